Context: an optimization exercise on an open-source flow, tuned for small area and a short achievable clock period. The choices shown serve that exercise and are no tape-out recipe.
RTL that was checked went through simulation tests only; none was proved equivalent to the original.
Runs are listed by start time; runs that overlapped did not see each other's results, and the first one shown may already differ from the original design.
Some runs may be left out. An edit can pass the tests and still lose a function that they never use.
For runs 2, 3 and 7, only the layout was checked, not whether the RTL still works.
Power figures rest on the tool's default switching activity, not on a simulated workload.

==> design.v <==
`timescale 1ns/1ps
package rpi_sample_fifo_irq_pkg;
  localparam int SAMPLE_WIDTH          = 32;
  localparam int DEFAULT_DEPTH_LOG2    = 6;
  localparam int DEFAULT_IRQ_THRESHOLD = 32;
  localparam int DEFAULT_SYNC_STAGES   = 2;
  typedef enum logic [1:0] {
    IRQ_IDLE    = 2'd0,
    IRQ_ASSERT  = 2'd1,
    IRQ_RELEASE = 2'd2
  } irq_state_e;
endpackage
`timescale 1ns/1ps
module sync_edge_detect #(
  parameter int   STAGES    = 2,
  parameter logic RESET_VAL = 1'b1
) (
  input  logic clk_in,
  input  logic reset,
  input  logic async_in,
  output logic sync_out,
  output logic rise_pulse
);
  logic [STAGES-1:0] sync_q, sync_d;
  logic              prev_q, prev_d;
  always_comb begin
    sync_d = {sync_q[STAGES-2:0], async_in};
    prev_d = sync_q[STAGES-1];
  end
  always_ff @(posedge clk_in) begin
    if (reset) begin
      sync_q <= {STAGES{RESET_VAL}};
      prev_q <= RESET_VAL;
    end else begin
      sync_q <= sync_d;
      prev_q <= prev_d;
    end
  end
  assign sync_out   = sync_q[STAGES-1];
  assign rise_pulse = sync_q[STAGES-1] & ~prev_q;
endmodule
`timescale 1ns/1ps
module rpi_sample_fifo_irq
#(
  parameter int DATA_WIDTH    = rpi_sample_fifo_irq_pkg::SAMPLE_WIDTH,
  parameter int DEPTH_LOG2    = rpi_sample_fifo_irq_pkg::DEFAULT_DEPTH_LOG2,
  parameter int IRQ_THRESHOLD = rpi_sample_fifo_irq_pkg::DEFAULT_IRQ_THRESHOLD,
  parameter int SYNC_STAGES   = rpi_sample_fifo_irq_pkg::DEFAULT_SYNC_STAGES
) (
  input  logic                  clk_in,
  input  logic                  reset,
  input  logic [DATA_WIDTH-1:0] sample_in,
  input  logic                  sample_valid,
  input  logic                  rpi_rd_strobe,
  output logic [DATA_WIDTH-1:0] rpi_data,
  output logic                  rpi_data_valid,
  output logic                  interrupt_enable,
  output logic [DEPTH_LOG2:0]   fifo_level,
  output logic                  overflow,
  output logic                  underflow
);
  localparam int DEPTH   = 2**DEPTH_LOG2;
  localparam int LEVEL_W = DEPTH_LOG2 + 1;
  logic [DATA_WIDTH-1:0] mem [DEPTH];
  logic [DATA_WIDTH-1:0] rpi_data_q;
  logic [DEPTH_LOG2-1:0] wr_ptr_q, wr_ptr_d;
  logic [DEPTH_LOG2-1:0] rd_ptr_q, rd_ptr_d;
  logic [LEVEL_W-1:0]    level_q, level_d;
  logic                  overflow_q, overflow_d;
  logic                  underflow_q, underflow_d;
  logic                  rpi_data_valid_q, rpi_data_valid_d;
  rpi_sample_fifo_irq_pkg::irq_state_e            state_q;
  logic                  irq_q;
  logic strobe_sync, strobe_rise, pop_pulse;
  logic full, empty, push_ok, pop_ok;
  sync_edge_detect #(
    .STAGES    (SYNC_STAGES),
    .RESET_VAL (1'b1)
  ) u_strobe_sync (
    .clk_in     (clk_in),
    .reset      (reset),
    .async_in   (rpi_rd_strobe),
    .sync_out   (strobe_sync),
    .rise_pulse (strobe_rise)
  );
  assign pop_pulse = strobe_rise & strobe_sync;
  always_comb begin
    full  = (level_q == LEVEL_W'(DEPTH));
    empty = (level_q == '0);
    pop_ok = pop_pulse && !empty;
    push_ok = sample_valid && (!full || pop_ok);
    wr_ptr_d         = push_ok ? wr_ptr_q + DEPTH_LOG2'(1) : wr_ptr_q;
    rd_ptr_d         = pop_ok  ? rd_ptr_q + DEPTH_LOG2'(1) : rd_ptr_q;
    rpi_data_valid_d = rpi_data_valid_q | pop_ok;
    overflow_d       = overflow_q  | (sample_valid && !push_ok);
    underflow_d      = underflow_q | (pop_pulse && empty);
    level_d = level_q;
    if (push_ok && !pop_ok) begin
      level_d = level_q + LEVEL_W'(1);
    end else if (pop_ok && !push_ok) begin
      level_d = level_q - LEVEL_W'(1);
    end
  end
  always_ff @(posedge clk_in) begin
    if (reset) begin
      wr_ptr_q         <= '0;
      rd_ptr_q         <= '0;
      level_q          <= '0;
      overflow_q       <= 1'b0;
      underflow_q      <= 1'b0;
      rpi_data_valid_q <= 1'b0;
    end else begin
      wr_ptr_q         <= wr_ptr_d;
      rd_ptr_q         <= rd_ptr_d;
      level_q          <= level_d;
      overflow_q       <= overflow_d;
      underflow_q      <= underflow_d;
      rpi_data_valid_q <= rpi_data_valid_d;
    end
  end
  always_ff @(posedge clk_in) begin
    if (push_ok) begin
      mem[wr_ptr_q] <= sample_in;
    end
  end
  always_ff @(posedge clk_in) begin
    if (reset) begin
      rpi_data_q <= '0;
    end else if (pop_ok) begin
      rpi_data_q <= mem[rd_ptr_q];
    end
  end
  always_ff @(posedge clk_in) begin
    if (reset) begin
      state_q <= rpi_sample_fifo_irq_pkg::IRQ_IDLE;
      irq_q   <= 1'b0;
    end else begin
      case (state_q)
        rpi_sample_fifo_irq_pkg::IRQ_IDLE: begin
          if (level_q >= LEVEL_W'(IRQ_THRESHOLD)) begin
            state_q <= rpi_sample_fifo_irq_pkg::IRQ_ASSERT;
            irq_q   <= 1'b1;
          end
        end
        rpi_sample_fifo_irq_pkg::IRQ_ASSERT: begin
          if (level_q == '0) begin
            state_q <= rpi_sample_fifo_irq_pkg::IRQ_RELEASE;
            irq_q   <= 1'b0;
          end
        end
        rpi_sample_fifo_irq_pkg::IRQ_RELEASE: begin
          state_q <= rpi_sample_fifo_irq_pkg::IRQ_IDLE;
          irq_q   <= 1'b0;
        end
        default: begin
          state_q <= rpi_sample_fifo_irq_pkg::IRQ_IDLE;
          irq_q   <= 1'b0;
        end
      endcase
    end
  end
  assign rpi_data         = rpi_data_q;
  assign rpi_data_valid   = rpi_data_valid_q;
  assign interrupt_enable = irq_q;
  assign fifo_level       = level_q;
  assign overflow         = overflow_q;
  assign underflow        = underflow_q;
endmodule
==> run.sh <==
#!/bin/bash
# synth_recipe.tcl (not shown) runs the flow's synth.tcl, then flattens the netlist and writes it again
# the make line also repeats each setting of config.mk as NAME=value (left out here)
make -C /OpenROAD-flow-scripts/flow DESIGN_CONFIG=/design/flow/config.mk WORK_HOME=/design/flow/orfs CLKGATE_MAP_FILE= SYNTH_SCRIPT=/design/flow/synth_recipe.tcl finish
==> config.mk <==
export PLATFORM = sky130hd
export DESIGN_NAME = rpi_sample_fifo_irq
export DESIGN_NICKNAME = rpi_sample_fifo_irq
export VERILOG_FILES = /design/flow/design.v
export SDC_FILE = /design/flow/constraint.sdc
export NUM_CORES = 4
export LEC_CHECK = 0
export CAP_MARGIN = 20
export CORE_MARGIN = 2
export CORE_UTILIZATION = 40
export SLEW_MARGIN = 20
==> constraint.sdc <==
create_clock -name core_clock -period 4.0 [get_ports {clk_in}]
set_input_delay 0.8000 -clock core_clock [delete_from_list [all_inputs] [get_ports {clk_in}]]
set_output_delay 0.8000 -clock core_clock [all_outputs]
set_load 0.01 [all_outputs]
==> metrics.md, run 1 <==
| Metric | Value |
|---|---|
| Drt first pass iters | `6` |
| Setup violators final | `0` |
| R2r setup slk | `0.34 ns` |
| CTS Hold Bufs | `0` |
| Rel. slew slack | `0.243` |
| R2R Path Start | `rd_ptr_q[2]` |
| Drt wl/cell | `31.7 microns` |
| Initial core utilization | `0.403` |
| CTS resizes | `0` |
| Synth top area share | `0.762` |
| Synth-to-layout area growth | `15.7%` |
| Crit Path Category | `flip-flop to flip-flop` |
| Synthesized area | `0.0807 sq mm` |
| Fillers | `between 15000 and 20000` |
| Pleak | `0.0284 uW` |
| Share of layout cells above drive strength 1 | `0.284` |
| DIE AREA | `between 0.2 and 0.25 sq mm` |
| DPL Wire Length | `~140000 microns` |
| Io pins | `between 70 and 80` |
| Worst-path clk slew | `around 0.060 ns` |
| Mux share of post-synthesis cell area | `0.156` |
| Rows | `164` |
| R2R depth | `7` |
| Fmax | `between 0.2 and 0.3 GHz` |
| Drt total wl | `roughly 220000 microns` |
| Period minus WS final | `3.66 ns` |
| Number of global-route vias before repair | `roughly 39000` |
| Synth area leader | `edfxtp_1` |
| Peak supply drop | `around 0.44 mV` |
| Number of enable flip-flop cells after synthesis | `between 2000 and 2500` |
| Cts bufs inserted | `roughly 200` |
| Global route overflow | `0` |
| WP buf/inv | `2` |
| Worst Clk Skew | `between 0.03 and 0.04 ns` |
| Core area | `approximately 0.2 sq mm` |
| Status | `no timing/DRC/antenna violations` |
| Worst path top cell family by delay | `compound AO/OA/AOI/OAI gates` |
| Least-Margin Pin Slew | `~1.1 ns` |
| FF-to-FF End | `rpi_data_q[9]` |
| Clock root cell | `clkbuf_16` |
| Worst skew pair latency | `~0.86 ns` |
| Async S/R FF share, synth | `0` |
| Synth warnings | `2` |
| Largest net degree at the start of global routing | `68` |
| Largest family of logic cells by synthesized area | `multiplexers` |
| Buffers on Ports | `slightly below 80` |
| Starting DRT DRC Count | `~4500` |
| Post-synthesis simple-gate area fraction | `0.0196` |
| CTS tree | `built` |
| Hold Path Depth | `1` |
| DRC Markers | `0` |
| Setup crit end kind | `flip-flop` |
| Post-synthesis xor/xnor area fraction | `0.00141` |
| Worst Path Required | `approximately 4.7 ns` |
| All-Layer GR Usage | `0.211` |
| Final net count | `just over 4000` |
| Fin crit share | `0.916` |
| Synth area leaders | `edfxtp_1 (76%), mux4_2 (13%), mux2i_1 (2.3%), dfxtp_1 (1.5%), a22oi_1 (0.71%)` |
| Ys flop type | `edfxtp_1` |
| Worst min-delay path startpoint | `sample_in[19]` |
| Worst Hold Class | `input port to flip-flop` |
| Distinct cells, synth | `between 70 and 80` |
| Vias/cell | `just under 6` |
| Syn nets | `3728` |
| Wire length of the first global-routing pass | `between 300000 and 400000 microns` |
| Fraction of the mapped netlist area in compound gates | `0.0292` |
| Critical path cell sequence | `buf_4 > buf_4 > mux4_2 > a22oi_1 > nand4_1 > a32oi_1 > nand3_1` |
| Worst Setup SP | `rd_ptr_q[2]` |
| Area share of fa/ha/maj cells after synthesis | `0.00149` |
| Setup_tns | `0 ns` |
| Vias | `39700` |
| Post-DRT Antenna Nets | `0` |
| WP data arrival | `between 4 and 5 ns` |
| Synth Register Bits | `between 2000 and 2500` |
| Post-CTS setup buffer count | `0` |
| Maximum capacitance violations | `0` |
| Worst-path fanout max | `34` |
| WHS Endpoint | `mem[63][19]` |
| Pwr Density | `slightly below 500 mW/mm^2` |
| Die W | `453 microns` |
| GPL Wtd Cong | `roughly 0.83` |
| Chip Height | `453 microns` |
| Post-synthesis instance total | `approximately 3700` |
| Final-report max-slew violation count | `0` |
| Htree depth | `4` |
| Synth Area per Inst | `21.9 sq um` |
| Seq/Total Area, Yosys | `0.776` |
| Crit path top cell by count | `buf_4` |
| Final hold viol count | `0` |
| CP peak stage delay | `around 0.85 ns` |
| CTS Buffer Depth | `3` |
| CTS Sinks | `2107` |
| Final hold slack | `0.267 ns` |
| Initial antenna violation count | `9` |
| Crit path launch type | `flip-flop` |
| RSZ-0062 raised after global routing | `false` |
| CP max-delay cell | `dfxtp_4` |
[worst max path at each step]
stage / endpoint / slack (ns) / depth (start not counted)
after floorplan: mem[59][0] / 0.51 / 6
after global placement: rpi_data_q[9] / 0.38 / 7
after detailed placement: rpi_data_q[9] / 0.44 / 7
after CTS: rpi_data_q[9] / 0.43 / 7
after global routing: level_q[6] / 0.31 / 11
final: rpi_data_q[9] / 0.34 / 7
[power breakdown]
part	leakage (uW)	internal (uW)	switching (uW)	total (uW)
clock network	0.00326	10900	8200	19100
registers	0.0189	24400	131	24500
logic	0.00621	901	1390	2290
[cells by family after synthesis]
family / Yosys count
mux: 681
flops: 2107
buf+inv: 220
fa+ha+maj: 9
simple gates: 345
compound gates: 308
xor+xnor: 13
[synth_stat cells, types with 22 or more instances]
master    instances
a22oi_1          76
buf_2            57
buf_4            32
buf_6            22
clkbuf_1         75
dfxtp_1          59
edfxtp_1       2048
mux2_2           35
mux2i_1         186
mux4_2          460
nand2_1         108
nand3_1          43
nor2_1          111
o22ai_1          39
[metal layers]
layer	wire length (microns)	global-route usage	vias up
li1	-	-	16200
met1	89300	0.294	21500
met2	105000	0.338	1638
met3	14900	0.0328	326
met4	8010	0.0775	6
met5	46	0	-
[cells in the final DEF, fill, tap and decap left out, drive strengths merged, types with 9 or more instances in the layout]
| cell | Yosys | layout |
|---|---|---|
| clkbuf | 75 | 263 |
| o21ai | 15 | 15 |
| mux2i | 186 | 186 |
| nand3 | 44 | 44 |
| o211ai | 17 | 17 |
| nand2 | 114 | 114 |
| a21oi | 18 | 18 |
| a211oi | 18 | 18 |
| a22oi | 76 | 76 |
| a2111oi | 12 | 12 |
| nor2b | 9 | 9 |
| mux2 | 35 | 35 |
| nor2 | 112 | 112 |
| clkinv | 0 | 92 |
| mux4 | 460 | 460 |
| dfxtp | 59 | 59 |
| o22a | 9 | 9 |
| edfxtp | 2048 | 2048 |
| a32oi | 9 | 9 |
| inv | 9 | 9 |
| bufinv | 0 | 18 |
| and2 | 16 | 16 |
| buf | 136 | 304 |
| o221ai | 19 | 19 |
| clkdlybuf4s50 | 0 | 46 |
| a22o | 12 | 12 |
| o22ai | 39 | 39 |
| nand4 | 10 | 10 |
| nor3 | 9 | 9 |
| a211o | 11 | 11 |
[cell type report]
cell class | count | area (sq um) | share of cell area
sequential | 2107 | 62700 | 0.671
multi-input combinational | 1356 | 17300 | 0.185
clock buffer | 263 | 5530 | 0.0592
timing repair buffer | 350 | 3390 | 0.0362
tap | 2656 | 3320 | 0.0356
clock inverter | 113 | 1120 | 0.0120
inverter | 9 | 35.0 | 0.000375
antenna | 1 | 2.50 | 0.0000268
[state kept, by name (all words and copies together) (netlist names)]
signal,cells
level_q,7
mem,2048
overflow_q,1
rd_ptr_q,6
rpi_data_q,32
rpi_data_valid_q,1
state_q,2
u_strobe_sync.prev_q,1
u_strobe_sync.sync_q,2
underflow_q,1
wr_ptr_q,6
[worst reg2reg max path: cells and delay by family (launching register included)]
family	cells	cell delay [ns]
AOI/OAI and AO/OA	2	1.07
buffers and inverters	2	0.88
DFF	1	0.85
muxes	1	0.35
and+or+nand+nor	2	0.40
[per-stage QoR]
stage | setup WS [ns] | instance area, sq um | utilization | instances | total power [uW]
floorplan | 0.514 | 80700 | - | 3683 | 26300
global placement | 0.382 | 86700 | 0.433 | 6477 | 27300
detailed placement | 0.442 | 86800 | 0.433 | 6478 | 27300
CTS | 0.432 | 93400 | 0.466 | 6854 | 46300
global route | 0.309 | 93400 | 0.466 | 6854 | 47200
finish | 0.337 | 93400 | 0.466 | 6855 | 45900
==> run 2: changes to the inputs <==
==> design.v (replaced) <==
`timescale 1ns/1ps
package rpi_sample_fifo_irq_pkg;
  localparam int SAMPLE_WIDTH          = 32;
  localparam int DEFAULT_DEPTH_LOG2    = 6;
  localparam int DEFAULT_IRQ_THRESHOLD = 32;
  localparam int DEFAULT_SYNC_STAGES   = 2;
  typedef enum logic [1:0] {
    IRQ_IDLE    = 2'd0,
    IRQ_ASSERT  = 2'd1,
    IRQ_RELEASE = 2'd2
  } irq_state_e;
endpackage
`timescale 1ns/1ps
module sync_edge_detect #(
  parameter int   STAGES    = 2,
  parameter logic RESET_VAL = 1'b1
) (
  input  logic clk_in,
  input  logic reset,
  input  logic async_in,
  output logic sync_out,
  output logic rise_pulse
);
  logic [STAGES-1:0] sync_q, sync_d;
  logic              prev_q, prev_d;
  always_comb begin
    sync_d = {sync_q[STAGES-2:0], async_in};
    prev_d = sync_q[STAGES-1];
  end
  always_ff @(posedge clk_in) begin
    if (reset) begin
      sync_q <= {STAGES{RESET_VAL}};
      prev_q <= RESET_VAL;
    end else begin
      sync_q <= sync_d;
      prev_q <= prev_d;
    end
  end
  assign sync_out   = sync_q[STAGES-1];
  assign rise_pulse = sync_q[STAGES-1] & ~prev_q;
endmodule
`timescale 1ns/1ps
module rpi_sample_fifo_irq
#(
  parameter int DATA_WIDTH    = rpi_sample_fifo_irq_pkg::SAMPLE_WIDTH,
  parameter int DEPTH_LOG2    = rpi_sample_fifo_irq_pkg::DEFAULT_DEPTH_LOG2,
  parameter int IRQ_THRESHOLD = rpi_sample_fifo_irq_pkg::DEFAULT_IRQ_THRESHOLD,
  parameter int SYNC_STAGES   = rpi_sample_fifo_irq_pkg::DEFAULT_SYNC_STAGES
) (
  input  logic                  clk_in,
  input  logic                  reset,
  input  logic [DATA_WIDTH-1:0] sample_in,
  input  logic                  sample_valid,
  input  logic                  rpi_rd_strobe,
  output logic [DATA_WIDTH-1:0] rpi_data,
  output logic                  rpi_data_valid,
  output logic                  interrupt_enable,
  output logic [DEPTH_LOG2:0]   fifo_level,
  output logic                  overflow,
  output logic                  underflow
);
  localparam int DEPTH   = 2**DEPTH_LOG2;    
  localparam int LEVEL_W = DEPTH_LOG2 + 1;
  localparam int RING    = 8;                
  logic [DEPTH-1:0][DATA_WIDTH-1:0] mem_q;
  logic [DATA_WIDTH-1:0] rpi_data_q;
  logic [RING-1:0]    wr_lo_q, wr_hi_q;
  logic [RING-1:0]    rd_lo_q, rd_hi_q;
  logic [LEVEL_W-1:0] level_q, level_d;
  logic               empty_q, empty_d;
  logic               full_q, full_d;
  logic               overflow_q, underflow_q, rpi_data_valid_q;
  logic               irq_q, release_q;
  logic strobe_sync, strobe_rise, pop_pulse;
  logic push_ok, pop_ok;
  sync_edge_detect #(
    .STAGES    (SYNC_STAGES),
    .RESET_VAL (1'b1)
  ) u_strobe_sync (
    .clk_in     (clk_in),
    .reset      (reset),
    .async_in   (rpi_rd_strobe),
    .sync_out   (strobe_sync),
    .rise_pulse (strobe_rise)
  );
  assign pop_pulse = strobe_rise & strobe_sync;
  assign pop_ok    = pop_pulse & ~empty_q;
  logic push_room;
  assign push_room = ~full_q | pop_pulse;
  assign push_ok   = sample_valid & push_room;
  logic [LEVEL_W-1:0] level_inc, level_dec, level_if_push, level_if_idle;
  always_comb begin
    level_inc     = level_q + LEVEL_W'(1);
    level_dec     = level_q - LEVEL_W'(1);
    level_if_push = (pop_ok | full_q) ? level_q : level_inc;
    level_if_idle = pop_ok ? level_dec : level_q;
    level_d       = sample_valid ? level_if_push : level_if_idle;
    empty_d       = sample_valid ? 1'b0 : (pop_ok ? (level_q == LEVEL_W'(1)) : empty_q);
    full_d        = sample_valid ? (full_q | (~pop_ok & (level_q == LEVEL_W'(DEPTH-1))))
                                 : (~pop_ok & full_q);
  end
  always_ff @(posedge clk_in) begin
    if (reset) begin
      wr_lo_q          <= RING'(1);
      wr_hi_q          <= RING'(1);
      rd_lo_q          <= RING'(1);
      rd_hi_q          <= RING'(1);
      level_q          <= '0;
      empty_q          <= 1'b1;
      full_q           <= 1'b0;
      overflow_q       <= 1'b0;
      underflow_q      <= 1'b0;
      rpi_data_valid_q <= 1'b0;
    end else begin
      if (push_ok) begin
        wr_lo_q <= {wr_lo_q[RING-2:0], wr_lo_q[RING-1]};
        if (wr_lo_q[RING-1]) wr_hi_q <= {wr_hi_q[RING-2:0], wr_hi_q[RING-1]};
      end
      if (pop_ok) begin
        rd_lo_q <= {rd_lo_q[RING-2:0], rd_lo_q[RING-1]};
        if (rd_lo_q[RING-1]) rd_hi_q <= {rd_hi_q[RING-2:0], rd_hi_q[RING-1]};
      end
      level_q          <= level_d;
      empty_q          <= empty_d;
      full_q           <= full_d;
      overflow_q       <= overflow_q  | (sample_valid & ~push_ok);
      underflow_q      <= underflow_q | (pop_pulse & empty_q);
      rpi_data_valid_q <= rpi_data_valid_q | pop_ok;
    end
  end
  logic [RING-1:0] wr_hi_en;
  assign wr_hi_en = {RING{sample_valid}} & {RING{push_room}} & wr_hi_q;
  for (genvar i = 0; i < DEPTH; i++) begin : g_row
    always_ff @(posedge clk_in) begin
      if (wr_hi_en[i / RING] & wr_lo_q[i % RING]) begin
        mem_q[i] <= sample_in;
      end
    end
  end
  logic [DATA_WIDTH-1:0] rd_data;
  logic [RING-1:0][DATA_WIDTH-1:0] rd_grp;
  always_comb begin
    rd_data = '0;
    for (int j = 0; j < RING; j++) begin
      rd_grp[j] = '0;
      for (int k = 0; k < RING; k++) begin
        rd_grp[j] = rd_grp[j] | ({DATA_WIDTH{rd_lo_q[k]}} & mem_q[j*RING+k]);
      end
      rd_data = rd_data | ({DATA_WIDTH{rd_hi_q[j]}} & rd_grp[j]);
    end
  end
  always_ff @(posedge clk_in) begin
    if (reset) begin
      rpi_data_q <= '0;
    end else if (pop_ok) begin
      rpi_data_q <= rd_data;
    end
  end
  always_ff @(posedge clk_in) begin
    if (reset) begin
      irq_q     <= 1'b0;
      release_q <= 1'b0;
    end else begin
      irq_q     <= irq_q ? ~empty_q : (~release_q & (level_q >= LEVEL_W'(IRQ_THRESHOLD)));
      release_q <= irq_q & empty_q;
    end
  end
  assign rpi_data         = rpi_data_q;
  assign rpi_data_valid   = rpi_data_valid_q;
  assign interrupt_enable = irq_q;
  assign fifo_level       = level_q;
  assign overflow         = overflow_q;
  assign underflow        = underflow_q;
endmodule
--- a/config.mk
+++ b/config.mk
@@ -5,7 +5,11 @@
 export SDC_FILE = /design/flow/constraint.sdc
 export NUM_CORES = 4
 export LEC_CHECK = 0
+export ABC_CLOCK_PERIOD_IN_PS = 2000
 export CAP_MARGIN = 20
 export CORE_MARGIN = 2
-export CORE_UTILIZATION = 40
+export CORE_UTILIZATION = 50
+export CTS_CLUSTER_DIAMETER = 80
+export CTS_CLUSTER_SIZE = 30
+export SETUP_SLACK_MARGIN = 1.9
 export SLEW_MARGIN = 20
==> metrics.md, run 2 <==
| Metric | Value |
|---|---|
| Final net count | `~4600` |
| Number of flip-flops under the largest register name | `2048` |
| Least-Margin Pin Slew | `roughly 1.2 ns` |
| RSZ-0062 raised after global routing | `true` |
| GR Layer Usage met3 | `0.0542` |
| Worst Path Required | `4.63 ns` |
| Most common cell after layout, fill and taps aside | `edfxtp_1` |
| Number of global-route vias before repair | `around 43000` |
| WP data arrival | `3.39 ns` |
| Pwr Density | `~420 mW/mm^2` |
| Period minus WS final | `roughly 2.8 ns` |
| Largest net degree at the start of global routing | `between 70 and 80` |
| GRT met2 Usage | `0.467` |
| Wire length of the first global-routing pass | `339000 microns` |
| Synth top cells by count | `edfxtp_1 (2048), a22oi_1 (1088), nand4_1 (287)` |
| Post-synthesis instance total | `a little over 4000` |
| Seq/Total Area, Yosys | `0.824` |
| Final core utilization | `0.584` |
| Post-layout instance area | `0.0888 sq mm` |
| CP peak stage delay | `0.97 ns` |
| Post-DRT Antenna Nets | `0` |
| M1 GR Usage | `0.448` |
| Async S/R FF share, synth | `0` |
| Fillers | `approximately 11000` |
| DRC Markers | `0` |
| Number of diodes | `0` |
| Worst-path clk slew | `between 0.1 and 0.15 ns` |
| Ys flop type | `edfxtp_1` |
| Synthesized area | `around 0.077 sq mm` |
| Number of enable flip-flop cells after synthesis | `~2000` |
| Final hold viol count | `0` |
| Clock root cell | `clkbuf_16` |
| Final non-filler cell total | `approximately 6600` |
| All-Layer GR Usage | `0.308` |
| Core area | `0.152 sq mm` |
| Worst Hold Class | `flip-flop to flip-flop` |
| Drt first pass iters | `7` |
| Htree depth | `3` |
| Peak supply drop | `between 0.3 and 0.4 mV` |
| Initial core utilization | `0.504` |
| DIE AREA | `0.156 sq mm` |
| Setup crit end kind | `flip-flop` |
| Drt wl/cell | `37.2 microns` |
| Critical path cell sequence | `buf_4 > buf_8 > a22oi_2 > nand4_1 > a222oi_1 > and3_4 > a211oi_2` |
| Status | `no timing/DRC/antenna violations` |
| Share of layout cells above drive strength 1 | `0.209` |
| Die W | `about 400 microns` |
| Worst-path fanout max | `10` |
| Cts bufs inserted | `90` |
| Initial antenna violation count | `5` |
| Fmax | `around 0.36 GHz` |
| Buffers on Ports | `78` |
| Distinct cells, synth | `39` |
| Rel. slew slack | `0.207` |
| Rows | `approximately 140` |
| Synth area leader | `edfxtp_1` |
| Vias/cell | `6.91` |
| Synth-to-layout area growth | `15.9%` |
| Layer with the highest usage | `met2` |
| Most frequent cells in the layout | `edfxtp_1 (2048), a22oi_1 (993), nand4_1 (287)` |
| Syn nets | `4198` |
| CTS Hold Bufs | `0` |
| Biggest register | `mem_q` |
| Dpl cell area | `between 0.08 and 0.09 sq mm` |
| Maximum capacitance violations | `0` |
| Drt total wl | `about 250000 microns` |
| Synth warnings | `2` |
| Synth Register Bits | `2129` |
| Starting DRT DRC Count | `approximately 7000` |
| Vias | `between 40000 and 50000` |
| CTS tree | `built` |
| Synth top area share | `0.803` |
| Crit path launch type | `flip-flop` |
| CTS Buffer Depth | `3` |
| DPL Wire Length | `about 130000 microns` |
| Final-report max-slew violation count | `0` |
| GPL Wtd Cong | `approximately 0.84` |
| Most frequent cell after synthesis | `edfxtp_1` |
| Synth area leaders | `edfxtp_1 (80%), a22oi_1 (11%), nand4_1 (2.3%), dfxtp_1 (2.1%), buf_2 (1.1%)` |
| Biggest regs | `mem_q x2048, rpi_data_q x32` |
| Chip Height | `approximately 400 microns` |
| Worst Clk Skew | `between 0.04 and 0.05 ns` |
| WP buf/inv | `2` |
| Pleak | `approximately 0.027 uW` |
| Synth Area per Inst | `~18 sq um` |
| Worst skew pair latency | `around 0.76 ns` |
| CP max-delay cell | `a222oi_1` |
| Fin crit share | `0.691` |
| Global route overflow | `0` |
| Worst path top cell family by delay | `compound AO/OA/AOI/OAI gates` |
| Io pins | `between 70 and 80` |
| Setup_tns | `0 ns` |
| Placed cells | `approximately 6000` |
| Crit Path Category | `flip-flop to flip-flop` |
| Setup violators final | `0` |
| CTS Sinks | `about 2100` |
-- run 2: timing repair --
item	4_1_cts	5_1_grt
setup endpoints to repair	2131	1248
setup buffers	155	66
resized for setup	489	73
pin swaps	104	59
gates cloned	70	6
-- run 2: cells by family (layout without fill, tap and decap cells) --
logic type / Yosys count / after routing / share of synthesized area
flops: 2129 / 2129 / 0.824
xor+xnor: 6 / 6 / 0.000686
fa+ha+maj: 4 / 4 / 0.000653
mux: 1 / 1 / 0.000131
compound gates: 1203 / 1203 / 0.117
simple gates: 513 / 566 / 0.0387
buf+inv: 302 / 687 / 0.0194
-- run 2: path summary, 6_finish.rpt --
| kind | start | to | slack, ns | cells after the start |
|---|---|---|---|---|
| setup / recovery | rd_lo_q[6] | rpi_data_q[13] | 1.24 | 7 |
| hold / removal | u_strobe_sync.sync_q[0] | u_strobe_sync.sync_q[1] | 0.42 | 1 |
| setup reg to reg | rd_lo_q[6] | rpi_data_q[13] | 1.24 | 7 |
| hold reg to reg | u_strobe_sync.sync_q[0] | u_strobe_sync.sync_q[1] | 0.42 | 1 |
-- run 2: final cells by class --
class | count | area (sq um) | share of cell area
Clock buffer | 117 | 2420 | 0.0272
Clock inverter | 39 | 533 | 0.00600
Inverter | 10 | 63.8 | 0.000718
Multi-Input combinational cell | 1780 | 13500 | 0.152
Sequential cell | 2129 | 63300 | 0.712
Tap cell | 2030 | 2540 | 0.0286
Timing Repair Buffer | 520 | 6450 | 0.0726
Timing Repair inverter | 1 | 7.51 | 0.0000845
-- run 2: where the power goes --
part / leakage (uW) / switching, uW / internal (uW)
sequential: 0.0191 / 59.0 / 24400
clock: 0.00141 / 7010 / 4770
combinational: 0.00633 / 676 / 201
total: 0.0269 / 7750 / 29400
-- run 2: worst register-to-register path, cell delays in order (launching register included) --
cell and delay [ns]:
dfxtp_4 0.49, buf_4 0.20, buf_8 0.14, a22oi_2 0.16, nand4_1 0.18, a222oi_1 0.97, and3_4 0.40, a211oi_2 0.08
-- run 2: per-stage QoR --
step	worst slack [ns]	hold slack, ns	power, uW
6_report	1.24	0.418	37100
5_1_grt	1.29	0.434	38000
4_1_cts	1.43	0.417	37200
3_5_place_dp	0.844	0.393	25800
3_3_place_gp	0.863	0.393	25800
2_1_floorplan	1.82	0.389	25200
-- run 2: routing by layer --
layer	vias up	routed length, microns
met5	-	33
met4	6	11100
met3	414	28600
met2	3056	112000
met1	24000	94700
li1	18300	-
==> run 3: changes to the inputs <==
--- a/design.v
+++ b/design.v
@@ -129,7 +129,12 @@
     end
   end
   logic [RING-1:0] wr_hi_en;
-  assign wr_hi_en = {RING{sample_valid}} & {RING{push_room}} & wr_hi_q;
+  fifo_ring_gate #(.N(RING)) u_wr_gate (
+    .en_a (sample_valid),
+    .en_b (push_room),
+    .ring (wr_hi_q),
+    .out  (wr_hi_en)
+  );
   for (genvar i = 0; i < DEPTH; i++) begin : g_row
     always_ff @(posedge clk_in) begin
       if (wr_hi_en[i / RING] & wr_lo_q[i % RING]) begin
@@ -137,18 +142,16 @@
       end
     end
   end
+  logic [DEPTH-1:0]      rd_sel;
   logic [DATA_WIDTH-1:0] rd_data;
-  logic [RING-1:0][DATA_WIDTH-1:0] rd_grp;
-  always_comb begin
-    rd_data = '0;
-    for (int j = 0; j < RING; j++) begin
-      rd_grp[j] = '0;
-      for (int k = 0; k < RING; k++) begin
-        rd_grp[j] = rd_grp[j] | ({DATA_WIDTH{rd_lo_q[k]}} & mem_q[j*RING+k]);
-      end
-      rd_data = rd_data | ({DATA_WIDTH{rd_hi_q[j]}} & rd_grp[j]);
-    end
-  end
+  always_comb begin
+    for (int i = 0; i < DEPTH; i++) rd_sel[i] = rd_hi_q[i / RING] & rd_lo_q[i % RING];
+  end
+  fifo_read_mux #(.DEPTH(DEPTH), .WIDTH(DATA_WIDTH)) u_rd_mux (
+    .sel  (rd_sel),
+    .data (mem_q),
+    .out  (rd_data)
+  );
   always_ff @(posedge clk_in) begin
     if (reset) begin
       rpi_data_q <= '0;
@@ -172,3 +175,38 @@
   assign overflow         = overflow_q;
   assign underflow        = underflow_q;
 endmodule
+module fifo_ring_gate #(
+  parameter int N = 8
+) (
+  input  logic         en_a,
+  input  logic         en_b,
+  input  logic [N-1:0] ring,
+  output logic [N-1:0] out
+);
+  assign out = {N{en_a & en_b}} & ring;
+endmodule
+module fifo_read_mux #(
+  parameter int DEPTH = 64,
+  parameter int WIDTH = 32
+) (
+  input  logic [DEPTH-1:0]            sel,
+  input  logic [DEPTH-1:0][WIDTH-1:0] data,
+  output logic [WIDTH-1:0]            out
+);
+  localparam int G = 8;
+  logic [DEPTH/G-1:0][WIDTH-1:0] grp;
+  always_comb begin
+    for (int g = 0; g < DEPTH/G; g++) begin
+      for (int b = 0; b < WIDTH; b++) begin
+        logic [G-1:0] t;
+        for (int k = 0; k < G; k++) t[k] = sel[g*G+k] & data[g*G+k][b];
+        grp[g][b] = |t;
+      end
+    end
+    for (int b = 0; b < WIDTH; b++) begin
+      logic [DEPTH/G-1:0] u;
+      for (int g = 0; g < DEPTH/G; g++) u[g] = grp[g][b];
+      out[b] = |u;
+    end
+  end
+endmodule
==> config.mk (replaced) <==
export PLATFORM = sky130hd
export DESIGN_NAME = rpi_sample_fifo_irq
export DESIGN_NICKNAME = rpi_sample_fifo_irq
export VERILOG_FILES = /design/flow/design.v
export SDC_FILE = /design/flow/constraint.sdc
export NUM_CORES = 4
export LEC_CHECK = 0
export CAP_MARGIN = 20
export CORE_MARGIN = 2
export CORE_UTILIZATION = 40
export CTS_CLUSTER_DIAMETER = 80
export CTS_CLUSTER_SIZE = 30
export SETUP_SLACK_MARGIN = 1.95
export SLEW_MARGIN = 20
export SYNTH_HIERARCHICAL = 1
==> metrics.md, run 3 <==
| Metric | Value |
|---|---|
| Seq/Total Area, Yosys | `0.825` |
| GPL Wtd Cong | `roughly 0.96` |
| Buffers on Ports | `78` |
| Synth area leader | `edfxtp_1` |
| Final net count | `about 4400` |
| Synth-to-layout area growth | `19.1%` |
| Chip Height | `around 440 microns` |
| Final core utilization | `0.479` |
| Period minus WS final | `3.04 ns` |
| Most frequent cells in the layout | `edfxtp_1 (2048), a22o_1 (505), a221oi_1 (293)` |
| Io pins | `just under 80` |
| Post-synthesis instance total | `approximately 3900` |
| Fmax | `0.329 GHz` |
| Number of enable flip-flop cells after synthesis | `roughly 2000` |
| Maximum capacitance violations | `0` |
| Largest family of logic cells by synthesized area | `compound AO/OA/AOI/OAI gates` |
| Global route overflow | `0` |
| Post-DRT Antenna Nets | `0` |
| Area share of fa/ha/maj cells after synthesis | `0.000654` |
| Worst skew pair latency | `slightly below 0.8 ns` |
| Async S/R FF share, synth | `0` |
| Worst-path clk slew | `0.11 ns` |
| Synth top cells by count | `edfxtp_1 (2048), a221oi_1 (511), a22o_1 (510)` |
| Drt first pass iters | `5` |
| CP peak stage delay | `0.76 ns` |
| Final hold viol count | `0` |
| Starting DRT DRC Count | `around 7100` |
| Initial core utilization | `0.402` |
| Initial antenna violation count | `18` |
| WP data arrival | `between 3 and 4 ns` |
| Wire length of the first global-routing pass | `about 340000 microns` |
| CP max-delay cell | `or4_4` |
| Fraction of the mapped netlist area in compound gates | `0.123` |
| Mux share of post-synthesis cell area | `0.00155` |
| Biggest regs | `mem_q x2048, rpi_data_q x32` |
| Synth area leaders | `edfxtp_1 (80%), a221oi_1 (5.9%), a22o_1 (5.8%), dfxtp_1 (2.1%), nand4_1 (1.1%)` |
| Share of layout cells above drive strength 1 | `0.269` |
| Setup crit end kind | `flip-flop` |
| Post-synthesis xor/xnor area fraction | `0.000114` |
| Rel. slew slack | `0.182` |
| Distinct cells, synth | `47` |
| Number of flip-flops under the largest register name | `2048` |
| Worst-path fanout max | `32` |
| Die W | `441 microns` |
| Number of global-route vias before repair | `41200` |
| Worst Hold Class | `input port to flip-flop` |
| Synth warnings | `9` |
| Synth Register Bits | `roughly 2100` |
| DPL Wire Length | `between 100000 and 150000 microns` |
| Final-report max-slew violation count | `0` |
| Least-Margin Pin Slew | `approximately 1.2 ns` |
| Clock root cell | `clkbuf_16` |
| Cts bufs inserted | `101` |
| Largest net degree at the start of global routing | `65` |
| Peak supply drop | `0.378 mV` |
| R2r setup slk | `between 0.9 and 1 ns` |
| CTS tree | `built` |
| Fin crit share | `0.760` |
| Synth top area share | `0.804` |
| RSZ-0062 raised after global routing | `true` |
| Critical path cell sequence | `and2_1 > buf_12 > a221oi_4 > nand4_1 > or4_4 > nand2_4 > a21oi_2` |
| CTS Buffer Depth | `3` |
| Most common cell after layout, fill and taps aside | `edfxtp_1` |
| Crit Path Category | `flip-flop to flip-flop` |
| Worst Path Required | `about 4.6 ns` |
| Ys flop type | `edfxtp_1` |
| Worst Clk Skew | `around 0.05 ns` |
| Most frequent cell after synthesis | `edfxtp_1` |
| Drt wl/cell | `36.7 microns` |
| Biggest register | `mem_q` |
| DIE AREA | `between 0.15 and 0.2 sq mm` |
| Post-synthesis simple-gate area fraction | `0.0343` |
| All-Layer GR Usage | `0.254` |
| Syn nets | `approximately 4000` |
| Rows | `between 150 and 200` |
| Htree depth | `3` |
| Setup_tns | `0 ns` |
| Synthesized area | `between 0.07 and 0.08 sq mm` |
| Pwr Density | `about 420 mW/mm^2` |
| Core area | `0.190 sq mm` |
| Vias | `around 45000` |
| Drt total wl | `257000 microns` |
| Synth Area per Inst | `slightly below 20 sq um` |
| Crit path launch type | `flip-flop` |
| Pleak | `between 0.02 and 0.03 uW` |
| Status | `no timing/DRC/antenna violations` |
| Vias/cell | `6.37` |
| CTS Sinks | `2129` |
| Setup violators final | `0` |
| DRC Markers | `0` |
run 3: changes by cell type after synthesis, sizes merged, moves of 38 or more:
cell    previous run  this run
a22oi           1088         0
a221oi             0       512
and3              59         9
buf              195        87
and2               2       128
a22o               0       512
nand4            287       132
nand2             69       107
run 3: layer usage:
layer  GRT usage  wire length [microns]
met5           0                     39
met2       0.388                 116000
met1       0.358                 100000
met3      0.0380                  25800
met4       0.121                  15300
run 3: worst paths after layout:
kind	startpoint	to	cells past startpoint
setup / recovery	rd_hi_q[0]	rpi_data_q[13]	7
hold / removal	sample_in[4]	mem_q[1860]	1
setup reg to reg	rd_hi_q[0]	rpi_data_q[13]	7
hold reg to reg	u_strobe_sync.sync_q[0]	u_strobe_sync.sync_q[1]	1
run 3: through the flow:
stage	cell area [sq um]	setup WS, ns	total power [uW]	hold slack (ns)	std cells
floorplan	76700	1.97	25100	0.383	3925
global placement	81000	0.145	25700	0.395	6516
detailed placement	81000	0.167	25800	0.399	6516
CTS	89100	1.06	38400	0.211	6912
global route	91100	1.09	39200	0.234	6995
finish	91100	0.960	38300	0.255	7005
run 3: critical path, delay by kind of cell, from the launching register on:
kind / cells / cell delay [ns]
AND/OR/NAND/NOR: 4 / 1.71
AO/OA/AOI/OAI: 2 / 0.52
flip-flops: 1 / 0.40
buffers and inverters: 1 / 0.19
run 3: what timing repair did:
action / in CTS / in global routing
gates cloned: 81 / 19
hold buffers: 0 / 0
setup endpoints to repair: 2156 / 1029
hold endpoints to repair: 0 / 0
setup buffers: 130 / 62
gates resized for setup: 713 / 223
pin swaps: 68 / 75
run 3: where the power goes:
part	switching, uW	internal (uW)
sequential	69.4	24400
clock	7530	5500
combinational	668	171
total	8270	30100
run 3: cell families after synthesis:
| logic type | count (synthesis) |
|---|---|
| compound gates | 1099 |
| xor+xnor | 1 |
| fa+ha+maj | 4 |
| buf+inv | 219 |
| flops | 2129 |
| mux | 11 |
| simple gates | 462 |
run 3: area by class of cell:
cell class                      instances  area [sq um]
Tap cell                             2511          3140
Fill cell                           15500         99100
Clock buffer                          110          2670
Clock inverter                         75           895
Multi-Input combinational cell       1670         15600
Sequential cell                      2129         63300
Timing Repair Buffer                  494          5470
Antenna cell                           12          30.0
Inverter                                4          15.0
==> run 4: changes to the inputs <==
--- a/design.v
+++ b/design.v
@@ -62,10 +62,13 @@
   localparam int DEPTH   = 2**DEPTH_LOG2;    
   localparam int LEVEL_W = DEPTH_LOG2 + 1;
   localparam int RING    = 8;                
+  localparam int RD_GRPS = 4;                
+  localparam int RD_ROWS = DEPTH / RD_GRPS;  
   logic [DEPTH-1:0][DATA_WIDTH-1:0] mem_q;
   logic [DATA_WIDTH-1:0] rpi_data_q;
   logic [RING-1:0]    wr_lo_q, wr_hi_q;
-  logic [RING-1:0]    rd_lo_q, rd_hi_q;
+  logic [RD_ROWS-1:0] rd_lo_q;
+  logic [RD_GRPS-1:0] rd_hi_q;
   logic [LEVEL_W-1:0] level_q, level_d;
   logic               empty_q, empty_d;
   logic               full_q, full_d;
@@ -103,8 +106,8 @@
     if (reset) begin
       wr_lo_q          <= RING'(1);
       wr_hi_q          <= RING'(1);
-      rd_lo_q          <= RING'(1);
-      rd_hi_q          <= RING'(1);
+      rd_lo_q          <= RD_ROWS'(1);
+      rd_hi_q          <= RD_GRPS'(1);
       level_q          <= '0;
       empty_q          <= 1'b1;
       full_q           <= 1'b0;
@@ -117,8 +120,8 @@
         if (wr_lo_q[RING-1]) wr_hi_q <= {wr_hi_q[RING-2:0], wr_hi_q[RING-1]};
       end
       if (pop_ok) begin
-        rd_lo_q <= {rd_lo_q[RING-2:0], rd_lo_q[RING-1]};
-        if (rd_lo_q[RING-1]) rd_hi_q <= {rd_hi_q[RING-2:0], rd_hi_q[RING-1]};
+        rd_lo_q <= {rd_lo_q[RD_ROWS-2:0], rd_lo_q[RD_ROWS-1]};
+        if (rd_lo_q[RD_ROWS-1]) rd_hi_q <= {rd_hi_q[RD_GRPS-2:0], rd_hi_q[RD_GRPS-1]};
       end
       level_q          <= level_d;
       empty_q          <= empty_d;
@@ -142,16 +145,27 @@
       end
     end
   end
-  logic [DEPTH-1:0]      rd_sel;
+  logic [RD_GRPS-1:0][DATA_WIDTH-1:0] rd_grp_d, rd_grp_q;
+  for (genvar g = 0; g < RD_GRPS; g++) begin : g_rd_grp
+    fifo_read_mux #(.DEPTH(RD_ROWS), .WIDTH(DATA_WIDTH)) u_rd_mux (
+      .sel  (rd_lo_q),
+      .data (mem_q[g*RD_ROWS +: RD_ROWS]),
+      .out  (rd_grp_d[g])
+    );
+  end
+  logic [DATA_WIDTH-1:0] sample_prev_q;
+  logic                  bypass_q;
+  always_ff @(posedge clk_in) begin
+    rd_grp_q      <= rd_grp_d;
+    sample_prev_q <= sample_in;
+    bypass_q      <= push_ok & empty_q;
+  end
   logic [DATA_WIDTH-1:0] rd_data;
   always_comb begin
-    for (int i = 0; i < DEPTH; i++) rd_sel[i] = rd_hi_q[i / RING] & rd_lo_q[i % RING];
-  end
-  fifo_read_mux #(.DEPTH(DEPTH), .WIDTH(DATA_WIDTH)) u_rd_mux (
-    .sel  (rd_sel),
-    .data (mem_q),
-    .out  (rd_data)
-  );
+    rd_data = '0;
+    for (int g = 0; g < RD_GRPS; g++) rd_data = rd_data | ({DATA_WIDTH{rd_hi_q[g]}} & rd_grp_q[g]);
+    if (bypass_q) rd_data = sample_prev_q;
+  end
   always_ff @(posedge clk_in) begin
     if (reset) begin
       rpi_data_q <= '0;
@@ -186,14 +200,14 @@
   assign out = {N{en_a & en_b}} & ring;
 endmodule
 module fifo_read_mux #(
-  parameter int DEPTH = 64,
+  parameter int DEPTH = 16,
   parameter int WIDTH = 32
 ) (
   input  logic [DEPTH-1:0]            sel,
   input  logic [DEPTH-1:0][WIDTH-1:0] data,
   output logic [WIDTH-1:0]            out
 );
-  localparam int G = 8;
+  localparam int G = 4;
   logic [DEPTH/G-1:0][WIDTH-1:0] grp;
   always_comb begin
     for (int g = 0; g < DEPTH/G; g++) begin
--- a/config.mk
+++ b/config.mk
@@ -8,8 +8,8 @@
 export CAP_MARGIN = 20
 export CORE_MARGIN = 2
 export CORE_UTILIZATION = 40
-export CTS_CLUSTER_DIAMETER = 80
-export CTS_CLUSTER_SIZE = 30
+export CTS_CLUSTER_DIAMETER = 60
+export CTS_CLUSTER_SIZE = 25
 export SETUP_SLACK_MARGIN = 1.95
 export SLEW_MARGIN = 20
 export SYNTH_HIERARCHICAL = 1
==> metrics.md, run 4 <==
| Metric | Value |
|---|---|
| Wire length of the first global-routing pass | `roughly 330000 microns` |
| GPL Wtd Cong | `between 0.8 and 0.9` |
| Synth top area share | `0.765` |
| Setup violators final | `0` |
| Fmax | `0.462 GHz` |
| Number of global-route vias before repair | `around 41000` |
| Number of flip-flops under the largest register name | `a little over 2000` |
| Register share of total power | `0.606` |
| CTS Hold Bufs | `0` |
| Async S/R FF share, synth | `0` |
| Synth warnings | `9` |
| Seq/Total Area, Yosys | `0.826` |
| FF-to-FF End | `rd_grp_q[61]` |
| Initial core utilization | `0.402` |
| Starting DRT DRC Count | `slightly above 7000` |
| Synth-to-layout area growth | `15.3%` |
| Synthesized area | `approximately 0.080 sq mm` |
| Crit Path Category | `flip-flop to output pin` |
| Least-Margin Pin Slew | `1.19 ns` |
| Worst min-delay path startpoint | `sample_in[2]` |
| Drt wl/cell | `roughly 34 microns` |
| WP buf/inv | `1` |
| Post-synthesis instance total | `between 4000 and 5000` |
| Worst Hold Class | `input port to flip-flop` |
| Pwr Density | `approximately 470 mW/mm^2` |
| Cts bufs inserted | `138` |
| Crit path to | `rpi_data[12]` |
| Setup crit end kind | `output pin` |
| Ys flop type | `edfxtp_1` |
| Sw frac | `0.211` |
| Htree depth | `4` |
| Synth Area per Inst | `about 20 sq um` |
| Pint | `34100 uW` |
| Rel. slew slack | `0.206` |
| CTS Sinks | `approximately 2300` |
| Worst Clk Skew | `between 0.03 and 0.04 ns` |
| Worst path top cell family by delay | `flip-flops` |
| Largest net degree at the start of global routing | `90` |
| Fillers | `16700` |
| Synth Register Bits | `approximately 2300` |
| Most common cell after layout, fill and taps aside | `edfxtp_1` |
| WP data arrival | `around 1.4 ns` |
| Period minus WS final | `2.16 ns` |
| Final core utilization | `0.464` |
| Final total power | `between 40000 and 50000 uW` |
| Synth top cells by count | `edfxtp_1 (2048), a22o_1 (512), a221oi_1 (496)` |
| Biggest regs | `mem_q x2048, rd_grp_q x128` |
| Drt total wl | `roughly 240000 microns` |
| Post-DRT Antenna Nets | `0` |
| CTS tree | `built` |
| Worst Setup SP | `rpi_data_q[12]` |
| R2R Path Start | `rd_lo_q[4]` |
| Distinct cells, synth | `43` |
| CP peak stage delay | `between 0.4 and 0.5 ns` |
| Io pins | `between 70 and 80` |
| Biggest register | `mem_q` |
| Final-report max-slew violation count | `0` |
| Rows | `roughly 160` |
| Fin crit share | `0.541` |
| Peak supply drop | `between 0.4 and 0.5 mV` |
| Worst Path Required | `roughly 3.2 ns` |
| Die W | `452 microns` |
| Worst skew pair latency | `about 0.80 ns` |
| Synth area leaders | `edfxtp_1 (76%), dfxtp_1 (6.1%), a22o_1 (5.6%), a221oi_1 (5.4%), buf_6 (1.0%)` |
| Final hold slack | `~0.33 ns` |
| Synth area leader | `edfxtp_1` |
| Chip Height | `452 microns` |
| All-Layer GR Usage | `0.230` |
| Psw | `approximately 9000 uW` |
| Setup_tns | `0 ns` |
| Most frequent cells in the layout | `edfxtp_1 (2048), a22o_1 (511), a221oi_1 (344)` |
| Global route overflow | `0` |
| Worst-path fanout max | `2` |
| Most frequent cell after synthesis | `edfxtp_1` |
| Worst path depth | `1` |
| Placed cells | `6788` |
| Final net count | `around 4400` |
| Syn nets | `4168` |
| R2r setup slk | `around 1.9 ns` |
| DIE AREA | `0.205 sq mm` |
| Number of enable flip-flop cells after synthesis | `between 2000 and 2500` |
| Vias/cell | `6.22` |
| Final hold viol count | `0` |
| Clock root cell | `clkbuf_16` |
| Critical path cell sequence | `buf_6` |
| CTS Buffer Depth | `3` |
| Pleak | `0.0291 uW` |
| Status | `no timing/DRC/antenna violations` |
| Share of layout cells above drive strength 1 | `0.203` |
| Crit path launch type | `flip-flop` |
| Initial antenna violation count | `28` |
| Worst-path clk slew | `roughly 0.1 ns` |
| DPL Wire Length | `around 140000 microns` |
| R2R depth | `5` |
| Maximum capacitance violations | `0` |
| Clock power frac | `0.371` |
| Core area | `approximately 0.2 sq mm` |
| DRC Markers | `0` |
| Combinational power share | `0.023` |
| Buffers on Ports | `78` |
| Final non-filler cell total | `7165` |
| CP max-delay cell | `dfxtp_4` |
| Vias | `approximately 45000` |
| RSZ-0062 raised after global routing | `true` |
| Drt first pass iters | `9` |
==> run 4: changes by cell type after synthesis, moves of 31 or more <==
| cell | before | now |
|---|---|---|
| a211oi_1 | 1 | 33 |
| a21oi_1 | 63 | 97 |
| a222oi_1 | 0 | 32 |
| and2_1 | 128 | 64 |
| buf_6 | 30 | 73 |
| dfxtp_1 | 81 | 246 |
| nand2_1 | 107 | 48 |
| nor2_1 | 22 | 56 |
| nor2b_1 | 5 | 37 |
| or4_1 | 32 | 1 |
==> run 4: per-stage QoR <==
| stage | setup slack, ns | cell area [sq um] |
|---|---|---|
| finish | 1.84 | 92700 |
| global route | 1.79 | 92700 |
| CTS | 1.75 | 91700 |
| detailed placement | 0.789 | 84900 |
| global placement | 0.799 | 84900 |
| floorplan | 1.80 | 80500 |
==> run 4: cell type report <==
| cell class | count | area (sq um) | area share |
|---|---|---|---|
| repair buffers | 355 | 4070 | 0.0439 |
| inverters | 5 | 18.8 | 0.000202 |
| diodes | 7 | 17.5 | 0.000189 |
| flip-flops and latches | 2294 | 66600 | 0.718 |
| clock buffers | 171 | 3860 | 0.0416 |
| multi-input cells | 1591 | 13800 | 0.149 |
| well taps | 2656 | 3320 | 0.0358 |
| clock inverters | 86 | 997 | 0.0108 |
==> run 4: worst min path at each step <==
stage | cells after the start | slack (ns) | to
after floorplan | 1 | 0.38 | u_strobe_sync.sync_q[1]
after global placement | 1 | 0.39 | u_strobe_sync.sync_q[1]
after detailed placement | 1 | 0.41 | u_strobe_sync.sync_q[1]
after CTS | 1 | 0.30 | mem_q[1058]
after global routing | 1 | 0.32 | mem_q[1090]
final | 1 | 0.33 | mem_q[1058]
==> run 4: what timing repair did <==
| action | 4_1_cts | 5_1_grt |
|---|---|---|
| pin swaps | 19 | 11 |
| endpoints found under the setup margin | 2264 | 1589 |
| gates cloned | 3 | 4 |
| setup buffers | 47 | 59 |
| gates resized for setup | 519 | 100 |
==> run 4: cells by family after synthesis <==
group / count (synthesis) / share of synthesized area
AND/OR/NAND/NOR: 374 / 0.0259
XOR/XNOR: 1 / 0.000109
AO/OA/AOI/OAI: 1197 / 0.127
buffers and inverters: 245 / 0.0189
adder cells (fa/ha/maj): 4 / 0.000622
flip-flops: 2294 / 0.826
multiplexers: 13 / 0.00171
==> run 4: power groups by stage <==
stage	Combinational, uW	Clock, uW	Sequential [uW]
floorplan	204	0	26700
global placement	912	0	26800
detailed placement	931	0	26800
CTS	986	16200	26200
global route	1040	17000	26200
finish	1010	16000	26200
==> run 4: per-layer routing <==
metal	track usage	part of all wire	vias to the layer above
met2	0.359	0.47	2404
li1	-	-	18200
met5	0	0.00033	-
met4	0.0756	0.037	12
met1	0.329	0.40	23600
met3	0.0389	0.097	349
==> run 5: changes to the inputs <==
--- a/design.v
+++ b/design.v
@@ -132,11 +132,12 @@
     end
   end
   logic [RING-1:0] wr_hi_en;
-  fifo_ring_gate #(.N(RING)) u_wr_gate (
-    .en_a (sample_valid),
-    .en_b (push_room),
-    .ring (wr_hi_q),
-    .out  (wr_hi_en)
+  fifo_write_gate #(.N(RING)) u_wr_gate (
+    .valid     (sample_valid),
+    .full      (full_q),
+    .rise      (strobe_rise),
+    .ring      (wr_hi_q),
+    .out       (wr_hi_en)
   );
   for (genvar i = 0; i < DEPTH; i++) begin : g_row
     always_ff @(posedge clk_in) begin
@@ -189,15 +190,16 @@
   assign overflow         = overflow_q;
   assign underflow        = underflow_q;
 endmodule
-module fifo_ring_gate #(
+module fifo_write_gate #(
   parameter int N = 8
 ) (
-  input  logic         en_a,
-  input  logic         en_b,
+  input  logic         valid,
+  input  logic         full,
+  input  logic         rise,
   input  logic [N-1:0] ring,
   output logic [N-1:0] out
 );
-  assign out = {N{en_a & en_b}} & ring;
+  assign out = {N{valid & (~full | rise)}} & ring;
 endmodule
 module fifo_read_mux #(
   parameter int DEPTH = 16,
--- a/config.mk
+++ b/config.mk
@@ -7,8 +7,8 @@
 export LEC_CHECK = 0
 export CAP_MARGIN = 20
 export CORE_MARGIN = 2
-export CORE_UTILIZATION = 40
-export CTS_CLUSTER_DIAMETER = 60
+export CORE_UTILIZATION = 50
+export CTS_CLUSTER_DIAMETER = 100
 export CTS_CLUSTER_SIZE = 25
 export SETUP_SLACK_MARGIN = 1.95
 export SLEW_MARGIN = 20
==> metrics.md, run 5 <==
| Metric | Value |
|---|---|
| Buffers on Ports | `78` |
| Chip Height | `just over 400 microns` |
| CTS tree | `built` |
| Die W | `between 400 and 500 microns` |
| Worst Clk Skew | `about 0.027 ns` |
| Setup_tns | `0 ns` |
| Crit Path Category | `flip-flop to flip-flop` |
| Drt wl/cell | `36.4 microns` |
| Worst path top cell family by delay | `compound AO/OA/AOI/OAI gates` |
| DPL Wire Length | `~140000 microns` |
| Initial antenna violation count | `23` |
| Starting DRT DRC Count | `6870` |
| WP data arrival | `2.61 ns` |
| FF-to-FF End | `rd_grp_q[110]` |
| Setup violators final | `0` |
| Rel. slew slack | `0.199` |
| Syn nets | `about 4200` |
| Final core utilization | `0.557` |
| Worst path depth | `4` |
| Post-layout instance area | `0.0893 sq mm` |
| Rows | `between 100 and 150` |
| R2R depth | `4` |
| RSZ-0062 raised after global routing | `true` |
| Final non-filler cell total | `6559` |
| Pint | `31300 uW` |
| Drt first pass iters | `7` |
| Clock root cell | `clkbuf_16` |
| Fillers | `approximately 12000` |
| Distinct cells, synth | `44` |
| Most frequent cell after synthesis | `edfxtp_1` |
| Synth Register Bits | `~2300` |
| Final net count | `between 4000 and 5000` |
| Worst Path Required | `about 4.4 ns` |
| DIE AREA | `around 0.16 sq mm` |
| Final setup margin | `approximately 1.8 ns` |
| Period minus WS final | `2.18 ns` |
| Setup crit end kind | `flip-flop` |
| Crit path to | `rd_grp_q[110]` |
| DRC Markers | `0` |
| Least-Margin Pin Slew | `1.20 ns` |
| Synth top area share | `0.765` |
| Register share of total power | `0.667` |
| Most common cell after layout, fill and taps aside | `edfxtp_1` |
| WP buf/inv | `1` |
| Multi-input gate area | `0.0131 sq mm` |
| Pwr Density | `roughly 440 mW/mm^2` |
| Synth area leaders | `edfxtp_1 (76%), dfxtp_1 (6.1%), a22o_1 (5.6%), a221oi_1 (5.4%), buf_6 (1.0%)` |
| Number of flip-flops under the largest register name | `just over 2000` |
| Combinational power share | `0.023` |
| Seq. cell area | `between 0.06 and 0.07 sq mm` |
| Placed cells | `6260` |
| Ys flop type | `edfxtp_1` |
| R2R Path Start | `rd_lo_q[5]` |
| Wire length of the first global-routing pass | `between 300000 and 400000 microns` |
| Number of enable flip-flop cells after synthesis | `between 2000 and 2500` |
| Synth warnings | `9` |
| Post-DRT Antenna Nets | `0` |
| Status | `no timing/DRC/antenna violations` |
| Fin crit share | `0.544` |
| Final-report max-slew violation count | `0` |
| CTS Sinks | `between 2000 and 2500` |
| CP max-delay cell | `nand4_1` |
| Largest net degree at the start of global routing | `between 80 and 90` |
| Synth top cells by count | `edfxtp_1 (2048), a22o_1 (512), a221oi_1 (496)` |
| Pleak | `~0.028 uW` |
| Maximum capacitance violations | `0` |
| Synth area leader | `edfxtp_1` |
| Worst skew pair latency | `about 0.76 ns` |
| Share of layout cells above drive strength 1 | `0.148` |
| Number of global-route vias before repair | `between 40000 and 50000` |
| Synth Area per Inst | `19.5 sq um` |
| Worst Hold Class | `flip-flop to flip-flop` |
| Dpl cell area | `0.0839 sq mm` |
| Async S/R FF share, synth | `0` |
| Biggest register | `mem_q` |
| Dpl ws | `~0.96 ns` |
| Sw frac | `0.202` |
| Worst-path clk slew | `0.10 ns` |
| Peak supply drop | `~0.33 mV` |
| Crit path launch type | `flip-flop` |
| Cts bufs inserted | `just over 100` |
| Biggest regs | `mem_q x2048, rd_grp_q x128` |
| CP peak stage delay | `between 0.5 and 0.6 ns` |
| All-Layer GR Usage | `0.285` |
| Fmax | `around 0.46 GHz` |
| Vias/cell | `6.66` |
| Global route overflow | `0` |
| Core area | `roughly 0.16 sq mm` |
| Final hold viol count | `0` |
| Psw | `between 7000 and 8000 uW` |
| Htree depth | `3` |
| Synthesized area | `between 0.08 and 0.09 sq mm` |
| Synth-to-layout area growth | `11.0%` |
| Critical path cell sequence | `buf_12 > a22o_1 > a221oi_2 > nand4_1` |
| Vias | `~44000` |
| Seq/Total Area, Yosys | `0.826` |
| Clock power frac | `0.309` |
| Post-synthesis instance total | `just over 4000` |
| Worst-path fanout max | `12` |
| GPL Wtd Cong | `between 0.8 and 0.9` |
| Io pins | `a little under 80` |
| Most frequent cells in the layout | `edfxtp_1 (2048), a22o_1 (512), a221oi_1 (431)` |
| CTS Buffer Depth | `3` |
| R2r setup slk | `approximately 1.8 ns` |
| Worst Setup SP | `rd_lo_q[5]` |
| Initial core utilization | `0.502` |
| Drt total wl | `239000 microns` |
[run 5: cell types whose count changed after synthesis, sizes merged]
cell / change
nand2b: +1
[run 5: worst min-delay path by stage]
stage                     cells after the start               startpoint                       to  slack (ns)
after floorplan                               1  u_strobe_sync.sync_q[0]  u_strobe_sync.sync_q[1]        0.38
after global placement                        1  u_strobe_sync.sync_q[0]  u_strobe_sync.sync_q[1]        0.42
after detailed placement                      1  u_strobe_sync.sync_q[0]  u_strobe_sync.sync_q[1]        0.41
after CTS                                     1            sample_in[17]        sample_prev_q[17]        0.40
after global routing                          1            sample_in[17]        sample_prev_q[17]        0.40
final                                         1  u_strobe_sync.sync_q[0]  u_strobe_sync.sync_q[1]        0.43
[run 5: timing repair]
action / CTS / global route
cloned: 5 / 1
setup buffers: 58 / 40
setup endpoints to repair: 2256 / 1403
hold buffers: 0 / 0
pin swaps: 16 / 13
resized for setup: 454 / 31
[run 5: worst register-to-register path: cells and delay by family (launching register included)]
family	cells	cell delay (ns)
simple gates	1	0.53
buf+inv	1	0.23
flops	1	0.49
compound gates	2	0.60
[run 5: area by class of cell]
type,instances,share of cell area
antenna,6,0.000168
clock inverter,1,0.0000420
multi-input combinational,1592,0.147
sequential,2294,0.746
clock buffer,188,0.0332
inverter,5,0.000210
timing repair buffer,313,0.0432
tap,2160,0.0303
[run 5: logic make-up (layout without fill, tap and decap cells)]
family          after synthesis  in the layout  synth area share
fa+ha+maj                     4              4          0.000622
simple gates                375            377            0.0261
buf+inv                     245            507            0.0189
compound gates             1197           1197             0.127
other cells                   0              6                 0
xor+xnor                      1              1          0.000109
mux                          13             13           0.00171
flops                      2294           2294             0.826
[run 5: layer usage]
layer,wire length [microns],vias up,GRT usage
li1,-,17900,-
met1,96400,23100,0.418
met2,111000,2315,0.444
met3,23400,302,0.0477
met4,7320,12,0.0771
met5,89,-,0
[run 5: power groups by stage]
stage | Sequential [uW] | Combinational, uW | Clock (uW)
floorplan | 26700 | 204 | 0
global placement | 26800 | 863 | 0
detailed placement | 26800 | 878 | 0
CTS | 26200 | 909 | 12200
global route | 26200 | 949 | 13000
finish | 26200 | 915 | 12200
[run 5: metrics by stage]
stage / hold slack, ns / total power (uW)
6_report: 0.434 / 39300
5_1_grt: 0.403 / 40200
4_1_cts: 0.404 / 39400
3_5_place_dp: 0.410 / 27600
3_3_place_gp: 0.415 / 27600
2_1_floorplan: 0.383 / 26900
==> run 6: changes to the inputs <==
--- a/config.mk
+++ b/config.mk
@@ -7,9 +7,9 @@
 export LEC_CHECK = 0
 export CAP_MARGIN = 20
 export CORE_MARGIN = 2
-export CORE_UTILIZATION = 50
+export CORE_UTILIZATION = 40
 export CTS_CLUSTER_DIAMETER = 100
 export CTS_CLUSTER_SIZE = 25
-export SETUP_SLACK_MARGIN = 1.95
+export SETUP_SLACK_MARGIN = 1.8
 export SLEW_MARGIN = 20
 export SYNTH_HIERARCHICAL = 1
==> metrics.md, run 6 <==
| Metric | Value |
|---|---|
| Status | `no timing/DRC/antenna violations` |
| Number of global-route vias before repair | `~40000` |
| R2R Path Start | `rd_lo_q[14]` |
| Io pins | `between 70 and 80` |
| Synth Register Bits | `approximately 2300` |
| Async S/R FF share, synth | `0` |
| Worst-path fanout max | `28` |
| Biggest register | `mem_q` |
| Pwr Density | `roughly 450 mW/mm^2` |
| R2R depth | `3` |
| Period minus WS final | `~2.2 ns` |
| Post-DRT Antenna Nets | `0` |
| Final net count | `4250` |
| Buffers on Ports | `78` |
| Synth warnings | `9` |
| Worst-path clk slew | `approximately 0.1 ns` |
| Synthesized area | `0.0804 sq mm` |
| Crit Path Category | `flip-flop to flip-flop` |
| CTS Buffer Depth | `3` |
| Initial core utilization | `0.402` |
| Fmax | `between 0.4 and 0.5 GHz` |
| Chip Height | `452 microns` |
| Distinct cells, synth | `between 40 and 50` |
| Worst Hold Class | `input port to flip-flop` |
| Core area | `0.200 sq mm` |
| Rows | `between 150 and 200` |
| Final hold viol count | `0` |
| Most frequent cells in the layout | `edfxtp_1 (2048), a22o_1 (512), a221oi_1 (419)` |
| Clock root cell | `clkbuf_16` |
| Most frequent cell after synthesis | `edfxtp_1` |
| Least-Margin Pin Slew | `1.30 ns` |
| Cts bufs inserted | `approximately 100` |
| Drt wl/cell | `approximately 32 microns` |
| Worst Path Required | `around 4.5 ns` |
| Setup violators final | `0` |
| RSZ-0062 raised after global routing | `true` |
| Ys flop type | `edfxtp_1` |
| Maximum capacitance violations | `0` |
| Worst Setup SP | `rd_lo_q[14]` |
| Synth Area per Inst | `roughly 19 sq um` |
| Fin crit share | `0.560` |
| Vias/cell | `between 6 and 7` |
| CTS Sinks | `2294` |
| Worst Clk Skew | `about 0.035 ns` |
| WP data arrival | `between 2 and 3 ns` |
| Final setup margin | `between 1.5 and 2 ns` |
| Wire length of the first global-routing pass | `310000 microns` |
| Number of flip-flops under the largest register name | `2048` |
| Worst skew pair latency | `0.77 ns` |
| Global route overflow | `0` |
| Die W | `around 450 microns` |
| Hold Path Depth | `1` |
| Worst min-delay path startpoint | `sample_in[27]` |
| Peak supply drop | `about 0.35 mV` |
| All-Layer GR Usage | `0.212` |
| Initial antenna violation count | `19` |
| Seq/Total Area, Yosys | `0.826` |
| WHS Endpoint | `mem_q[1787]` |
| DRC Markers | `0` |
| Synth top area share | `0.765` |
| Final core utilization | `0.441` |
| Rel. slew slack | `0.133` |
| Dpl ws | `approximately 0.75 ns` |
| Starting DRT DRC Count | `about 6500` |
| Drt first pass iters | `9` |
| Drt total wl | `around 220000 microns` |
| Post-synthesis instance total | `4129` |
| Crit path launch type | `flip-flop` |
| CTS tree | `built` |
| Synth-to-layout area growth | `9.68%` |
| GPL Wtd Cong | `around 0.86` |
| Setup crit end kind | `flip-flop` |
| Syn nets | `between 4000 and 5000` |
| Final-report max-slew violation count | `0` |
| Biggest regs | `mem_q x2048, rd_grp_q x128` |
| Setup_tns | `0 ns` |
| Synth area leaders | `edfxtp_1 (76%), dfxtp_1 (6.1%), a22o_1 (5.6%), a221oi_1 (5.4%), buf_6 (1.0%)` |
| Largest net degree at the start of global routing | `between 60 and 70` |
| Synth area leader | `edfxtp_1` |
| Synth top cells by count | `edfxtp_1 (2048), a22o_1 (512), a221oi_1 (496)` |
| Htree depth | `3` |
| FF-to-FF End | `rd_grp_q[104]` |
| DPL Wire Length | `approximately 140000 microns` |
| Most common cell after layout, fill and taps aside | `edfxtp_1` |
| Share of layout cells above drive strength 1 | `0.131` |
| Number of enable flip-flop cells after synthesis | `slightly above 2000` |
| Vias | `42500` |
| DIE AREA | `0.205 sq mm` |
| R2r setup slk | `roughly 1.8 ns` |
| Pleak | `about 0.027 uW` |
==> run 6: cell counts after synthesis <==
Identical to the previous run, type by type.
==> run 6: critical path, stage by stage (launching register included) <==
cell and delay (ns):
dfxtp_4 0.54, a22o_1 0.28, a221oi_1 0.51, nand4_1 0.56
==> run 6: final cells by class <==
type / instances / area [sq um]
flip-flops and latches: 2294 / 66600
inverters: 5 / 18.8
clock buffers: 171 / 2920
well taps: 2656 / 3320
multi-input cells: 1592 / 13100
diodes: 3 / 7.51
fillers: 17200 / 112000
clock inverters: 6 / 70.1
repair buffers: 215 / 2140
==> run 6: stage by stage <==
step / power (uW) / hold slack, ns / area [sq um] / instances
5_1_grt: 40300 / 0.373 / 88200 / 6939
2_1_floorplan: 26900 / 0.383 / 80500 / 4129
3_5_place_dp: 27700 / 0.474 / 84300 / 6745
4_1_cts: 39400 / 0.359 / 87900 / 6936
3_3_place_gp: 27600 / 0.479 / 84300 / 6745
6_report: 39300 / 0.408 / 88200 / 6942
==> run 6: worst max-delay path by stage <==
stage | endpoint | slack (ns) | depth (start not counted)
after global placement | mem_q[1904] | 0.75 | 3
after detailed placement | mem_q[1882] | 0.75 | 3
after floorplan | mem_q[0] | 1.86 | 4
final | rd_grp_q[104] | 1.76 | 3
after global routing | rd_grp_q[21] | 1.69 | 4
after CTS | interrupt_enable | 1.66 | 1
==> run 6: repair_timing <==
item	in CTS	in global routing
endpoints found under the hold margin	0	0
pin swaps	5	8
hold buffers	0	0
setup buffers	13	2
resized for setup	298	72
cloned	1	1
setup endpoints to repair	2186	656
==> run 6: power breakdown <==
| part | internal [uW] | total (uW) | switching, uW |
|---|---|---|---|
| Sequential | 26100 | 26200 | 94.9 |
| Combinational | 177 | 918 | 740 |
| Clock | 5050 | 12200 | 7110 |
| Total | 31300 | 39300 | 7940 |
==> run 6: layer usage <==
layer,vias up,GRT usage,part of all wire
met5,-,0,0.00013
met1,22500,0.332,0.43
met3,194,0.0369,0.10
li1,17700,-,-
met2,2137,0.309,0.44
met4,4,0.0475,0.025
==> run 6: kinds of logic after synthesis <==
logic type	Yosys count	synth area share
simple gates	375	0.0261
compound gates	1197	0.127
mux	13	0.00171
fa+ha+maj	4	0.000622
xor+xnor	1	0.000109
flops	2294	0.826
buf+inv	245	0.0189
==> run 7: changes to the inputs <==
--- a/design.v
+++ b/design.v
@@ -146,10 +146,14 @@
       end
     end
   end
+  logic [DEPTH-1:0] rd_sel;
+  always_comb begin
+    for (int i = 0; i < DEPTH; i++) rd_sel[i] = rd_hi_q[i / RD_ROWS] & rd_lo_q[i % RD_ROWS];
+  end
   logic [RD_GRPS-1:0][DATA_WIDTH-1:0] rd_grp_d, rd_grp_q;
   for (genvar g = 0; g < RD_GRPS; g++) begin : g_rd_grp
     fifo_read_mux #(.DEPTH(RD_ROWS), .WIDTH(DATA_WIDTH)) u_rd_mux (
-      .sel  (rd_lo_q),
+      .sel  (rd_sel[g*RD_ROWS +: RD_ROWS]),
       .data (mem_q[g*RD_ROWS +: RD_ROWS]),
       .out  (rd_grp_d[g])
     );
@@ -164,7 +168,7 @@
   logic [DATA_WIDTH-1:0] rd_data;
   always_comb begin
     rd_data = '0;
-    for (int g = 0; g < RD_GRPS; g++) rd_data = rd_data | ({DATA_WIDTH{rd_hi_q[g]}} & rd_grp_q[g]);
+    for (int g = 0; g < RD_GRPS; g++) rd_data = rd_data | rd_grp_q[g];
     if (bypass_q) rd_data = sample_prev_q;
   end
   always_ff @(posedge clk_in) begin
--- a/config.mk
+++ b/config.mk
@@ -10,6 +10,6 @@
 export CORE_UTILIZATION = 40
 export CTS_CLUSTER_DIAMETER = 100
 export CTS_CLUSTER_SIZE = 25
-export SETUP_SLACK_MARGIN = 1.8
+export SETUP_SLACK_MARGIN = 1.95
 export SLEW_MARGIN = 20
 export SYNTH_HIERARCHICAL = 1
==> metrics.md, run 7 <==
| Metric | Value |
|---|---|
| Fmax | `~0.44 GHz` |
| Rows | `roughly 160` |
| Number of enable flip-flop cells after synthesis | `2048` |
| Drt total wl | `around 240000 microns` |
| Cts bufs inserted | `between 100 and 150` |
| Setup violators final | `0` |
| Chip Height | `between 400 and 500 microns` |
| Buffers on Ports | `78` |
| Final hold viol count | `0` |
| CTS Buffer Depth | `3` |
| DRT met1 WL | `95700 microns` |
| Worst skew pair latency | `around 0.76 ns` |
| Critical path cell sequence | `buf_6 > and2_4 > buf_12 > a22o_4 > a221oi_4 > nand4_1` |
| Dpl ws | `0.495 ns` |
| Met2 WL | `between 100000 and 150000 microns` |
| Worst-path clk slew | `0.10 ns` |
| Io pins | `between 70 and 80` |
| Fin crit share | `0.562` |
| Setup_tns | `0 ns` |
| Pleak | `between 0.02 and 0.03 uW` |
| DPL Wire Length | `roughly 150000 microns` |
| Syn nets | `about 4200` |
| Top layer in use | `met5` |
| Die W | `452 microns` |
| Worst Hold Class | `input port to flip-flop` |
| Largest net degree at the start of global routing | `89` |
| CP max-delay cell | `nand4_1` |
| Worst-path fanout max | `16` |
| Crit path launch type | `flip-flop` |
| Placed cells | `6875` |
| Crit Path Category | `flip-flop to flip-flop` |
| Starting DRT DRC Count | `6300` |
| Number of global-route vias before repair | `roughly 41000` |
| Core area | `about 0.2 sq mm` |
| Synth-to-layout area growth | `14.9%` |
| Status | `no timing/DRC/antenna violations` |
| Worst Path Required | `roughly 4.4 ns` |
| Maximum capacitance violations | `0` |
| Final-report max-slew violation count | `0` |
| Biggest register | `mem_q` |
| GPL Wtd Cong | `~0.90` |
| Least-Margin Pin Slew | `1.21 ns` |
| Global route overflow | `0` |
| Async S/R FF share, synth | `0` |
| Distinct cells, synth | `42` |
| Share of layout cells above drive strength 1 | `0.210` |
| Synth top area share | `0.765` |
| RSZ-0062 raised after global routing | `true` |
| Drt first pass iters | `6` |
| Final hold slack | `between 0.3 and 0.4 ns` |
| Seq/Total Area, Yosys | `0.826` |
| Rel. slew slack | `0.191` |
| Synth area leader | `edfxtp_1` |
| CTS tree | `built` |
| Biggest regs | `mem_q x2048, rd_grp_q x128` |
| DIE AREA | `a little over 0.2 sq mm` |
| Most frequent cells in the layout | `edfxtp_1 (2048), a22o_1 (502), a221oi_1 (265)` |
| Setup crit end kind | `flip-flop` |
| Vias/cell | `approximately 6` |
| DRC Markers | `0` |
| Number of flip-flops under the largest register name | `between 2000 and 2500` |
| Most common cell after layout, fill and taps aside | `edfxtp_1` |
| CTS Hold Bufs | `0` |
| Pwr Density | `between 400 and 500 mW/mm^2` |
| CTS Sinks | `2294` |
| CP peak stage delay | `around 0.5 ns` |
| Peak supply drop | `approximately 0.34 mV` |
| Initial core utilization | `0.402` |
| Post-DRT Antenna Nets | `0` |
| Drt wl/cell | `about 34 microns` |
| Synth Register Bits | `~2300` |
| Most frequent cell after synthesis | `edfxtp_1` |
| Final net count | `~4500` |
| Routed wl met3 | `approximately 21000 microns` |
| Synth area leaders | `edfxtp_1 (76%), dfxtp_1 (6.1%), a22o_1 (5.6%), a221oi_1 (5.4%), nand4_1 (1.0%)` |
| Worst Clk Skew | `0.0385 ns` |
| Wire length of the first global-routing pass | `between 300000 and 400000 microns` |
| Vias | `44000` |
| Synth warnings | `9` |
| Synth top cells by count | `edfxtp_1 (2048), a22o_1 (512), a221oi_1 (496)` |
| Final setup margin | `approximately 1.8 ns` |
| All-Layer GR Usage | `0.231` |
| Ys flop type | `edfxtp_1` |
| WP data arrival | `2.69 ns` |
| Clock root cell | `clkbuf_16` |
| Final core utilization | `0.462` |
| Synth Area per Inst | `between 15 and 20 sq um` |
| Initial antenna violation count | `36` |
| Htree depth | `3` |
| Post-synthesis instance total | `4178` |
| Synthesized area | `approximately 0.080 sq mm` |
| Final non-filler cell total | `slightly above 7000` |
| Period minus WS final | `around 2.2 ns` |
-- run 7: cell families after synthesis --
family,Yosys count,share of synthesized area
xor gates and xnor gates,2,0.000218
adders and majority gates,4,0.000622
muxes,13,0.00171
and+or+nand+nor,499,0.0338
DFF,2294,0.826
buffers and inverters,234,0.0181
AOI/OAI and AO/OA,1132,0.120
-- run 7: final cells by class --
type,count,area (sq um)
Fill cell,16700,107000
Sequential cell,2294,66600
Multi-Input combinational cell,1669,15200
Timing Repair Buffer,366,4160
Tap cell,2656,3320
Clock buffer,184,2990
Clock inverter,6,88.8
Antenna cell,16,40.0
Inverter,5,18.8
-- run 7: worst paths after layout --
path	start	to	slack, ns	depth (start not counted)
min reg2reg	rpi_data_q[13]	rpi_data_q[13]	0.46	2
min	sample_in[1]	mem_q[705]	0.33	1
max reg2reg	rd_hi_q[0]	rd_grp_q[17]	1.75	6
max	rd_hi_q[0]	rd_grp_q[17]	1.75	6
-- run 7: report_power, final --
group	internal [uW]	switching [uW]
logic	205	751
registers	26100	108
clock network	5200	7200
total	31500	8060
-- run 7: metrics by stage --
stage | total power [uW] | cell area, sq um
6_report | 39600 | 92400
5_1_grt | 40500 | 92400
2_1_floorplan | 26900 | 80500
4_1_cts | 39700 | 91400
3_5_place_dp | 27700 | 84900
3_3_place_gp | 27700 | 84900
-- run 7: per-layer routing --
metal | up-vias | GRT usage
li1 | 18200 | -
met1 | 23200 | 0.318
met2 | 2264 | 0.377
met3 | 314 | 0.0286
met4 | 14 | 0.0823
met5 | - | 0
-- run 7: critical path: cells and delay by family, from the launching register on --
kind | cells | cell delay, ns
and+or+nand+nor | 2 | 0.70
AOI/OAI and AO/OA | 2 | 0.49
DFF | 1 | 0.40
buffers and inverters | 2 | 0.31
-- run 7: what timing repair did --
action,4_1_cts,5_1_grt
resized for setup,800,117
pin swaps,48,40
endpoints found under the setup margin,2266,949
setup buffers,58,27
cloned,24,5
==> run 8: changes to the inputs <==
--- a/design.v
+++ b/design.v
@@ -146,14 +146,10 @@
       end
     end
   end
-  logic [DEPTH-1:0] rd_sel;
-  always_comb begin
-    for (int i = 0; i < DEPTH; i++) rd_sel[i] = rd_hi_q[i / RD_ROWS] & rd_lo_q[i % RD_ROWS];
-  end
   logic [RD_GRPS-1:0][DATA_WIDTH-1:0] rd_grp_d, rd_grp_q;
   for (genvar g = 0; g < RD_GRPS; g++) begin : g_rd_grp
     fifo_read_mux #(.DEPTH(RD_ROWS), .WIDTH(DATA_WIDTH)) u_rd_mux (
-      .sel  (rd_sel[g*RD_ROWS +: RD_ROWS]),
+      .sel  (rd_lo_q),
       .data (mem_q[g*RD_ROWS +: RD_ROWS]),
       .out  (rd_grp_d[g])
     );
@@ -168,7 +164,7 @@
   logic [DATA_WIDTH-1:0] rd_data;
   always_comb begin
     rd_data = '0;
-    for (int g = 0; g < RD_GRPS; g++) rd_data = rd_data | rd_grp_q[g];
+    for (int g = 0; g < RD_GRPS; g++) rd_data = rd_data | ({DATA_WIDTH{rd_hi_q[g]}} & rd_grp_q[g]);
     if (bypass_q) rd_data = sample_prev_q;
   end
   always_ff @(posedge clk_in) begin
--- a/config.mk
+++ b/config.mk
@@ -10,6 +10,6 @@
 export CORE_UTILIZATION = 40
 export CTS_CLUSTER_DIAMETER = 100
 export CTS_CLUSTER_SIZE = 25
-export SETUP_SLACK_MARGIN = 1.95
+export SETUP_SLACK_MARGIN = 2.1
 export SLEW_MARGIN = 20
 export SYNTH_HIERARCHICAL = 1
==> metrics.md, run 8 <==
| Metric | Value |
|---|---|
| Syn nets | `roughly 4200` |
| Synth warnings | `9` |
| Htree depth | `3` |
| Fin crit share | `0.543` |
| Worst Hold Class | `input port to flip-flop` |
| Share of layout cells above drive strength 1 | `0.215` |
| Worst Path Required | `approximately 3.2 ns` |
| Status | `no timing/DRC/antenna violations` |
| Drt first pass iters | `10` |
| Most frequent cells in the layout | `edfxtp_1 (2048), a22o_1 (512), a221oi_1 (292)` |
| Final core utilization | `0.465` |
| Final hold slack | `0.439 ns` |
| Worst path top cell family by delay | `flip-flops` |
| Vias/cell | `6.41` |
| CP max-delay cell | `dfxtp_4` |
| Setup violators final | `0` |
| Setup_tns | `0 ns` |
| Worst Setup SP | `irq_q` |
| Final net count | `around 4500` |
| Worst-path clk slew | `0.10 ns` |
| Synth area leaders | `edfxtp_1 (76%), dfxtp_1 (6.1%), a22o_1 (5.6%), a221oi_1 (5.4%), buf_6 (1.0%)` |
| DPL Wire Length | `approximately 140000 microns` |
| CP peak stage delay | `about 0.48 ns` |
| Fmax | `0.460 GHz` |
| Ys flop type | `edfxtp_1` |
| Fillers | `16600` |
| CTS tree | `built` |
| Synth top cells by count | `edfxtp_1 (2048), a22o_1 (512), a221oi_1 (496)` |
| Final hold viol count | `0` |
| Cts bufs inserted | `103` |
| Io pins | `between 70 and 80` |
| Chip Height | `approximately 450 microns` |
| Period minus WS final | `~2.2 ns` |
| Least-Margin Pin Slew | `1.20 ns` |
| Biggest regs | `mem_q x2048, rd_grp_q x128` |
| Vias | `between 40000 and 50000` |
| Peak supply drop | `~0.32 mV` |
| Wire length of the first global-routing pass | `approximately 350000 microns` |
| Worst min-delay path startpoint | `sample_in[0]` |
| GPL Wtd Cong | `roughly 0.9` |
| Clock power frac | `0.310` |
| Synth area leader | `edfxtp_1` |
| Synth-to-layout area growth | `15.6%` |
| Pleak | `0.0290 uW` |
| Initial antenna violation count | `15` |
| Drt wl/cell | `around 37 microns` |
| Maximum capacitance violations | `0` |
| Synthesized area | `0.0804 sq mm` |
| Biggest register | `mem_q` |
| CTS Buffer Depth | `3` |
| Drt total wl | `268000 microns` |
| CTS Sinks | `approximately 2300` |
| Post-DRT Antenna Nets | `0` |
| Synth top area share | `0.765` |
| Distinct cells, synth | `44` |
| RSZ-0062 raised after global routing | `true` |
| Seq. cell area | `approximately 0.067 sq mm` |
| Pwr Density | `426 mW/mm^2` |
| Worst skew pair latency | `0.76 ns` |
| Final-report max-slew violation count | `0` |
| Combinational power share | `0.027` |
| Number of enable flip-flop cells after synthesis | `roughly 2000` |
| Worst Clk Skew | `0.0368 ns` |
| Synth Register Bits | `around 2300` |
| R2R Path Start | `rd_hi_q[0]` |
| Number of flip-flops under the largest register name | `~2000` |
| All-Layer GR Usage | `0.247` |
| Number of global-route vias before repair | `42000` |
| Clock root cell | `clkbuf_16` |
| Most common cell after layout, fill and taps aside | `edfxtp_1` |
| Crit path launch type | `flip-flop` |
| Largest net degree at the start of global routing | `a little under 100` |
| Most frequent cell after synthesis | `edfxtp_1` |
| Crit Path Category | `flip-flop to output pin` |
| Core area | `~0.2 sq mm` |
| Dpl ws | `roughly 0.8 ns` |
| Rows | `164` |
| Rel. slew slack | `0.202` |
| Setup crit end kind | `output pin` |
| Buffers on Ports | `between 70 and 80` |
| Starting DRT DRC Count | `8404` |
| Worst-path fanout max | `2` |
| Multi-input gate area | `roughly 0.016 sq mm` |
| Global route overflow | `0` |
| Async S/R FF share, synth | `0` |
| WP data arrival | `between 1 and 1.5 ns` |
| Synth Area per Inst | `just under 20 sq um` |
| Initial core utilization | `0.402` |
| Sw frac | `0.208` |
| Critical path cell sequence | `buf_6` |
| Final total power | `between 30000 and 40000 uW` |
| Psw | `approximately 8200 uW` |
| Pint | `31400 uW` |
| CTS Hold Bufs | `0` |
| Final setup margin | `about 1.8 ns` |
| WP buf/inv | `1` |
| Seq/Total Area, Yosys | `0.826` |
| DIE AREA | `~0.20 sq mm` |
| Register share of total power | `0.663` |
| DRC Markers | `0` |
| Die W | `roughly 450 microns` |
| Post-synthesis instance total | `about 4100` |
-- run 8: changes by cell type after synthesis, sizes merged, moves of 33 or more --
cell / delta
nor2: +36
nand2: -97
and2: -64
a211oi: +33
nor2b: +33
-- run 8: metal layers --
layer	vias to the layer above	routed length, microns	track usage
li1	18500	-	-
met1	24300	102000	0.343
met2	3119	123000	0.383
met3	462	30700	0.0525
met4	2	12600	0.0932
met5	-	7	0
-- run 8: final cells by class --
| cell class | count | share of cell area |
|---|---|---|
| repair buffers | 346 | 0.0470 |
| diodes | 9 | 0.000242 |
| multi-input cells | 1734 | 0.168 |
| flip-flops and latches | 2294 | 0.717 |
| clock inverters | 6 | 0.000754 |
| well taps | 2656 | 0.0357 |
| inverters | 5 | 0.000202 |
| clock buffers | 183 | 0.0314 |
-- run 8: metrics by stage --
stage	instances	instance area, sq um
5_1_grt	7224	92900
3_3_place_gp	6706	84000
3_5_place_dp	6707	84000
4_1_cts	7126	91500
6_report	7233	93000
2_1_floorplan	4129	80600
-- run 8: power groups by stage --
stage               clock (uW)  combinational (uW)  sequential [uW]
detailed placement           0                 929            26800
finish                   12300                1060            26300
floorplan                    0                 206            26700
global placement             0                 908            26800
global route             13100                1080            26300
CTS                      12300                1010            26200
-- run 8: kinds of logic (layout without fill, tap and decap cells) --
| group | after synthesis | count (layout) | share of synthesized area |
|---|---|---|---|
| flops | 2294 | 2294 | 0.826 |
| compound gates | 1197 | 1197 | 0.127 |
| simple gates | 375 | 519 | 0.0261 |
| buf+inv | 245 | 540 | 0.0189 |
| mux | 13 | 13 | 0.00171 |
| fa+ha+maj | 4 | 4 | 0.000622 |
| xor+xnor | 1 | 1 | 0.000109 |
| other cells | 0 | 9 | 0 |
-- run 8: final timing paths --
check	to	cells past startpoint	slack [ns]
worst max-delay path	interrupt_enable	1	1.83
worst max register to register	rpi_data_q[15]	6	1.84
worst min-delay path	mem_q[192]	1	0.44
worst min register to register	u_strobe_sync.sync_q[1]	1	0.47
-- run 8: timing repair --
action,CTS,global route
pin swaps,42,21
setup buffers,129,44
gates cloned,101,54
resized for setup,628,107
endpoints found under the hold margin,0,0
setup endpoints to repair,2280,1216
==> run 9: changes to the inputs <==
--- a/config.mk
+++ b/config.mk
@@ -10,6 +10,6 @@
 export CORE_UTILIZATION = 40
 export CTS_CLUSTER_DIAMETER = 100
 export CTS_CLUSTER_SIZE = 25
-export SETUP_SLACK_MARGIN = 2.1
+export SETUP_SLACK_MARGIN = 1.95
 export SLEW_MARGIN = 20
 export SYNTH_HIERARCHICAL = 1
==> metrics.md, run 9 <==
| Metric | Value |
|---|---|
| Initial core utilization | `0.402` |
| Synth Register Bits | `2294` |
| Share of layout cells above drive strength 1 | `0.161` |
| Distinct cells, synth | `44` |
| Setup violators final | `0` |
| Htree depth | `3` |
| DRC Markers | `0` |
| Core area | `around 0.2 sq mm` |
| Dpl cell area | `roughly 0.084 sq mm` |
| Buffers on Ports | `a little under 80` |
| Synth top area share | `0.765` |
| Setup_tns | `0 ns` |
| Dpl ws | `between 0.7 and 0.8 ns` |
| Final non-filler cell total | `between 7000 and 8000` |
| Synth area leader | `edfxtp_1` |
| Worst min-delay path startpoint | `sample_in[18]` |
| DPL Wire Length | `136000 microns` |
| Peak supply drop | `0.350 mV` |
| All-Layer GR Usage | `0.216` |
| Fin crit share | `0.557` |
| Least-Margin Pin Slew | `1.27 ns` |
| DIE AREA | `0.205 sq mm` |
| Seq/Total Area, Yosys | `0.826` |
| Register share of total power | `0.666` |
| Drt first pass iters | `6` |
| Largest net degree at the start of global routing | `roughly 70` |
| Synth Area per Inst | `between 15 and 20 sq um` |
| Synth top cells by count | `edfxtp_1 (2048), a22o_1 (512), a221oi_1 (496)` |
| DRT met1 WL | `about 99000 microns` |
| Global route overflow | `0` |
| Most common cell after layout, fill and taps aside | `edfxtp_1` |
| Rows | `~160` |
| WP data arrival | `between 2 and 3 ns` |
| Post-DRT Antenna Nets | `0` |
| CTS tree | `built` |
| Die W | `around 450 microns` |
| Fmax | `0.449 GHz` |
| Most frequent cell after synthesis | `edfxtp_1` |
| Maximum capacitance violations | `0` |
| Chip Height | `between 400 and 500 microns` |
| Worst-path clk slew | `approximately 0.10 ns` |
| Wire length of the first global-routing pass | `315000 microns` |
| Final hold viol count | `0` |
| Final setup margin | `between 1.5 and 2 ns` |
| Final net count | `approximately 4300` |
| Rel. slew slack | `0.151` |
| CTS Hold Bufs | `0` |
| Crit Path Category | `flip-flop to flip-flop` |
| RSZ-0062 raised after global routing | `true` |
| Worst-path fanout max | `5` |
| Biggest regs | `mem_q x2048, rd_grp_q x128` |
| Final-report max-slew violation count | `0` |
| Number of global-route vias before repair | `between 40000 and 50000` |
| Pleak | `around 0.028 uW` |
| Worst Path Required | `between 4 and 5 ns` |
| Post-layout instance area | `between 0.08 and 0.09 sq mm` |
| Met2 WL | `~100000 microns` |
| Pwr Density | `438 mW/mm^2` |
| GPL Wtd Cong | `~0.86` |
| Crit path launch type | `flip-flop` |
| Fillers | `17000` |
| CTS Sinks | `2294` |
| Vias/cell | `6.18` |
| Initial antenna violation count | `17` |
| Synth area leaders | `edfxtp_1 (76%), dfxtp_1 (6.1%), a22o_1 (5.6%), a221oi_1 (5.4%), buf_6 (1.0%)` |
| Synthesized area | `approximately 0.08 sq mm` |
| Starting DRT DRC Count | `between 6000 and 7000` |
| Worst Hold Class | `input port to flip-flop` |
| Top layer in use | `met5` |
| CTS Buffer Depth | `3` |
| Ys flop type | `edfxtp_1` |
| Setup crit end kind | `flip-flop` |
| Cts bufs inserted | `roughly 100` |
| Psw | `between 7000 and 8000 uW` |
| Number of flip-flops under the largest register name | `about 2000` |
| Synth warnings | `9` |
| Clock root cell | `clkbuf_16` |
| Number of enable flip-flop cells after synthesis | `approximately 2000` |
| Async S/R FF share, synth | `0` |
| Biggest register | `mem_q` |
| Sw frac | `0.203` |
| Worst Clk Skew | `around 0.039 ns` |
| Vias | `~43000` |
| Placed cells | `slightly below 7000` |
| Combinational power share | `0.024` |
| Clock power frac | `0.310` |
| Routed wl met3 | `between 20000 and 25000 microns` |
| Worst skew pair latency | `just under 0.8 ns` |
| Period minus WS final | `between 2 and 2.5 ns` |
| Synth-to-layout area growth | `11.7%` |
| Worst Setup SP | `rd_hi_q[0]` |
| R2R Path Start | `rd_hi_q[0]` |
| Most frequent cells in the layout | `edfxtp_1 (2048), a22o_1 (512), a221oi_1 (372)` |
| Drt total wl | `between 200000 and 250000 microns` |
| Pint | `31400 uW` |
| Syn nets | `roughly 4200` |
| Status | `no timing/DRC/antenna violations` |
| Io pins | `just under 80` |
| Drt wl/cell | `32.7 microns` |
| Post-synthesis instance total | `~4100` |
[run 9: metrics by stage]
stage / utilization / total power, uW / hold slack, ns
after global routing: 0.450 / 40300 / 0.369
final: 0.450 / 39300 / 0.405
after floorplan: - / 26900 / 0.383
after global placement: 0.422 / 27600 / 0.479
after detailed placement: 0.422 / 27700 / 0.474
after CTS: 0.445 / 39400 / 0.359
[run 9: area by class of cell]
type	instances	area, sq um	area share
sequential	2294	66600	0.741
multi-input combinational	1601	13700	0.152
antenna	5	12.5	0.000139
timing repair buffer	286	3230	0.0359
clock inverter	6	70.1	0.000780
clock buffer	171	2920	0.0325
tap	2656	3320	0.0370
inverter	5	18.8	0.000209
[run 9: path summary, 6_finish.rpt]
kind / endpoint / depth (start not counted) / slack (ns)
max: rpi_data_q[1] / 5 / 1.77
min: sample_prev_q[18] / 1 / 0.41
max reg2reg: rpi_data_q[1] / 5 / 1.77
min reg2reg: rd_grp_q[53] / 2 / 0.49
[run 9: routing by layer]
layer / global-route usage / vias up
li1: - / 17900
met1: 0.335 / 22900
met2: 0.312 / 2315
met3: 0.0409 / 248
met4: 0.0540 / 4
met5: 0 / -
[run 9: power groups by stage]
stage / logic (uW) / clock network, uW / registers [uW]
floorplan: 204 / 0 / 26700
global placement: 869 / 0 / 26800
detailed placement: 889 / 0 / 26800
CTS: 932 / 12300 / 26200
global route: 983 / 13100 / 26200
finish: 945 / 12200 / 26200
[run 9: repair_timing]
action / 4_1_cts / 5_1_grt
setup buffers: 35 / 50
resized for setup: 484 / 96
pin swaps: 19 / 25
gates cloned: 11 / 1
endpoints found under the setup margin: 2262 / 1470
endpoints found under the hold margin: 0 / 0
[run 9: cell families after synthesis]
family	count (synthesis)	share of synthesized area
buffers and inverters	245	0.0189
muxes	13	0.00171
AOI/OAI and AO/OA	1197	0.127
xor gates and xnor gates	1	0.000109
and+or+nand+nor	375	0.0261
adders and majority gates	4	0.000622
DFF	2294	0.826
[run 9: critical path, cell delays in order (launching register included)]
cell and delay, ns:
dfxtp_4 0.39, clkbuf_4 0.19, a222oi_1 1.05, a211oi_2 0.25, a21oi_1 0.17, nor2_1 0.05
==> run 10: changes to the inputs <==
--- a/config.mk
+++ b/config.mk
@@ -10,6 +10,7 @@
 export CORE_UTILIZATION = 40
 export CTS_CLUSTER_DIAMETER = 100
 export CTS_CLUSTER_SIZE = 25
+export PLACE_DENSITY = 0.7
 export SETUP_SLACK_MARGIN = 1.95
 export SLEW_MARGIN = 20
 export SYNTH_HIERARCHICAL = 1
==> metrics.md, run 10 <==
| Metric | Value |
|---|---|
| Status | `no timing/DRC/antenna violations` |
| Largest net degree at the start of global routing | `90` |
| Worst-path fanout max | `5` |
| Period minus WS final | `roughly 2.3 ns` |
| Synth top cells by count | `edfxtp_1 (2048), a22o_1 (512), a221oi_1 (496)` |
| Maximum capacitance violations | `0` |
| Vias/cell | `about 6.3` |
| Synth warnings | `9` |
| CTS tree | `built` |
| Crit Path Category | `flip-flop to flip-flop` |
| Psw | `around 8000 uW` |
| Final total power | `39300 uW` |
| Core area | `0.200 sq mm` |
| GPL Wtd Cong | `0.914` |
| RSZ-0062 raised after global routing | `true` |
| Worst Hold Class | `input port to flip-flop` |
| CTS Hold Bufs | `0` |
| Biggest regs | `mem_q x2048, rd_grp_q x128` |
| Placed cells | `between 6000 and 7000` |
| DIE AREA | `0.205 sq mm` |
| Final non-filler cell total | `around 7000` |
| Clock root cell | `clkbuf_16` |
| Post-DRT Antenna Nets | `0` |
| Most common cell after layout, fill and taps aside | `edfxtp_1` |
| Cts bufs inserted | `just over 100` |
| WP data arrival | `a little under 3 ns` |
| Drt wl/cell | `approximately 33 microns` |
| Drt total wl | `between 200000 and 250000 microns` |
| Share of layout cells above drive strength 1 | `0.154` |
| Worst Path Required | `4.60 ns` |
| Global route overflow | `0` |
| Synth top area share | `0.765` |
| Initial core utilization | `0.402` |
| Number of global-route vias before repair | `slightly above 40000` |
| Final-report max-slew violation count | `0` |
| DRC Markers | `0` |
| Synth area leaders | `edfxtp_1 (76%), dfxtp_1 (6.1%), a22o_1 (5.6%), a221oi_1 (5.4%), buf_6 (1.0%)` |
| Starting DRT DRC Count | `slightly above 7000` |
| Synthesized area | `~0.08 sq mm` |
| Number of enable flip-flop cells after synthesis | `2048` |
| Ys flop type | `edfxtp_1` |
| Distinct cells, synth | `44` |
| CTS Buffer Depth | `3` |
| Fmax | `about 0.43 GHz` |
| Synth-to-layout area growth | `12.1%` |
| Pleak | `approximately 0.028 uW` |
| Final net count | `4340` |
| Syn nets | `roughly 4200` |
| Number of flip-flops under the largest register name | `around 2000` |
| Setup_tns | `0 ns` |
| Final setup margin | `approximately 1.7 ns` |
| Sw frac | `0.203` |
| Register share of total power | `0.666` |
| Least-Margin Pin Slew | `roughly 1.3 ns` |
| Clock power frac | `0.310` |
| Peak supply drop | `between 0.3 and 0.4 mV` |
| Crit path launch type | `flip-flop` |
| Rows | `roughly 160` |
| Synth Register Bits | `between 2000 and 2500` |
| Final hold viol count | `0` |
| Htree depth | `3` |
| Seq/Total Area, Yosys | `0.826` |
| Io pins | `79` |
| Worst skew pair latency | `about 0.8 ns` |
| Most frequent cell after synthesis | `edfxtp_1` |
| Worst-path clk slew | `~0.10 ns` |
| Vias | `approximately 44000` |
| Setup crit end kind | `flip-flop` |
| Buffers on Ports | `78` |
| Setup violators final | `0` |
| Async S/R FF share, synth | `0` |
| Synth area leader | `edfxtp_1` |
| Worst Clk Skew | `0.0543 ns` |
| DPL Wire Length | `about 130000 microns` |
| Most frequent cells in the layout | `edfxtp_1 (2048), a22o_1 (512), a221oi_1 (406)` |
| Wire length of the first global-routing pass | `about 320000 microns` |
| Fin crit share | `0.575` |
| Biggest register | `mem_q` |
| Drt first pass iters | `10` |
| Die W | `approximately 450 microns` |
| Chip Height | `between 400 and 500 microns` |
| All-Layer GR Usage | `0.219` |
| Combinational power share | `0.024` |
| Pint | `31400 uW` |
| Initial antenna violation count | `14` |
| CTS Sinks | `2294` |
| Post-synthesis instance total | `4129` |
| Dpl ws | `between 0.6 and 0.7 ns` |
| Synth Area per Inst | `19.5 sq um` |
| Rel. slew slack | `0.107` |
| Pwr Density | `436 mW/mm^2` |
==> run 10: cell counts after synthesis <==
Identical to the previous run, type by type.
==> run 10: what timing repair did <==
item / CTS / global route
gates cloned: 15 / 11
pin swaps: 22 / 11
endpoints found under the setup margin: 2252 / 1414
gates resized for setup: 501 / 77
setup buffers: 63 / 15
hold endpoints to repair: 0 / 0
==> run 10: power by group through the flow <==
stage	clock network, uW	logic (uW)	registers, uW
after floorplan	0	204	26700
after global placement	0	855	26800
after detailed placement	0	881	26800
after CTS	12200	928	26200
after global routing	13000	972	26200
final	12200	950	26200
==> run 10: routing by layer <==
metal / track usage / share of wire
met1: 0.289 / 0.36
met5: 0 / 0.00011
met4: 0.112 / 0.057
met3: 0.0429 / 0.11
met2: 0.346 / 0.47
==> run 10: area by class of cell <==
class,count,area [sq um]
multi-input cells,1609,13400
flip-flops and latches,2294,66600
clock buffers,185,2930
inverters,5,18.8
diodes,16,40.0
repair buffers,287,3640
fillers,16500,110000
well taps,2656,3320
clock inverters,8,108
==> run 10: metrics by stage <==
step                      hold slack (ns)  instance area [sq um]   util
after floorplan                     0.383                  80500      -
after global placement              0.425                  84400  0.422
after detailed placement            0.418                  84400  0.422
after CTS                           0.309                  89400  0.447
after global routing                0.338                  90100  0.451
final                               0.345                  90100  0.451
==> run 10: final timing paths <==
| path | from | to | slack, ns | cells after the start |
|---|---|---|---|---|
| setup / recovery | rd_hi_q[0] | rpi_data_q[19] | 1.70 | 5 |
| hold / removal | sample_in[3] | mem_q[1379] | 0.34 | 1 |
| setup reg to reg | rd_hi_q[0] | rpi_data_q[19] | 1.70 | 5 |
| hold reg to reg | u_strobe_sync.sync_q[0] | u_strobe_sync.sync_q[1] | 0.46 | 1 |
==> run 10: cell families after synthesis <==
| logic type | after synthesis | share of synthesized area |
|---|---|---|
| and+or+nand+nor | 375 | 0.0261 |
| DFF | 2294 | 0.826 |
| AOI/OAI and AO/OA | 1197 | 0.127 |
| xor gates and xnor gates | 1 | 0.000109 |
| adders and majority gates | 4 | 0.000622 |
| buffers and inverters | 245 | 0.0189 |
| muxes | 13 | 0.00171 |
==> run 10: worst max-delay path: stages, from the launching register on <==
cell	delay, ns
dfxtp_4	0.39
buf_12	0.13
a222oi_1	1.12
a211oi_2	0.23
a21oi_1	0.17
nor2_1	0.08
==> run 11: changes to the inputs <==
--- a/config.mk
+++ b/config.mk
@@ -7,10 +7,9 @@
 export LEC_CHECK = 0
 export CAP_MARGIN = 20
 export CORE_MARGIN = 2
-export CORE_UTILIZATION = 40
+export CORE_UTILIZATION = 45
 export CTS_CLUSTER_DIAMETER = 100
 export CTS_CLUSTER_SIZE = 25
-export PLACE_DENSITY = 0.7
-export SETUP_SLACK_MARGIN = 1.95
+export SETUP_SLACK_MARGIN = 2.0
 export SLEW_MARGIN = 20
 export SYNTH_HIERARCHICAL = 1
==> metrics.md, run 11 <==
| Metric | Value |
|---|---|
| All-Layer GR Usage | `0.269` |
| Synth Area per Inst | `slightly below 20 sq um` |
| Pleak | `about 0.028 uW` |
| Rel. slew slack | `0.203` |
| Synth area leaders | `edfxtp_1 (76%), dfxtp_1 (6.1%), a22o_1 (5.6%), a221oi_1 (5.4%), buf_6 (1.0%)` |
| Seq/Total Area, Yosys | `0.826` |
| Period minus WS final | `between 2 and 2.5 ns` |
| Vias/cell | `6.60` |
| Cts bufs inserted | `102` |
| Number of enable flip-flop cells after synthesis | `2048` |
| Crit Path Category | `flip-flop to output pin` |
| Synth area leader | `edfxtp_1` |
| RSZ-0062 raised after global routing | `true` |
| Async S/R FF share, synth | `0` |
| Most frequent cells in the layout | `edfxtp_1 (2048), a22o_1 (510), a221oi_1 (329)` |
| Fin crit share | `0.544` |
| Setup_tns | `0 ns` |
| Biggest regs | `mem_q x2048, rd_grp_q x128` |
| Sw frac | `0.206` |
| Synth top cells by count | `edfxtp_1 (2048), a22o_1 (512), a221oi_1 (496)` |
| Worst path top cell family by delay | `flip-flops` |
| Initial core utilization | `0.452` |
| Io pins | `79` |
| Worst-path clk slew | `0.10 ns` |
| Share of layout cells above drive strength 1 | `0.177` |
| Drt first pass iters | `12` |
| CTS Hold Bufs | `0` |
| CTS Buffer Depth | `3` |
| Synth warnings | `9` |
| Buffers on Ports | `78` |
| Syn nets | `approximately 4200` |
| Post-synthesis instance total | `just over 4000` |
| Pwr Density | `between 400 and 500 mW/mm^2` |
| Number of flip-flops under the largest register name | `between 2000 and 2500` |
| Die W | `427 microns` |
| Global route overflow | `0` |
| Setup violators final | `0` |
| Pint | `between 30000 and 40000 uW` |
| Worst Hold Class | `input port to flip-flop` |
| Combinational power share | `0.025` |
| Final setup margin | `~1.8 ns` |
| Distinct cells, synth | `44` |
| Biggest register | `mem_q` |
| WP buf/inv | `1` |
| Ys flop type | `edfxtp_1` |
| Htree depth | `3` |
| Crit path launch type | `flip-flop` |
| Worst Path Required | `3.20 ns` |
| DPL Wire Length | `around 140000 microns` |
| Worst path depth | `1` |
| Fmax | `about 0.46 GHz` |
| Starting DRT DRC Count | `roughly 8000` |
| Peak supply drop | `0.349 mV` |
| Psw | `between 8000 and 9000 uW` |
| Drt total wl | `around 250000 microns` |
| Critical path cell sequence | `buf_6` |
| CTS tree | `built` |
| CTS Sinks | `2294` |
| Rows | `155` |
| Clock power frac | `0.310` |
| Most common cell after layout, fill and taps aside | `edfxtp_1` |
| Final net count | `4372` |
| Synth Register Bits | `roughly 2300` |
| Number of global-route vias before repair | `~41000` |
| Worst-path fanout max | `2` |
| Least-Margin Pin Slew | `around 1.2 ns` |
| DIE AREA | `around 0.18 sq mm` |
| Synthesized area | `between 0.08 and 0.09 sq mm` |
| Synth top area share | `0.765` |
| Vias | `44800` |
| Final hold viol count | `0` |
| Drt wl/cell | `between 30 and 40 microns` |
| Largest net degree at the start of global routing | `84` |
| Chip Height | `around 430 microns` |
| Initial antenna violation count | `28` |
| Status | `no timing/DRC/antenna violations` |
| Wire length of the first global-routing pass | `339000 microns` |
| CP peak stage delay | `roughly 0.48 ns` |
| Register share of total power | `0.666` |
| Most frequent cell after synthesis | `edfxtp_1` |
| Clock root cell | `clkbuf_16` |
| Final-report max-slew violation count | `0` |
| R2R depth | `3` |
| DRC Markers | `0` |
| Worst skew pair latency | `between 0.7 and 0.8 ns` |
| Core area | `0.178 sq mm` |
| GPL Wtd Cong | `a little over 0.9` |
| Final total power | `39400 uW` |
| Synth-to-layout area growth | `12.9%` |
| Maximum capacitance violations | `0` |
| Dpl ws | `0.684 ns` |
| CP max-delay cell | `dfxtp_4` |
| Worst Clk Skew | `around 0.047 ns` |
| Post-DRT Antenna Nets | `0` |
| Final core utilization | `0.510` |
| Setup crit end kind | `output pin` |
| Hold Path Depth | `1` |
| WP data arrival | `between 1 and 1.5 ns` |
[run 11: cell counts after synthesis]
Identical to the previous run, type by type.
[run 11: logic make-up (layout without fill, tap and decap cells)]
group,Yosys count,count (layout),share of synthesized area
flip-flops,2294,2294,0.826
multiplexers,13,13,0.00171
AO/OA/AOI/OAI,1197,1197,0.127
buffers and inverters,245,529,0.0189
XOR/XNOR,1,1,0.000109
other,0,15,0
adder cells (fa/ha/maj),4,4,0.000622
AND/OR/NAND/NOR,375,375,0.0261
[run 11: what timing repair did]
item | CTS | global route
setup buffers | 86 | 17
setup endpoints to repair | 2276 | 1491
pin swaps | 37 | 18
gates resized for setup | 563 | 112
cloned | 1 | 2
[run 11: cell type report]
cell class | instances | area [sq um]
fillers | 14100 | 87300
flip-flops and latches | 2294 | 66600
multi-input cells | 1590 | 14000
repair buffers | 339 | 4220
well taps | 2355 | 2950
clock buffers | 178 | 2880
clock inverters | 7 | 77.6
diodes | 15 | 37.5
inverters | 5 | 18.8
[run 11: metal layers]
| layer | GRT usage | wire length [microns] | vias up |
|---|---|---|---|
| met2 | 0.410 | 115000 | 2694 |
| met3 | 0.0442 | 27800 | 328 |
| li1 | - | - | 18000 |
| met4 | 0.0851 | 9040 | 6 |
| met5 | 0 | 35 | - |
| met1 | 0.397 | 99900 | 23800 |
[run 11: per-stage QoR]
stage	hold WS (ns)	cells	area, sq um
final	0.368	6783	90800
after global routing	0.327	6768	90700
after CTS	0.321	6749	89900
after detailed placement	0.445	6477	84200
after global placement	0.454	6477	84200
after floorplan	0.383	4129	80500
[run 11: final timing paths]
kind                      startpoint                 endpoint  slack, ns
min                     sample_in[7]               mem_q[359]       0.37
max reg2reg               rd_lo_q[1]             rd_grp_q[38]       1.91
max                       overflow_q                 overflow       1.82
min reg2reg  u_strobe_sync.sync_q[0]  u_strobe_sync.sync_q[1]       0.46
[run 11: worst register-to-register path, stage by stage, from the launching register on]
cell      delay, ns
dfxtp_4        0.50
buf_12         0.26
a221oi_2       0.74
nand4_1        0.35
[run 11: power by group through the flow]
stage | Clock, uW | Combinational [uW] | Sequential (uW)
after floorplan | 0 | 204 | 26700
final | 12200 | 974 | 26200
after CTS | 12300 | 964 | 26200
after detailed placement | 0 | 921 | 26800
after global routing | 13000 | 999 | 26200
after global placement | 0 | 900 | 26800
==> run 12: changes to the inputs <==
--- a/config.mk
+++ b/config.mk
@@ -7,9 +7,8 @@
 export LEC_CHECK = 0
 export CAP_MARGIN = 20
 export CORE_MARGIN = 2
-export CORE_UTILIZATION = 45
+export CORE_UTILIZATION = 40
 export CTS_CLUSTER_DIAMETER = 100
 export CTS_CLUSTER_SIZE = 25
-export SETUP_SLACK_MARGIN = 2.0
+export SETUP_SLACK_MARGIN = 1.95
 export SLEW_MARGIN = 20
-export SYNTH_HIERARCHICAL = 1
==> metrics.md, run 12 <==
| Metric | Value |
|---|---|
| Status | `no timing/DRC/antenna violations` |
| CTS Hold Bufs | `0` |
| Worst Hold Class | `input port to flip-flop` |
| Synth warnings | `3` |
| WP data arrival | `approximately 1.4 ns` |
| Rel. slew slack | `0.152` |
| Synth area leaders | `edfxtp_1 (77%), dfxtp_1 (6.2%), a221oi_1 (5.6%), a22o_1 (5.6%), clkbuf_1 (1.2%)` |
| R2R depth | `7` |
| Biggest regs | `mem_q x2048, rd_grp_q x128` |
| Starting DRT DRC Count | `roughly 9000` |
| Async S/R FF share, synth | `0` |
| Die W | `451 microns` |
| Psw | `8250 uW` |
| Syn nets | `4199` |
| Share of layout cells above drive strength 1 | `0.160` |
| Most frequent cell after synthesis | `edfxtp_1` |
| Pint | `about 31000 uW` |
| Synth-to-layout area growth | `13.9%` |
| Peak supply drop | `between 0.4 and 0.5 mV` |
| Least-Margin Pin Slew | `1.27 ns` |
| R2r setup slk | `about 1.9 ns` |
| R2R Path Start | `u_strobe_sync.prev_q` |
| Synth Area per Inst | `19.2 sq um` |
| Number of enable flip-flop cells after synthesis | `slightly above 2000` |
| Fmax | `~0.46 GHz` |
| RSZ-0062 raised after global routing | `true` |
| Worst-path fanout max | `2` |
| Biggest register | `mem_q` |
| Seq/Total Area, Yosys | `0.833` |
| WHS Endpoint | `mem_q[1572]` |
| Final-report max-slew violation count | `0` |
| Initial antenna violation count | `20` |
| Crit path launch type | `flip-flop` |
| Buffers on Ports | `around 80` |
| Wire length of the first global-routing pass | `between 300000 and 400000 microns` |
| DRC Markers | `0` |
| Synthesized area | `about 0.08 sq mm` |
| Cts bufs inserted | `between 100 and 150` |
| Global route overflow | `0` |
| CTS tree | `built` |
| Combinational power share | `0.025` |
| Worst-path clk slew | `about 0.11 ns` |
| All-Layer GR Usage | `0.261` |
| WP buf/inv | `1` |
| Clock power frac | `0.313` |
| Most common cell after layout, fill and taps aside | `edfxtp_1` |
| Synth area leader | `edfxtp_1` |
| Register share of total power | `0.662` |
| Pwr Density | `roughly 440 mW/mm^2` |
| Sw frac | `0.208` |
| Io pins | `79` |
| Htree depth | `3` |
| Hold Path Depth | `1` |
| Ys flop type | `edfxtp_1` |
| Largest net degree at the start of global routing | `66` |
| Drt first pass iters | `10` |
| Worst min-delay path startpoint | `sample_in[4]` |
| Core area | `0.198 sq mm` |
| Drt wl/cell | `around 39 microns` |
| Vias/cell | `6.58` |
| Rows | `between 150 and 200` |
| GPL Wtd Cong | `between 0.9 and 1` |
| CP peak stage delay | `approximately 0.46 ns` |
| Final hold viol count | `0` |
| DPL Wire Length | `around 140000 microns` |
| Worst Clk Skew | `roughly 0.047 ns` |
| Critical path cell sequence | `buf_6` |
| Pleak | `approximately 0.028 uW` |
| Setup violators final | `0` |
| Drt total wl | `between 200000 and 300000 microns` |
| Setup crit end kind | `output pin` |
| CTS Sinks | `about 2300` |
| Number of flip-flops under the largest register name | `2048` |
| Vias | `approximately 47000` |
| Fin crit share | `0.546` |
| Chip Height | `about 450 microns` |
| Synth top area share | `0.771` |
| FF-to-FF End | `mem_q[2036]` |
| Period minus WS final | `between 2 and 2.5 ns` |
| Initial core utilization | `0.403` |
| Setup_tns | `0 ns` |
| Number of global-route vias before repair | `roughly 43000` |
| CP max-delay cell | `dfxtp_4` |
| Crit Path Category | `flip-flop to output pin` |
| Worst skew pair latency | `around 0.8 ns` |
| DIE AREA | `about 0.2 sq mm` |
| CTS Buffer Depth | `3` |
| Synth Register Bits | `approximately 2300` |
| Maximum capacitance violations | `0` |
| Distinct cells, synth | `42` |
| Final net count | `4434` |
| Synth top cells by count | `edfxtp_1 (2048), a221oi_1 (512), a22o_1 (512)` |
| Most frequent cells in the layout | `edfxtp_1 (2048), a22o_1 (512), a221oi_1 (471)` |
| Post-DRT Antenna Nets | `0` |
| Final hold slack | `around 0.4 ns` |
| Worst path top cell family by delay | `flip-flops` |
| Post-synthesis instance total | `between 4000 and 5000` |
| Clock root cell | `clkbuf_16` |
| Worst Path Required | `between 3 and 4 ns` |
==> run 12: layer usage <==
metal  vias to the layer above  GRT usage  share of wire
met4                        12      0.110          0.054
met5                         -          0        0.00049
met3                       581     0.0613           0.13
met1                     24400      0.360           0.37
li1                      18300          -              -
met2                      3619      0.397           0.44
==> run 12: logic make-up after synthesis <==
kind of cell	after synthesis	share of synthesized area
DFF	2294	0.833
AOI/OAI and AO/OA	1206	0.127
and+or+nand+nor	360	0.0248
buffers and inverters	289	0.0136
muxes	4	0.000580
adders and majority gates	4	0.000628
xor gates and xnor gates	2	0.000220
==> run 12: worst register-to-register path, delay by kind of cell, from the launching register on <==
| family | cells | cell delay (ns) |
|---|---|---|
| simple gates | 2 | 0.50 |
| flops | 1 | 0.39 |
| compound gates | 1 | 0.17 |
| buf+inv | 4 | 0.76 |
==> run 12: what timing repair did <==
action / CTS / global route
resized for setup: 409 / 33
endpoints found under the setup margin: 2205 / 1570
hold endpoints to repair: 0 / 0
setup buffers: 75 / 84
gates cloned: 63 / 4
pin swaps: 13 / 13
==> run 12: layout make-up <==
cell class | count | area, sq um
antenna | 6 | 15.0
clock buffer | 188 | 2970
fill | 16600 | 107000
multi-input combinational | 1633 | 13500
timing repair buffer | 351 | 4310
tap | 2640 | 3300
sequential | 2294 | 66600
inverter | 12 | 71.3
clock inverter | 5 | 65.1
==> run 12: worst max-delay path by stage <==
stage / from / to / slack, ns / depth (start not counted)
finish: rpi_data_q[28] / rpi_data[28] / 1.82 / 1
global route: level_q[2] / fifo_level[2] / 1.81 / 1
CTS: level_q[2] / fifo_level[2] / 1.70 / 1
detailed placement: sample_valid / mem_q[1260] / 0.65 / 6
global placement: sample_valid / mem_q[1259] / 0.65 / 6
floorplan: sample_valid / mem_q[100] / 1.91 / 3
==> run 12: power groups by stage <==
| stage | registers [uW] | logic (uW) | clock network (uW) |
|---|---|---|---|
| final | 26200 | 988 | 12400 |
| after global routing | 26200 | 1020 | 13200 |
| after CTS | 26200 | 947 | 12500 |
| after detailed placement | 26800 | 861 | 0 |
| after global placement | 26800 | 843 | 0 |
| after floorplan | 26700 | 204 | 0 |
==> run 12: through the flow <==
stage	std cells	total power (uW)	worst slack, ns	utilization	cell area (sq um)
final	7129	39700	1.82	0.459	90800
after global routing	7123	40500	1.81	0.459	90800
after CTS	7030	39600	1.70	0.452	89300
after detailed placement	6699	27600	0.651	0.425	84000
after global placement	6699	27600	0.652	0.425	84000
after floorplan	4159	26900	1.91	-	80100
==> run 13: changes to the inputs <==
--- a/config.mk
+++ b/config.mk
@@ -7,8 +7,8 @@
 export LEC_CHECK = 0
 export CAP_MARGIN = 20
 export CORE_MARGIN = 2
-export CORE_UTILIZATION = 40
+export CORE_UTILIZATION = 45
 export CTS_CLUSTER_DIAMETER = 100
 export CTS_CLUSTER_SIZE = 25
-export SETUP_SLACK_MARGIN = 1.95
+export SETUP_SLACK_MARGIN = 2.0
 export SLEW_MARGIN = 20
==> metrics.md, run 13 <==
| Metric | Value |
|---|---|
| GR Layer Usage met3 | `0.0867` |
| Maximum capacitance violations | `0` |
| R2r setup slk | `1.85 ns` |
| Syn nets | `4199` |
| Register share of total power | `0.660` |
| Htree depth | `3` |
| Rows | `154` |
| DRC Markers | `0` |
| CP peak stage delay | `0.41 ns` |
| Synth area leader | `edfxtp_1` |
| Most frequent cells in the layout | `edfxtp_1 (2048), a22o_1 (512), a221oi_1 (471)` |
| Setup_tns | `0 ns` |
| Setup crit end kind | `output pin` |
| Final core utilization | `0.534` |
| Status | `no timing/DRC/antenna violations` |
| Period minus WS final | `2.17 ns` |
| Worst path depth | `1` |
| Final-report max-slew violation count | `0` |
| Share of layout cells above drive strength 1 | `0.198` |
| Rel. slew slack | `0.169` |
| Crit Path Category | `flip-flop to output pin` |
| Final net count | `approximately 4600` |
| Dpl ws | `about 0.67 ns` |
| Combinational power share | `0.026` |
| Final total power | `39700 uW` |
| Number of flip-flops under the largest register name | `2048` |
| Biggest regs | `mem_q x2048, rd_grp_q x128` |
| Die W | `about 420 microns` |
| Worst Hold Class | `input port to flip-flop` |
| Post-synthesis instance total | `just over 4000` |
| Chip Height | `roughly 420 microns` |
| M1 GR Usage | `0.413` |
| CTS Buffer Depth | `3` |
| Setup violators final | `0` |
| Number of enable flip-flop cells after synthesis | `between 2000 and 2500` |
| Synth top cells by count | `edfxtp_1 (2048), a221oi_1 (512), a22o_1 (512)` |
| Synth Register Bits | `between 2000 and 2500` |
| Biggest register | `mem_q` |
| Drt total wl | `288000 microns` |
| Worst Path Required | `~3.2 ns` |
| Pwr Density | `about 420 mW/mm^2` |
| Fin crit share | `0.543` |
| CP max-delay cell | `dfxtp_4` |
| Cts bufs inserted | `103` |
| Psw | `roughly 8300 uW` |
| Peak supply drop | `~0.42 mV` |
| Crit path launch type | `flip-flop` |
| Drt wl/cell | `between 40 and 50 microns` |
| Final non-filler cell total | `roughly 7000` |
| Ys flop type | `edfxtp_1` |
| Synth Area per Inst | `around 19 sq um` |
| Vias/cell | `6.88` |
| Worst skew pair latency | `around 0.8 ns` |
| Vias | `approximately 48000` |
| WP buf/inv | `1` |
| RSZ-0062 raised after global routing | `true` |
| Post-DRT Antenna Nets | `0` |
| Synth-to-layout area growth | `17.9%` |
| Synth top area share | `0.771` |
| Async S/R FF share, synth | `0` |
| Pint | `31400 uW` |
| All-Layer GR Usage | `0.305` |
| Wire length of the first global-routing pass | `between 300000 and 400000 microns` |
| Clock root cell | `clkbuf_16` |
| Most common cell after layout, fill and taps aside | `edfxtp_1` |
| Initial core utilization | `0.453` |
| Starting DRT DRC Count | `~9000` |
| Pleak | `~0.030 uW` |
| Distinct cells, synth | `between 40 and 50` |
| Least-Margin Pin Slew | `1.25 ns` |
| R2R depth | `4` |
| Most frequent cell after synthesis | `edfxtp_1` |
| CTS tree | `built` |
| CTS Sinks | `around 2300` |
| Sw frac | `0.210` |
| Hold Path Depth | `1` |
| Buffers on Ports | `78` |
| Largest net degree at the start of global routing | `66` |
| Worst-path clk slew | `approximately 0.1 ns` |
| GPL Wtd Cong | `around 0.85` |
| DIE AREA | `around 0.18 sq mm` |
| Placed cells | `about 6400` |
| Final setup margin | `1.83 ns` |
| WP data arrival | `1.37 ns` |
| Synthesized area | `about 0.08 sq mm` |
| Core area | `approximately 0.18 sq mm` |
| Seq/Total Area, Yosys | `0.833` |
| Initial antenna violation count | `18` |
| Final hold viol count | `0` |
| Io pins | `79` |
| Drt first pass iters | `9` |
| Fmax | `0.461 GHz` |
| Layer with the highest usage | `met2` |
| DPL Wire Length | `141000 microns` |
| Worst Clk Skew | `0.0562 ns` |
| Critical path cell sequence | `buf_8` |
| Global route overflow | `0` |
| Synth area leaders | `edfxtp_1 (77%), dfxtp_1 (6.2%), a221oi_1 (5.6%), a22o_1 (5.6%), clkbuf_1 (1.2%)` |
| Clock power frac | `0.313` |
| Worst path top cell family by delay | `flip-flops` |
| GRT met2 Usage | `0.463` |
| Number of global-route vias before repair | `43600` |
| Synth warnings | `3` |
| Worst-path fanout max | `7` |
## run 13: cell counts after synthesis
No cell type changed its count.
## run 13: cells by family (layout without fill, tap and decap cells)
group | after synthesis | after routing | share of synthesized area
flops | 2294 | 2294 | 0.833
compound gates | 1206 | 1206 | 0.127
simple gates | 360 | 418 | 0.0248
buf+inv | 289 | 763 | 0.0136
fa+ha+maj | 4 | 4 | 0.000628
mux | 4 | 4 | 0.000580
xor+xnor | 2 | 2 | 0.000220
other cells | 0 | 12 | 0
## run 13: path summary, 6_finish.rpt
path,endpoint,startpoint
max,fifo_level[4],level_q[4]
min,mem_q[1859],sample_in[3]
max reg2reg,rd_grp_q[107],rd_lo_q[13]
min reg2reg,u_strobe_sync.sync_q[1],u_strobe_sync.sync_q[0]
## run 13: power by group through the flow
stage                     Combinational [uW]  Clock [uW]  Sequential [uW]
after floorplan                          204           0            26700
after global placement                   854           0            26800
after detailed placement                 866           0            26800
after CTS                                978       12500            26200
after global routing                    1070       13300            26200
final                                   1050       12500            26200
## run 13: metal layers
| metal | wire, microns | part of all wire |
|---|---|---|
| met5 | 115 | 0.00040 |
| met4 | 16700 | 0.058 |
| met3 | 39600 | 0.14 |
| met2 | 128000 | 0.45 |
| met1 | 103000 | 0.36 |
## run 13: stage by stage
step           cell area (sq um)  hold WS, ns
2_1_floorplan              80100        0.389
3_3_place_gp               83900        0.403
3_5_place_dp               83900        0.414
4_1_cts                    91000        0.334
5_1_grt                    94000        0.345
6_report                   94000        0.361
## run 13: timing repair
action                                  4_1_cts  5_1_grt
resized for setup                           419       59
endpoints found under the setup margin     2230     1906
hold buffers                                  0        0
pin swaps                                    19       13
cloned                                       66       19
setup buffers                               174      147
## run 13: area by class of cell
cell class                 count  area (sq um)
tap                         2340          2930
sequential                  2294         66600
multi-input combinational   1634         13600
timing repair buffer         558          7770
antenna                       12          30.0
inverter                      12          71.3
fill                       13600         82100
clock inverter                11           154
clock buffer                 182          2910

==> separate check: timing with driven ports <==
Ports are ideal in the flow. The routed layouts listed here were re-timed in OpenROAD.
Step 1 sets driving cells, clkbuf_16 on the clock port and buf_2 on the other inputs (assumed; they add their load-dependent delay and slew).
Step 2 adds t to the input delays and takes it off the output delays; t is the mean of the earliest and latest rising clock arrival at the registers after step 1. Input paths then give back, and output paths get back, about the clock's delay inside the block.
a / b / c = no drivers / after step 1 / after step 2; a / b = the first two.
run | t (ns) | slack for setup (ns) | clock arrival spread, ns
run 1 | 0.932 | 0.337 / 0.337 / 0.337 | 0.034 / 0.034
run 2 | 0.829 | 1.236 / 1.236 / 1.102 | 0.055 / 0.055
run 3 | 0.867 | 0.960 / 0.960 / 0.948 | 0.060 / 0.060
run 4 | 0.857 | 1.837 / 1.762 / 1.173 | 0.044 / 0.043
run 5 | 0.831 | 1.823 / 1.755 / 1.208 | 0.032 / 0.032
run 6 | 0.835 | 1.761 / 1.758 / 1.227 | 0.039 / 0.039
run 7 | 0.834 | 1.752 / 1.752 / 1.258 | 0.046 / 0.046
run 8 | 0.835 | 1.828 / 1.740 / 1.210 | 0.041 / 0.041
run 9 | 0.833 | 1.772 / 1.750 / 1.105 | 0.041 / 0.040
run 10 | 0.836 | 1.700 / 1.700 / 1.399 | 0.057 / 0.056
run 11 | 0.832 | 1.825 / 1.735 / 1.349 | 0.050 / 0.050
run 12 | 0.843 | 1.817 / 1.738 / 1.263 | 0.047 / 0.047
run 13 | 0.867 | 1.829 / 1.740 / 1.328 | 0.066 / 0.066
After both steps setup and hold are still met in every run listed. The setup slack of run 9, which loses most, moves by -0.022 ns with the drivers and by -0.667 ns with both steps.
